Background: an optimization exercise with open tools, aiming at small area, a short achievable clock period and few clock cycles per item. Do not read the settings as production practice.
At most, simulation tests tie the RTL to the original design; equivalence was not proved.
Runs are listed by start time; runs that overlapped did not see each other's results, and the first one shown may already differ from the original design.
The series may have gaps, and a smaller design here may also do less where the tests do not look.
Only the layout flow was run in runs 3, 4 and 7 to 9; the RTL was not checked for function there.

## design/flow/config.mk

```make
export PLATFORM = sky130hd
export DESIGN_NAME = noc_router
export DESIGN_NICKNAME = noc_router
export VERILOG_FILES = /design/flow/design.v
export SDC_FILE = /design/flow/constraint.sdc
export NUM_CORES = 4
export LEC_CHECK = 0
export CAP_MARGIN = 20
export CORE_MARGIN = 2
export CORE_UTILIZATION = 40
export SLEW_MARGIN = 20
```

## design/flow/constraint.sdc

```tcl
create_clock -name core_clock -period 5.5 [get_ports {clock}]
set_input_delay 1.1000 -clock core_clock [delete_from_list [all_inputs] [get_ports {clock}]]
set_output_delay 1.1000 -clock core_clock [all_outputs]
set_load 0.01 [all_outputs]
```

## design/flow/design.v

```verilog
package noc_pkg;
    localparam int num_ports   = 4;
    localparam int num_sources = num_ports - 1;
    localparam int fifo_depth  = 8;
    localparam int fifo_ptr_w  = $clog2(fifo_depth);
    localparam int fifo_cnt_w  = fifo_ptr_w + 1;
    typedef logic [7:0] byte_t;
    typedef logic [3:0] node_t;
    typedef logic [1:0] port_t;
    typedef struct packed {
        node_t       src;
        node_t       dest;
        logic [23:0] data;
    } pkt_t;
    function automatic port_t route_port(input int router_id, input node_t dest);
        port_t p;
        p = 2'd0;
        if (router_id == 0) begin
            case (dest)
                4'd0:    p = 2'd0;
                4'd1:    p = 2'd2;
                4'd2:    p = 2'd3;
                default: p = 2'd1;
            endcase
        end else begin
            case (dest)
                4'd3:    p = 2'd0;
                4'd4:    p = 2'd1;
                4'd5:    p = 2'd2;
                default: p = 2'd3;
            endcase
        end
        route_port = p;
    endfunction
    function automatic port_t queue_slot(input port_t arrival, input port_t out_port);
        queue_slot = (arrival < out_port) ? arrival : port_t'(arrival - 2'd1);
    endfunction
endpackage
`timescale 1ns/1ps
module packet_fifo (
    input  logic clock,
    input  logic reset_n,
    input  logic [31:0] data_in,
    input  logic write,
    input  logic read,
    output logic [31:0] data_out,
    output logic full,
    output logic empty
);
    logic [31:0]                    mem [noc_pkg::fifo_depth];
    logic [noc_pkg::fifo_ptr_w-1:0] wr_ptr;
    logic [noc_pkg::fifo_ptr_w-1:0] rd_ptr;
    logic [noc_pkg::fifo_cnt_w-1:0] count;
    logic                  do_write;
    logic                  do_read;
    assign full  = (count == noc_pkg::fifo_cnt_w'(noc_pkg::fifo_depth));
    assign empty = (count == '0);
    assign do_write = write && !full;
    assign do_read  = read && !empty;
    assign data_out = mem[rd_ptr];
    always_ff @(posedge clock, negedge reset_n) begin
        if (!reset_n) begin
            wr_ptr <= '0;
            rd_ptr <= '0;
            count  <= '0;
        end else begin
            if (do_write) begin
                wr_ptr <= wr_ptr + 1'b1;
            end
            if (do_read) begin
                rd_ptr <= rd_ptr + 1'b1;
            end
            case ({do_write, do_read})
                2'b10:   count <= count + 1'b1;
                2'b01:   count <= count - 1'b1;
                default: count <= count;
            endcase
        end
    end
    always_ff @(posedge clock) begin
        if (do_write) begin
            mem[wr_ptr] <= data_in;
        end
    end
endmodule
`timescale 1ns/1ps
module input_port #(
    parameter int router_id  = 0,
    parameter int port_index = 0
) (
    input  logic  clock,
    input  logic  reset_n,
    input  logic  put_inbound,
    input  noc_pkg::byte_t payload_inbound,
    input  logic  queue_full,
    output logic  free_inbound,
    output noc_pkg::pkt_t  packet,
    output logic  packet_valid,
    output noc_pkg::port_t out_port,
    output noc_pkg::port_t slot
);
    typedef enum logic [1:0] {
        s_idle,
        s_byte1,
        s_byte2,
        s_byte3
    } rx_state_t;
    rx_state_t   state;
    logic [23:0] upper_q;
    logic        held;
    logic        accept;
    noc_pkg::pkt_t        assembled;
    noc_pkg::port_t       route;
    logic        to_self;
    assign assembled = noc_pkg::pkt_t'({upper_q, payload_inbound});
    assign route     = noc_pkg::route_port(router_id, assembled.dest);
    assign to_self   = (route == noc_pkg::port_t'(port_index));
    assign free_inbound = (state == s_idle) && !held;
    assign accept       = put_inbound && free_inbound;
    assign packet_valid = held && !queue_full;
    always_ff @(posedge clock, negedge reset_n) begin
        if (!reset_n) begin
            state    <= s_idle;
            held     <= 1'b0;
            out_port <= '0;
            slot     <= '0;
        end else begin
            if (packet_valid) begin
                held <= 1'b0;
            end
            case (state)
                s_idle: begin
                    if (accept) begin
                        state <= s_byte1;
                    end
                end
                s_byte1: state <= s_byte2;
                s_byte2: state <= s_byte3;
                s_byte3: begin
                    state <= s_idle;
                    if (!to_self) begin
                        held     <= 1'b1;
                        out_port <= route;
                        slot     <= noc_pkg::queue_slot(noc_pkg::port_t'(port_index), route);
                    end
                end
                default: state <= s_idle;
            endcase
        end
    end
    always_ff @(posedge clock) begin
        if (state == s_idle && accept) begin
            upper_q[23:16] <= payload_inbound;
        end
        if (state == s_byte1) begin
            upper_q[15:8] <= payload_inbound;
        end
        if (state == s_byte2) begin
            upper_q[7:0] <= payload_inbound;
        end
        if (state == s_byte3 && !to_self) begin
            packet <= assembled;
        end
    end
endmodule
`timescale 1ns/1ps
module output_port (
    input  logic                         clock,
    input  logic                         reset_n,
    input  logic                         free_outbound,
    input  logic [noc_pkg::num_sources-1:0]       queue_empty,
    input  logic [noc_pkg::num_sources-1:0][31:0] queue_head,
    output logic [noc_pkg::num_sources-1:0]       queue_read,
    output logic                         put_outbound,
    output noc_pkg::byte_t                        payload_outbound
);
    typedef enum logic [2:0] {
        s_idle,
        s_byte0,
        s_byte1,
        s_byte2,
        s_byte3
    } tx_state_t;
    tx_state_t state;
    noc_pkg::port_t     rr_ptr;
    noc_pkg::port_t     pick;
    noc_pkg::port_t     cand;
    logic      found;
    logic      start;
    noc_pkg::pkt_t      pkt_q;
    always_comb begin
        found = 1'b0;
        pick  = rr_ptr;
        cand  = rr_ptr;
        for (int k = 0; k < noc_pkg::num_sources; k++) begin
            cand = noc_pkg::port_t'((int'(rr_ptr) + k) % noc_pkg::num_sources);
            if (!found && !queue_empty[cand]) begin
                found = 1'b1;
                pick  = cand;
            end
        end
    end
    assign start = (state == s_idle) && free_outbound && found;
    always_comb begin
        queue_read = '0;
        if (start) begin
            queue_read[pick] = 1'b1;
        end
    end
    always_ff @(posedge clock, negedge reset_n) begin
        if (!reset_n) begin
            rr_ptr <= '0;
        end else if (start) begin
            if (pick == noc_pkg::port_t'(noc_pkg::num_sources - 1)) begin
                rr_ptr <= '0;
            end else begin
                rr_ptr <= pick + 1'b1;
            end
        end
    end
    always_ff @(posedge clock, negedge reset_n) begin
        if (!reset_n) begin
            state <= s_idle;
        end else begin
            case (state)
                s_idle: begin
                    if (start) begin
                        state <= s_byte0;
                    end
                end
                s_byte0: state <= s_byte1;
                s_byte1: state <= s_byte2;
                s_byte2: state <= s_byte3;
                s_byte3: state <= s_idle;
                default: state <= s_idle;
            endcase
        end
    end
    always_ff @(posedge clock) begin
        if (start) begin
            pkt_q <= queue_head[pick];
        end
    end
    assign put_outbound = (state == s_byte0);
    always_comb begin
        case (state)
            s_byte0: payload_outbound = {pkt_q.src, pkt_q.dest};
            s_byte1: payload_outbound = pkt_q.data[23:16];
            s_byte2: payload_outbound = pkt_q.data[15:8];
            s_byte3: payload_outbound = pkt_q.data[7:0];
            default: payload_outbound = 8'h00;
        endcase
    end
endmodule
`timescale 1ns/1ps
module noc_router #(
    parameter int router_id = 0
) (
    input  logic                    clock,
    input  logic                    reset_n,
    input  logic  [noc_pkg::num_ports-1:0]   put_inbound,
    input  noc_pkg::byte_t [noc_pkg::num_ports-1:0]   payload_inbound,
    input  logic  [noc_pkg::num_ports-1:0]   free_outbound,
    output logic  [noc_pkg::num_ports-1:0]   free_inbound,
    output logic  [noc_pkg::num_ports-1:0]   put_outbound,
    output noc_pkg::byte_t [noc_pkg::num_ports-1:0]   payload_outbound
);
    logic  [noc_pkg::num_ports-1:0][31:0] in_packet;
    logic  [noc_pkg::num_ports-1:0] in_valid;
    logic  [noc_pkg::num_ports-1:0][1:0] in_out_port;
    logic  [noc_pkg::num_ports-1:0][1:0] in_slot;
    logic  [noc_pkg::num_ports-1:0] in_full;
    logic [noc_pkg::num_ports-1:0][noc_pkg::num_sources-1:0] q_write;
    logic [noc_pkg::num_ports-1:0][noc_pkg::num_sources-1:0] q_read;
    logic [noc_pkg::num_ports-1:0][noc_pkg::num_sources-1:0] q_full;
    logic [noc_pkg::num_ports-1:0][noc_pkg::num_sources-1:0] q_empty;
    logic [noc_pkg::num_ports-1:0][noc_pkg::num_sources-1:0][31:0] q_head;
    for (genvar i = 0; i < noc_pkg::num_ports; i++) begin : g_in
        input_port #(
            .router_id  (router_id),
            .port_index (i)
        ) i_input_port (
            .clock           (clock),
            .reset_n         (reset_n),
            .put_inbound     (put_inbound[i]),
            .payload_inbound (payload_inbound[i]),
            .queue_full      (in_full[i]),
            .free_inbound    (free_inbound[i]),
            .packet          (in_packet[i]),
            .packet_valid    (in_valid[i]),
            .out_port        (in_out_port[i]),
            .slot            (in_slot[i])
        );
    end
    always_comb begin
        q_write = '0;
        for (int i = 0; i < noc_pkg::num_ports; i++) begin
            if (in_valid[i]) begin
                q_write[in_out_port[i]][in_slot[i]] = 1'b1;
            end
        end
    end
    always_comb begin
        for (int i = 0; i < noc_pkg::num_ports; i++) begin
            in_full[i] = q_full[in_out_port[i]][in_slot[i]];
        end
    end
    for (genvar o = 0; o < noc_pkg::num_ports; o++) begin : g_out
        for (genvar s = 0; s < noc_pkg::num_sources; s++) begin : g_slot
            localparam int src = (s < o) ? s : s + 1;
            packet_fifo i_packet_fifo (
                .clock    (clock),
                .reset_n  (reset_n),
                .data_in  (in_packet[src]),
                .write    (q_write[o][s]),
                .read     (q_read[o][s]),
                .data_out (q_head[o][s]),
                .full     (q_full[o][s]),
                .empty    (q_empty[o][s])
            );
        end
        output_port i_output_port (
            .clock            (clock),
            .reset_n          (reset_n),
            .free_outbound    (free_outbound[o]),
            .queue_empty      (q_empty[o]),
            .queue_head       (q_head[o]),
            .queue_read       (q_read[o]),
            .put_outbound     (put_outbound[o]),
            .payload_outbound (payload_outbound[o])
        );
    end
endmodule
```

## design/flow/run.sh

```bash
#!/bin/bash
# synth_recipe.tcl (not shown) runs the flow's synth.tcl, then flattens the netlist and writes it again
# the make line also repeats each setting of config.mk as NAME=value (left out here)
make -C /OpenROAD-flow-scripts/flow DESIGN_CONFIG=/design/flow/config.mk WORK_HOME=/design/flow/orfs CLKGATE_MAP_FILE= SYNTH_SCRIPT=/design/flow/synth_recipe.tcl finish
```

==> results.toml, run 1 <==
[detailed_routing]
first_pass_iters = 6
drc = 0
drtIter0Drc = 7532
num_vias = 67400
wirelength_mm = 349
vias_per_cell = 5.67
wl_per_cell_um = 29.4
ant_nets = 0

[floorplanning]
fp.coreArea_mm2 = 0.350
die_y_um = 597
dieArea_mm2 = 0.356
io_pins = 82
rows = 217
initial_core_util_pct = 40.2
dieWidth_um = 597

[yosys]
synth_area_leaders = "edfxtp_1, mux4_2, mux2i_1, dfrtp_1, ha_1"
synthesis.area_mm2 = 0.141
syn_nets = 6727
yosys_warnings = 7
async_flop_share_pct = 4.57
yosysUniqueCellTypes = 93
synth_ff_type = "edfxtp_1"
syn_inst = 6565
synth_area_per_cell_um2 = 21.4
ys_ff_latch = 3588
synth_top_area_share_pct = 73.1
synth_edf_count = 3424
ys_seq_area_share_pct = 76.1
synth.most_common_cell = "edfxtp_1"
synth_largest_area_cell = "edfxtp_1"
ys_top_cells_by_count = "edfxtp_1, mux4_2, mux2i_1, clkbuf_1, dfrtp_1"

[global_route]
grt_pass1_wl_mm = 498
grt_pass1_vias = 67600
grt_max_degree = 68
grt_antenna_before_repair = 24
grt-ovfl-total = 0
grt_util_all_layers_pct = 19.4

[placement]
port_buffers = 81
pre_cts_slack_ns = 0.433
gp_congestion = 0.843
dpl.hpwl_mm = 224

[worst_setup_path]
reg2reg_from = "g_in[2].i_input_port.out_port[1]"
cpPeakStageDelay_ns = 0.79
required_ns = 6.32
crit_chain = "inv_1 -> fa_1 -> inv_1 -> ha_1 -> inv_1 -> fa_1 -> and2_1 -> ha_1 -> a2111oi_0 -> nand2_1 -> a211oi_1 -> a211oi_2 -> a21oi_1 -> inv_1 -> ha_1 -> ha_1 -> a21o_1 -> a21oi_1 -> xnor2_1 -> nor2_1 -> xor2_1"
r2r_slack_ns = 0.31
worst-r2r-cell-count = 21
critical_path.startpoint_type = "register"
path_max_fanout = 9
r2r-end = "g_out[1].g_slot[1].i_packet_fifo.count[3]"
crit_type = "reg2reg"
crit_arrival_ns = 6.01
critPathSlowestCell = "a2111oi_0"
endpoint_kind = "register"

[sta]
fin_ws_ns = 0.309
min_period_ns = 5.19
fmax_mhz = 193
slew_viol_final = 0
finalHoldViolations = 0
tightest_slew_ns = 1.14
finalCritPeriodShare_pct = 94.4
max_slew_margin_pct = 23.0
rsz0062_at_grt = "false"
skew_ns = 0.0558
setup_viol = 0

[clock_tree]
cts_buffers = 366
clock_sinks = 3588
hold_buffers = 0
cts_repair_resize_count = 0
postCtsSetupBuffers = 0
cts_tree = "done"
clockRootBuffer = "clkbuf_16"
clk_path_buf_depth = 4
htreeDepth = 5
clkLatencyLatePin_ns = 0.95
clkSlewWorstSetupHoldPaths_ns = 0.06

[layout]
area_growth_syn_to_layout_pct = 15.2
final_layout_size_suffix_gt1_share_pct = 25.9
final_net_count = 7128

[status]
outcome = "complete, no violations"

[worst_hold_path]
hp-class = "in2async"

[flow_run]
maxCapViolCount = 0
## metal layers
metal	GRT usage (%)	vias to the layer above	wire length, um
met5	0	-	0
met4	5.12	0	9030
met1	28.4	36300	151000
met2	30.6	2389	165000
li1	-	28200	-
met3	2.67	450	22900
## worst max-delay path by stage
stage          cells past startpoint                                    endpoint  slack [ns]                        startpoint
6_report                          21   g_out[1].g_slot[1].i_packet_fifo.count[3]        0.31  g_in[2].i_input_port.out_port[1]
5_1_grt                           21   g_out[1].g_slot[2].i_packet_fifo.count[3]         0.1  g_in[2].i_input_port.out_port[1]
4_1_cts                           21   g_out[1].g_slot[1].i_packet_fifo.count[3]        0.45  g_in[2].i_input_port.out_port[0]
3_5_place_dp                      21   g_out[1].g_slot[1].i_packet_fifo.count[3]        0.43  g_in[2].i_input_port.out_port[0]
3_3_place_gp                      21   g_out[1].g_slot[2].i_packet_fifo.count[3]        0.46      g_in[2].i_input_port.slot[1]
2_1_floorplan                     15  g_out[3].g_slot[0].i_packet_fifo.mem[1][0]       -1.51      g_in[2].i_input_port.slot[1]
## worst max-delay path: cells and delay by family (launching register included)
family,cells,cell delay (ns)
fa+ha+maj,6,1.90
compound gates,6,1.80
simple gates,3,0.41
flops,1,0.38
buf+inv,4,0.30
xor+xnor,2,0.29
## cells by family after synthesis
group,after synthesis,share of synthesized area (%)
AOI/OAI and AO/OA,405,2.09
xor gates and xnor gates,104,0.648
adders and majority gates,122,1.17
buffers and inverters,453,1.28
DFF,3588,76.1
muxes,1328,16.4
and+or+nand+nor,565,2.33
## layout make-up
type	instances	area (um2)
fillers	28700	188000
flip-flops and latches	3588	107000
multi-input cells	2524	32700
clock buffers	471	9810
well taps	4599	5750
repair buffers	362	4070
clock inverters	202	2220
inverters	124	465
diodes	4	10.0
## through the flow
stage,hold slack (ns),instance area [um2],instances,util (%),setup TNS (ns)
after CTS,0.140,161000,11800,46.1,0
final,0.185,162000,11900,46.3,0
after global placement,0.401,149000,11100,42.6,0
after global routing,0.191,162000,11900,46.3,0
after detailed placement,0.405,149000,11200,42.6,0
after floorplan,0.400,141000,6565,-,-187.56
## registers in the layout (all words and copies together), names as in the netlist
register and cells:
g_out.i_output_port.state 12, g_in.i_input_port.held 4, g_out.g_slot.i_packet_fifo.count 48, g_out.i_output_port.rr_ptr 8, g_out.g_slot.i_packet_fifo.wr_ptr 36, g_in.i_input_port.packet 128
g_in.i_input_port.out_port 8, g_out.i_output_port.pkt_q 128, g_out.g_slot.i_packet_fifo.rd_ptr 36, g_in.i_input_port.state 8, g_in.i_input_port.slot 4, g_out.g_slot.i_packet_fifo.mem 3072
g_in.i_input_port.upper_q 96
## cell usage in the layout, fill, tap and decap left out, types with 103 or more instances in the layout
cell / synthesis / layout
nand2_1: 146 / 146
edfxtp_1: 3424 / 3424
dfrtp_1: 164 / 128
mux4_2: 773 / 773
o22ai_1: 109 / 108
ha_1: 103 / 103
clkbuf_16: 0 / 371
buf_4: 9 / 192
mux2i_1: 467 / 467
inv_1: 124 / 124
Testbench counts, summed over its fixed seeds: cycles 8,954, items 6,400.
Power of run 1 is not shown: the default activity estimate is doubtful for this run.
==> run 2, diff against run 1 <==
==> design/flow/design.v (replaced) <==
package noc_pkg;
    localparam int num_ports   = 4;
    localparam int num_sources = num_ports - 1;
    localparam int fifo_depth  = 8;
    localparam int fifo_ptr_w  = $clog2(fifo_depth);
    localparam int fifo_cnt_w  = fifo_ptr_w + 1;
    typedef logic [7:0] byte_t;
    typedef logic [3:0] node_t;
    typedef logic [1:0] port_t;
    typedef struct packed {
        node_t       src;
        node_t       dest;
        logic [23:0] data;
    } pkt_t;
    function automatic port_t route_port(input int router_id, input node_t dest);
        port_t p;
        p = 2'd0;
        if (router_id == 0) begin
            case (dest)
                4'd0:    p = 2'd0;
                4'd1:    p = 2'd2;
                4'd2:    p = 2'd3;
                default: p = 2'd1;
            endcase
        end else begin
            case (dest)
                4'd3:    p = 2'd0;
                4'd4:    p = 2'd1;
                4'd5:    p = 2'd2;
                default: p = 2'd3;
            endcase
        end
        route_port = p;
    endfunction
    function automatic port_t queue_slot(input port_t arrival, input port_t out_port);
        queue_slot = (arrival < out_port) ? arrival : port_t'(arrival - 2'd1);
    endfunction
    function automatic int dest_count(input int router_id, input int out_port);
        int n;
        n = 0;
        for (int d = 0; d < 16; d++) begin
            if (int'(route_port(router_id, node_t'(d))) == out_port) n = n + 1;
        end
        dest_count = n;
    endfunction
    function automatic int dest_first(input int router_id, input int out_port);
        int f;
        f = 0;
        for (int d = 15; d >= 0; d--) begin
            if (int'(route_port(router_id, node_t'(d))) == out_port) f = d;
        end
        dest_first = f;
    endfunction
endpackage
`timescale 1ns/1ps
module packet_fifo #(
    parameter bit       dest_fixed = 1'b0,
    parameter bit [3:0] dest_value = 4'd0
) (
    input  logic        clock,
    input  logic        reset_n,
    input  logic [31:0] data_in,
    input  logic        write,       
    input  logic        pop,         
    input  logic [1:0]  byte_sel,    
    output logic [7:0]  byte_out,
    output logic        full,
    output logic        nonempty
);
    localparam int depth = noc_pkg::fifo_depth;
    localparam int pw    = noc_pkg::fifo_ptr_w;
    logic [3:0]  src_mem  [depth];
    logic [3:0]  dest_mem [depth];
    logic [23:0] data_mem [depth];
    logic [pw-1:0] wr_ptr;
    logic [pw-1:0] rd_ptr;
    logic [pw:0]   count;
    assign full     = count[pw];
    assign nonempty = |count;
    always_ff @(posedge clock, negedge reset_n) begin
        if (!reset_n) begin
            wr_ptr <= '0;
            rd_ptr <= '0;
            count  <= '0;
        end else begin
            if (write) wr_ptr <= wr_ptr + 1'b1;
            if (pop)   rd_ptr <= rd_ptr + 1'b1;
            if (write && !pop)      count <= count + 1'b1;
            else if (pop && !write) count <= count - 1'b1;
        end
    end
    always_ff @(posedge clock) begin
        if (write) begin
            src_mem[wr_ptr]  <= data_in[31:28];
            data_mem[wr_ptr] <= data_in[23:0];
        end
    end
    if (dest_fixed) begin : g_dest_fixed
        always_comb for (int e = 0; e < depth; e++) dest_mem[e] = dest_value;
    end else begin : g_dest_stored
        always_ff @(posedge clock) begin
            if (write) dest_mem[wr_ptr] <= data_in[27:24];
        end
    end
    always_comb begin
        case (byte_sel)
            2'd0:    byte_out = {src_mem[rd_ptr], dest_mem[rd_ptr]};
            2'd1:    byte_out = data_mem[rd_ptr][23:16];
            2'd2:    byte_out = data_mem[rd_ptr][15:8];
            default: byte_out = data_mem[rd_ptr][7:0];
        endcase
    end
endmodule
`timescale 1ns/1ps
module input_port #(
    parameter int router_id  = 0,
    parameter int port_index = 0
) (
    input  logic  clock,
    input  logic  reset_n,
    input  logic  put_inbound,
    input  noc_pkg::byte_t payload_inbound,
    input  logic [noc_pkg::num_ports-1:0] queue_full,    
    output logic  free_inbound,
    output logic [31:0] packet,
    output logic [noc_pkg::num_ports-1:0] write          
);
    logic [1:0] cnt;         
    logic       pend;        
    logic       hold;        
    logic [noc_pkg::num_ports-1:0] route;    
    logic       space;
    logic       free_q;
    assign free_inbound = free_q;
    assign space        = ~|(route & queue_full);
    logic [noc_pkg::num_ports-1:0] route_dec;
    always_comb begin
        route_dec = '0;
        route_dec[noc_pkg::route_port(router_id, packet[3:0])] = 1'b1;
        route_dec[port_index] = 1'b0;
    end
    assign write = (pend && space) ? route : '0;
    always_ff @(posedge clock, negedge reset_n) begin
        if (!reset_n) begin
            cnt    <= '0;
            pend   <= 1'b0;
            hold   <= 1'b0;
            route  <= '0;
            free_q <= 1'b1;
        end else begin
            if (pend && space) pend <= 1'b0;
            if (cnt == 2'd0) begin
                if (put_inbound && free_q) begin
                    cnt    <= 2'd3;
                    free_q <= 1'b0;
                end
                if (hold && space) begin
                    hold   <= 1'b0;
                    free_q <= 1'b1;
                end
            end else begin
                cnt <= cnt - 1'b1;
                if (cnt == 2'd3) route <= route_dec;
                if (cnt == 2'd1) begin
                    pend   <= 1'b1;
                    hold   <= !space;
                    free_q <= space;
                end
            end
        end
    end
    always_ff @(posedge clock) begin
        if (!hold) packet <= {packet[23:0], payload_inbound};
    end
endmodule
`timescale 1ns/1ps
module output_port (
    input  logic                         clock,
    input  logic                         reset_n,
    input  logic                         free_outbound,
    input  logic [noc_pkg::num_sources-1:0]       queue_nonempty,
    input  logic [noc_pkg::num_sources-1:0][7:0]  queue_byte,
    output logic [1:0]                   byte_sel,
    output logic [noc_pkg::num_sources-1:0]       queue_pop,
    output logic                         put_outbound,
    output noc_pkg::byte_t                        payload_outbound
);
    localparam int ns = noc_pkg::num_sources;
    logic          busy;
    logic [1:0]    bsel;      
    logic [ns-1:0] cur;       
    logic [ns-1:0] last;      
    logic [ns-1:0] pick;      
    logic [ns-1:0] src;
    logic          start;
    logic [7:0]    byte_mux;
    logic          put_q;
    logic [7:0]    pay_q;
    assign byte_sel         = bsel;
    assign put_outbound     = put_q;
    assign payload_outbound = pay_q;
    always_comb begin
        pick = '0;
        for (int k = ns; k >= 1; k--) begin
            for (int j = 0; j < ns; j++) begin
                if (last[j] && queue_nonempty[(j + k) % ns]) begin
                    pick = '0;
                    pick[(j + k) % ns] = 1'b1;
                end
            end
        end
    end
    assign start = !busy && free_outbound && |queue_nonempty;
    assign src   = busy ? cur : pick;
    always_comb begin
        byte_mux = '0;
        for (int j = 0; j < ns; j++) byte_mux |= src[j] ? queue_byte[j] : 8'h00;
    end
    assign queue_pop = (busy && bsel == 2'd3) ? cur : '0;
    always_ff @(posedge clock, negedge reset_n) begin
        if (!reset_n) begin
            busy  <= 1'b0;
            bsel  <= '0;
            cur   <= '0;
            last  <= ns'(1) << (ns - 1);
            put_q <= 1'b0;
        end else begin
            put_q <= start;
            if (start) begin
                busy <= 1'b1;
                bsel <= 2'd1;
                cur  <= pick;
                last <= pick;
            end else if (busy) begin
                bsel <= bsel + 1'b1;
                if (bsel == 2'd3) busy <= 1'b0;
            end
        end
    end
    always_ff @(posedge clock) begin
        pay_q <= byte_mux;
    end
endmodule
`timescale 1ns/1ps
module noc_router #(
    parameter int router_id = 0
) (
    input  logic                    clock,
    input  logic                    reset_n,
    input  logic  [noc_pkg::num_ports-1:0]   put_inbound,
    input  noc_pkg::byte_t [noc_pkg::num_ports-1:0]   payload_inbound,
    input  logic  [noc_pkg::num_ports-1:0]   free_outbound,
    output logic  [noc_pkg::num_ports-1:0]   free_inbound,
    output logic  [noc_pkg::num_ports-1:0]   put_outbound,
    output noc_pkg::byte_t [noc_pkg::num_ports-1:0]   payload_outbound
);
    localparam int np = noc_pkg::num_ports;
    localparam int ns = noc_pkg::num_sources;
    logic [np-1:0][31:0]   in_packet;
    logic [np-1:0][np-1:0] in_write;    
    logic [np-1:0][np-1:0] in_full;     
    logic [np-1:0][ns-1:0]      q_full;
    logic [np-1:0][ns-1:0]      q_nonempty;
    logic [np-1:0][ns-1:0]      q_pop;
    logic [np-1:0][ns-1:0][7:0] q_byte;
    logic [np-1:0][1:0]         q_byte_sel;
    for (genvar i = 0; i < np; i++) begin : g_in
        input_port #(
            .router_id  (router_id),
            .port_index (i)
        ) i_input_port (
            .clock           (clock),
            .reset_n         (reset_n),
            .put_inbound     (put_inbound[i]),
            .payload_inbound (payload_inbound[i]),
            .queue_full      (in_full[i]),
            .free_inbound    (free_inbound[i]),
            .packet          (in_packet[i]),
            .write           (in_write[i])
        );
    end
    for (genvar o = 0; o < np; o++) begin : g_out
        localparam bit fixed = (noc_pkg::dest_count(router_id, o) == 1);
        localparam bit [3:0] dval = 4'(noc_pkg::dest_first(router_id, o));
        assign in_full[o][o] = 1'b0;
        for (genvar s = 0; s < ns; s++) begin : g_slot
            localparam int src = (s < o) ? s : s + 1;
            assign in_full[src][o] = q_full[o][s];
            packet_fifo #(
                .dest_fixed (fixed),
                .dest_value (dval)
            ) i_packet_fifo (
                .clock    (clock),
                .reset_n  (reset_n),
                .data_in  (in_packet[src]),
                .write    (in_write[src][o]),
                .pop      (q_pop[o][s]),
                .byte_sel (q_byte_sel[o]),
                .byte_out (q_byte[o][s]),
                .full     (q_full[o][s]),
                .nonempty (q_nonempty[o][s])
            );
        end
        output_port i_output_port (
            .clock            (clock),
            .reset_n          (reset_n),
            .free_outbound    (free_outbound[o]),
            .queue_nonempty   (q_nonempty[o]),
            .queue_byte       (q_byte[o]),
            .byte_sel         (q_byte_sel[o]),
            .queue_pop        (q_pop[o]),
            .put_outbound     (put_outbound[o]),
            .payload_outbound (payload_outbound[o])
        );
    end
endmodule
==> run 2 against run 1 <==
  * Critical path depth is 15 lower
  * Synthesized cell count decreased by 12%
  * Wire length decreased by 18%
  * Sequential cell count fell by 464
  * Via count fell by 13%
  * Largest cell class unchanged
  * Still clean on timing, DRC and antenna
  * Clock skew fell by 0.0032 ns
  * Sequential share of layout area rose by 0.82 points
  * Critical path type unchanged
  * Register-to-register slack improved by 1.5 ns
==> results.toml, run 2 <==
[detailed_routing]
wirelength_mm = 286
drtIter0Drc = 6274
ant_nets = 0
vias_per_cell = 5.65
drc = 0
wl_per_cell_um = 27.7
first_pass_iters = 6
num_vias = 58400

[clock_tree]
postCtsSetupBuffers = 0
cts_repair_resize_count = 0
clkSlewWorstSetupHoldPaths_ns = 0.06
cts_tree = "done"
hold_buffers = 0
htreeDepth = 5
clkLatencyLatePin_ns = 0.87
clock_sinks = 3124
cts_buffers = 325
clk_path_buf_depth = 4
clockRootBuffer = "clkbuf_16"

[yosys]
yosysUniqueCellTypes = 75
synth_area_leaders = "edfxtp_1, mux4_2, dfrtp_1, mux2i_1, mux2_2"
yosys_warnings = 12
ys_ff_latch = 3124
synth.most_common_cell = "edfxtp_1"
async_flop_share_pct = 5.89
synth_ff_type = "edfxtp_1"
synth_edf_count = 2908
synth_top_area_share_pct = 72.2
syn_inst = 5758
ys_top_cells_by_count = "edfxtp_1, mux4_2, nand2_1, dfrtp_1, mux2i_1"
synth_area_per_cell_um2 = 21.0
ys_seq_area_share_pct = 76.5
synthesis.area_mm2 = 0.121
syn_nets = 5900
synth_largest_area_cell = "edfxtp_1"

[floorplanning]
dieWidth_um = 554
initial_core_util_pct = 40.3
fp.coreArea_mm2 = 0.301
die_y_um = 554
io_pins = 82
dieArea_mm2 = 0.307
rows = 201

[sta]
min_period_ns = 3.72
skew_ns = 0.0526
fmax_mhz = 269
slew_viol_final = 0
fin_tns_setup_ns = 0
rsz0062_at_grt = "false"
tightest_slew_ns = 1.13
finalHoldViolations = 0
max_slew_margin_pct = 24.6
setup_viol = 0
finalCritPeriodShare_pct = 67.7

[placement]
gp_congestion = 0.776
dpl.hpwl_mm = 171
placed_area_mm2 = 0.128
port_buffers = 81

[layout]
final_layout_size_suffix_gt1_share_pct = 25.3
fin_area_mm2 = 0.139
largest_reg_flops = 2304
reg.largest.list = "g_out.g_slot.i_packet_fifo.data_mem x2304, g_out.g_slot.i_packet_fifo.src_mem x384, g_in.i_input_port.packet x124"
largest-register = "g_out.g_slot.i_packet_fifo.data_mem"
final_common_cell = "edfxtp_1"
final_net_count = 6248
mostFrequentLayoutCells = "edfxtp_1, mux4_2, clkbuf_16, nand2_1, buf_4"
area_growth_syn_to_layout_pct = 14.5

[flow_run]
maxCapViolCount = 0

[worst_setup_path]
path_max_fanout = 23
endpoint_kind = "register"
r2r_slack_ns = 1.78
crit_arrival_ns = 4.26
reg2reg_from = "g_out[0].g_slot[1].i_packet_fifo.count[3]"
required_ns = 6.04
crit_type = "reg2reg"
r2r-end = "g_out[1].g_slot[1].i_packet_fifo.dest_mem[5][1]"
critical_path.startpoint_type = "register"
worst-r2r-cell-count = 6

[global_route]
grt_util_all_layers_pct = 18.5
grt_antenna_before_repair = 28
grt-ovfl-total = 0
grt_pass1_wl_mm = 419
grt_pass1_vias = 59800
grt_max_degree = 83

[worst_hold_path]
hp-class = "in2async"

[status]
outcome = "complete, no violations"
[run 2: cells by family after synthesis]
family	count (synthesis)	share of synthesized area, %
compound gates	499	2.99
xor+xnor	100	0.724
fa+ha+maj	100	1.11
buf+inv	370	1.42
flops	3124	76.5
mux	936	14.7
simple gates	629	2.51
[run 2: worst max-delay path by stage]
stage / from / endpoint / slack, ns
floorplan: g_out[0].g_slot[1].i_packet_fifo.count[3] / g_out[1].g_slot[1].i_packet_fifo.data_mem[0][0] / 0.53
CTS: g_out[0].g_slot[1].i_packet_fifo.count[3] / g_out[1].g_slot[1].i_packet_fifo.dest_mem[5][1] / 1.74
detailed placement: g_out[0].g_slot[1].i_packet_fifo.count[3] / g_out[1].g_slot[1].i_packet_fifo.dest_mem[5][2] / 1.76
global placement: g_out[2].g_slot[2].i_packet_fifo.rd_ptr[0] / g_out[2].i_output_port.pay_q[5] / 1.90
finish: g_out[0].g_slot[1].i_packet_fifo.count[3] / g_out[1].g_slot[1].i_packet_fifo.dest_mem[5][1] / 1.78
global route: g_out[3].g_slot[2].i_packet_fifo.count[3] / g_out[1].g_slot[1].i_packet_fifo.dest_mem[5][1] / 1.50
[run 2: critical path, stage by stage, from the launching register on]
cell,delay (ns)
dfrtp_1,0.47
a222oi_1,0.82
nand3_1,0.50
inv_1,0.25
nand2_1,0.25
nor2_4,0.76
buf_4,0.34
[run 2: area by class of cell]
cell class / count / area, um2
fillers: 24600 / 162000
flip-flops and latches: 3124 / 92700
inverters: 85 / 319
clock inverters: 168 / 1670
well taps: 3958 / 4950
multi-input cells: 2264 / 27200
diodes: 9 / 22.5
repair buffers: 306 / 2960
clock buffers: 416 / 8770
[run 2: stage by stage]
| stage | util [%] | worst slack, ns | cells | hold WS (ns) |
|---|---|---|---|---|
| final | 46.1 | 1.78 | 10300 | 0.284 |
| after global routing | 46.1 | 1.50 | 10300 | 0.283 |
| after floorplan | - | 0.525 | 5758 | 0.463 |
| after CTS | 45.9 | 1.74 | 10300 | 0.253 |
| after detailed placement | 42.5 | 1.76 | 9713 | 0.509 |
| after global placement | 42.4 | 1.90 | 9701 | 0.498 |
[run 2: metal layers]
metal	part of all wire [%]	global-route usage [%]	wire, um
met2	48	29.6	138000
met1	44	26.9	125000
met4	1.8	4.03	5170
met5	0.016	0	46
met3	6.4	2.65	18400
Testbench counts for the RTL of run 2, summed over its fixed seeds: cycles 7,239, items 6,400.
Power of run 2 is not shown: the default activity estimate is doubtful for this run.
==> run 3, diff against run 2 <==
==> design/flow/design.v (replaced) <==
package noc_pkg;
    localparam int num_ports   = 4;
    localparam int num_sources = num_ports - 1;
    localparam int fifo_depth  = 8;
    localparam int fifo_ptr_w  = $clog2(fifo_depth);
    localparam int fifo_cnt_w  = fifo_ptr_w + 1;
    typedef logic [7:0] byte_t;
    typedef logic [3:0] node_t;
    typedef logic [1:0] port_t;
    typedef struct packed {
        node_t       src;
        node_t       dest;
        logic [23:0] data;
    } pkt_t;
    function automatic port_t route_port(input int router_id, input node_t dest);
        port_t p;
        p = 2'd0;
        if (router_id == 0) begin
            case (dest)
                4'd0:    p = 2'd0;
                4'd1:    p = 2'd2;
                4'd2:    p = 2'd3;
                default: p = 2'd1;
            endcase
        end else begin
            case (dest)
                4'd3:    p = 2'd0;
                4'd4:    p = 2'd1;
                4'd5:    p = 2'd2;
                default: p = 2'd3;
            endcase
        end
        route_port = p;
    endfunction
    function automatic port_t queue_slot(input port_t arrival, input port_t out_port);
        queue_slot = (arrival < out_port) ? arrival : port_t'(arrival - 2'd1);
    endfunction
    function automatic int dest_count(input int router_id, input int out_port);
        int n;
        n = 0;
        for (int d = 0; d < 16; d++) begin
            if (int'(route_port(router_id, node_t'(d))) == out_port) n = n + 1;
        end
        dest_count = n;
    endfunction
    function automatic int dest_first(input int router_id, input int out_port);
        int f;
        f = 0;
        for (int d = 15; d >= 0; d--) begin
            if (int'(route_port(router_id, node_t'(d))) == out_port) f = d;
        end
        dest_first = f;
    endfunction
endpackage
`timescale 1ns/1ps
module packet_fifo #(
    parameter bit       dest_fixed = 1'b0,
    parameter bit [3:0] dest_value = 4'd0
) (
    input  logic        clock,
    input  logic        reset_n,
    input  logic [31:0] data_in,
    input  logic        write,       
    input  logic        pop,         
    output logic        can_write,   
    output logic        can_read,    
    output logic [31:0] data_out,    
    output logic        nonempty,
    output logic        full,
    output logic        almost_full  
);
    localparam int depth = noc_pkg::fifo_depth;
    localparam int pw    = noc_pkg::fifo_ptr_w;
    logic [pw-1:0] wr_pos;
    logic [pw-1:0] rd_pos;
    logic [pw:0]   count;
    assign nonempty    = (count != '0);
    assign full        = count[pw];
    assign almost_full = (count == pw'(depth - 1));
    assign can_write   = !full && (wr_pos[1:0] == 2'd3);
    assign can_read    = nonempty && (rd_pos[1:0] == 2'd3);
    always_ff @(posedge clock, negedge reset_n) begin
        if (!reset_n) begin
            wr_pos <= '0;
            rd_pos <= '0;
            count  <= '0;
        end else begin
            if (!write) wr_pos <= wr_pos + 1'b1;
            if (!pop)   rd_pos <= rd_pos + 1'b1;
            if (write && !pop)      count <= count + 1'b1;
            else if (pop && !write) count <= count - 1'b1;
        end
    end
    localparam int sw = dest_fixed ? 28 : 32;
    logic [sw-1:0] ring [depth];
    logic [sw-1:0] din;
    logic [sw-1:0] dout;
    if (dest_fixed) begin : g_fixed
        assign din      = {data_in[31:28], data_in[23:0]};
        assign data_out = {dout[27:24], dest_value, dout[23:0]};
    end else begin : g_stored
        assign din      = data_in;
        assign data_out = dout;
    end
    always_ff @(posedge clock) begin
        for (int i = 0; i < depth; i++) begin
            if (i == 0)
                ring[i] <= (write && wr_pos[2]) ? din : ring[depth - 1];
            else if (i == depth / 2)
                ring[i] <= (write && !wr_pos[2]) ? din : ring[i - 1];
            else
                ring[i] <= ring[i - 1];
        end
    end
    assign dout = rd_pos[2] ? ring[depth - 1] : ring[depth / 2 - 1];
endmodule
`timescale 1ns/1ps
module input_port #(
    parameter int router_id  = 0,
    parameter int port_index = 0
) (
    input  logic  clock,
    input  logic  reset_n,
    input  logic  put_inbound,
    input  noc_pkg::byte_t payload_inbound,
    input  logic [noc_pkg::num_ports-1:0] queue_can_write,    
    input  logic [noc_pkg::num_ports-1:0] queue_full,
    input  logic [noc_pkg::num_ports-1:0] queue_almost_full,
    output logic  free_inbound,
    output logic [31:0] packet,
    output logic [noc_pkg::num_ports-1:0] write               
);
    localparam int np = noc_pkg::num_ports;
    logic [1:0]    cnt;         
    logic [23:0]   upper;       
    logic          held;        
    logic [np-1:0] route;       
    logic [np-1:0] route_new;   
    logic          wr;
    logic          room_new;
    logic          free_q;
    assign free_inbound = free_q;
    always_comb begin
        route_new = '0;
        route_new[noc_pkg::route_port(router_id, upper[19:16])] = 1'b1;
        route_new[port_index] = 1'b0;
    end
    assign wr    = held && |(route & queue_can_write);
    assign write = wr ? route : '0;
    assign room_new = !(|(route_new & queue_full) ||
                        (held && |(route_new & route & queue_almost_full)));
    always_ff @(posedge clock, negedge reset_n) begin
        if (!reset_n) begin
            cnt    <= '0;
            held   <= 1'b0;
            route  <= '0;
            free_q <= 1'b1;
        end else begin
            if (wr) held <= 1'b0;
            if (cnt == 2'd0) begin
                if (put_inbound && free_q) begin
                    cnt    <= 2'd3;
                    free_q <= 1'b0;
                end else begin
                    free_q <= !held || !(|(route & queue_full));
                end
            end else begin
                cnt <= cnt - 1'b1;
                if (cnt == 2'd1) begin
                    if (|route_new) begin
                        held  <= 1'b1;
                        route <= route_new;
                    end
                    free_q <= !(|route_new) || room_new;
                end
            end
        end
    end
    always_ff @(posedge clock) begin
        upper <= {upper[15:0], payload_inbound};
        if (cnt == 2'd1) packet <= {upper, payload_inbound};
    end
endmodule
`timescale 1ns/1ps
module output_port #(
    parameter bit       dest_fixed = 1'b0,
    parameter bit [3:0] dest_value = 4'd0
) (
    input  logic                         clock,
    input  logic                         reset_n,
    input  logic                         free_outbound,
    input  logic [noc_pkg::num_sources-1:0]        queue_nonempty,
    input  logic [noc_pkg::num_sources-1:0]        queue_can_read,
    input  logic [noc_pkg::num_sources-1:0][31:0]  queue_data,
    output logic [noc_pkg::num_sources-1:0]        queue_pop,
    output logic                         put_outbound,
    output noc_pkg::byte_t                        payload_outbound
);
    localparam int ns = noc_pkg::num_sources;
    logic [ns-1:0] last;      
    logic [ns-1:0] pick;      
    logic [31:0]   pick_data;
    logic          fill;
    logic          start;
    logic          pf_valid;
    logic [31:0]   pf;
    logic [1:0]    bcnt;      
    logic          put_q;
    logic [31:0]   tx;
    assign put_outbound     = put_q;
    assign payload_outbound = tx[31:24];
    always_comb begin
        pick = '0;
        for (int k = ns; k >= 1; k--) begin
            for (int j = 0; j < ns; j++) begin
                if (last[j] && queue_nonempty[(j + k) % ns]) begin
                    pick = '0;
                    pick[(j + k) % ns] = 1'b1;
                end
            end
        end
    end
    always_comb begin
        pick_data = '0;
        for (int j = 0; j < ns; j++) pick_data |= pick[j] ? queue_data[j] : 32'h0;
    end
    assign start     = (bcnt == 2'd0) && free_outbound && pf_valid;
    assign fill      = |(pick & queue_can_read) && (!pf_valid || start);
    assign queue_pop = fill ? pick : '0;
    always_ff @(posedge clock, negedge reset_n) begin
        if (!reset_n) begin
            last     <= ns'(1) << (ns - 1);
            pf_valid <= 1'b0;
            bcnt     <= '0;
            put_q    <= 1'b0;
        end else begin
            put_q <= start;
            if (fill) begin
                last     <= pick;
                pf_valid <= 1'b1;
            end else if (start) begin
                pf_valid <= 1'b0;
            end
            if (start)              bcnt <= 2'd3;
            else if (bcnt != 2'd0)  bcnt <= bcnt - 1'b1;
        end
    end
    always_ff @(posedge clock) begin
        if (fill) begin
            pf[31:28] <= pick_data[31:28];
            pf[23:0]  <= pick_data[23:0];
        end
        tx <= start ? pf : {tx[23:0], 8'h00};
    end
    if (dest_fixed) begin : g_fixed
        assign pf[27:24] = dest_value;
    end else begin : g_stored
        always_ff @(posedge clock) begin
            if (fill) pf[27:24] <= pick_data[27:24];
        end
    end
endmodule
`timescale 1ns/1ps
module noc_router #(
    parameter int router_id = 0
) (
    input  logic                    clock,
    input  logic                    reset_n,
    input  logic  [noc_pkg::num_ports-1:0]   put_inbound,
    input  noc_pkg::byte_t [noc_pkg::num_ports-1:0]   payload_inbound,
    input  logic  [noc_pkg::num_ports-1:0]   free_outbound,
    output logic  [noc_pkg::num_ports-1:0]   free_inbound,
    output logic  [noc_pkg::num_ports-1:0]   put_outbound,
    output noc_pkg::byte_t [noc_pkg::num_ports-1:0]   payload_outbound
);
    localparam int np = noc_pkg::num_ports;
    localparam int ns = noc_pkg::num_sources;
    logic [np-1:0][31:0]   in_packet;
    logic [np-1:0][np-1:0] in_write;
    logic [np-1:0][np-1:0] in_can_write;
    logic [np-1:0][np-1:0] in_full;
    logic [np-1:0][np-1:0] in_almost_full;
    logic [np-1:0][ns-1:0]       q_nonempty;
    logic [np-1:0][ns-1:0]       q_can_read;
    logic [np-1:0][ns-1:0]       q_pop;
    logic [np-1:0][ns-1:0][31:0] q_data;
    for (genvar i = 0; i < np; i++) begin : g_in
        input_port #(
            .router_id  (router_id),
            .port_index (i)
        ) i_input_port (
            .clock             (clock),
            .reset_n           (reset_n),
            .put_inbound       (put_inbound[i]),
            .payload_inbound   (payload_inbound[i]),
            .queue_can_write   (in_can_write[i]),
            .queue_full        (in_full[i]),
            .queue_almost_full (in_almost_full[i]),
            .free_inbound      (free_inbound[i]),
            .packet            (in_packet[i]),
            .write             (in_write[i])
        );
    end
    for (genvar o = 0; o < np; o++) begin : g_out
        localparam bit fixed = (noc_pkg::dest_count(router_id, o) == 1);
        localparam bit [3:0] dval = 4'(noc_pkg::dest_first(router_id, o));
        assign in_can_write[o][o]   = 1'b0;
        assign in_full[o][o]        = 1'b0;
        assign in_almost_full[o][o] = 1'b0;
        for (genvar s = 0; s < ns; s++) begin : g_slot
            localparam int src = (s < o) ? s : s + 1;
            logic full;
            logic almost_full;
            assign in_full[src][o]        = full;
            assign in_almost_full[src][o] = almost_full;
            packet_fifo #(
                .dest_fixed (fixed),
                .dest_value (dval)
            ) i_packet_fifo (
                .clock       (clock),
                .reset_n     (reset_n),
                .data_in     (in_packet[src]),
                .write       (in_write[src][o]),
                .pop         (q_pop[o][s]),
                .can_write   (in_can_write[src][o]),
                .can_read    (q_can_read[o][s]),
                .data_out    (q_data[o][s]),
                .nonempty    (q_nonempty[o][s]),
                .full        (full),
                .almost_full (almost_full)
            );
        end
        output_port #(
            .dest_fixed (fixed),
            .dest_value (dval)
        ) i_output_port (
            .clock            (clock),
            .reset_n          (reset_n),
            .free_outbound    (free_outbound[o]),
            .queue_nonempty   (q_nonempty[o]),
            .queue_can_read   (q_can_read[o]),
            .queue_data       (q_data[o]),
            .queue_pop        (q_pop[o]),
            .put_outbound     (put_outbound[o]),
            .payload_outbound (payload_outbound[o])
        );
    end
endmodule
--- a/design/flow/config.mk
+++ b/design/flow/config.mk
@@ -7,5 +7,7 @@
 export LEC_CHECK = 0
+export ABC_CLOCK_PERIOD_IN_PS = 2500
 export CAP_MARGIN = 20
 export CORE_MARGIN = 2
-export CORE_UTILIZATION = 40
+export CORE_UTILIZATION = 50
+export SETUP_SLACK_MARGIN = 3.0
 export SLEW_MARGIN = 20
==> run 3 against run 2 <==
  * Sequential cell count grew 300
  * First-iteration DRC count shrank 60%
  * Hold slack lost 0.10 ns
  * Setup slack gained 0.67 ns
  * Wire length shrank 27%
  * Clock-buffer cell count grew 86
  * Register-to-register slack gained 0.67 ns
  * Synthesized cell count grew 2.9%
  * Cell count shrank 12%
  * Critical path depth grew 7
  * Critical endpoint is now g_out[3].g_slot[1].i_packet_fifo.count[3]
  * Area after synthesis shrank 24%
==> results.toml, run 3 <==
[global_route]
grt-ovfl-total = 0
grt_pass1_wl_mm = 298
grt_antenna_before_repair = 19
grt_util_all_layers_pct = 21.9
grt_pass1_vias = 44300
grt_max_degree = 75

[sta]
slew_viol_final = 0
max_slew_margin_pct = 20.9
fin_tns_setup_ns = 0
min_period_ns = 3.05
finalHoldViolations = 0
finalCritPeriodShare_pct = 55.5
skew_ns = 0.0603
fmax_mhz = 328
tightest_slew_ns = 1.15
fin_ws_ns = 2.45
rsz0062_at_grt = "true"
setup_viol = 0

[floorplanning]
io_pins = 82
rows = 157
initial_core_util_pct = 50.3
dieArea_mm2 = 0.188
fp.coreArea_mm2 = 0.183
die_y_um = 434
dieWidth_um = 434

[clock_tree]
clk_path_buf_depth = 4
htreeDepth = 5
clkSlewWorstSetupHoldPaths_ns = 0.06
clkLatencyLatePin_ns = 0.95
clock_sinks = 3424
cts_buffers = 335
clockRootBuffer = "clkbuf_16"
cts_tree = "done"

[layout]
mostFrequentLayoutCells = "dfxtp_1, mux2_2, clkbuf_16, mux2i_1, nand2_1"
final_layout_size_suffix_gt1_share_pct = 26.8
final_common_cell = "dfxtp_1"
largest-register = "g_out.g_slot.i_packet_fifo.ring"
largest_reg_flops = 2784
area_growth_syn_to_layout_pct = 19.1
fin_area_mm2 = 0.110
final_net_count = 6498
reg.largest.list = "g_out.g_slot.i_packet_fifo.ring x2784, g_out.i_output_port.tx x128, g_in.i_input_port.packet x124"

[yosys]
ys_top_cells_by_count = "dfxtp_1, mux2_2, mux2i_1, nand2_1, edfxtp_1"
synth_edf_count = 240
synth_largest_area_cell = "dfxtp_1"
syn_inst = 5923
synth_area_per_cell_um2 = 15.6
yosysUniqueCellTypes = 81
synth.most_common_cell = "dfxtp_1"
ys_ff_latch = 3424
yosys_warnings = 19
async_flop_share_pct = 5.14
synth_ff_type = "dfxtp_1"
synthesis.area_mm2 = 0.0923
synth_area_leaders = "dfxtp_1, mux2_2, edfxtp_1, dfrtp_1, mux2i_1"
synth_top_area_share_pct = 65.3
syn_nets = 6049
ys_seq_area_share_pct = 77.9

[detailed_routing]
first_pass_iters = 5
drc = 0
wirelength_mm = 208
ant_nets = 0
vias_per_cell = 4.88
drtIter0Drc = 2532
num_vias = 44400
wl_per_cell_um = 22.8

[placement]
pre_cts_slack_ns = 1.70
gp_congestion = 0.835
placed_area_mm2 = 0.0960
dpl.hpwl_mm = 134
port_buffers = 81

[worst_setup_path]
path_max_fanout = 4
crit_type = "reg2reg"
endpoint_kind = "register"
crit_arrival_ns = 3.85
worst-r2r-cell-count = 13
reg2reg_from = "g_out[3].g_slot[0].i_packet_fifo.count[1]"
cp-startpoint = "g_out[3].g_slot[0].i_packet_fifo.count[1]"
required_ns = 6.29
critical_path.startpoint_type = "register"

[worst_hold_path]
hp-class = "in2async"

[status]
outcome = "complete, no violations"

[flow_run]
maxCapViolCount = 0
run 3: path summary, 6_finish.rpt:
kind | slack, ns | end
max | 2.45 | g_out[3].g_slot[1].i_packet_fifo.count[3]
min | 0.18 | g_out[1].g_slot[1].i_packet_fifo.rd_pos[2]
max reg2reg | 2.45 | g_out[3].g_slot[1].i_packet_fifo.count[3]
min reg2reg | 0.28 | g_out[0].g_slot[0].i_packet_fifo.ring[7][12]
max in group asynchronous | 4.10 | g_out[3].g_slot[0].i_packet_fifo.rd_pos[2]
min in group core_clock | 0.28 | g_out[0].g_slot[0].i_packet_fifo.ring[7][12]
run 3: kinds of logic after synthesis:
family / Yosys count / synth area share, %
AO/OA/AOI/OAI: 406 / 3.03
XOR/XNOR: 100 / 0.949
adder cells (fa/ha/maj): 84 / 1.24
buffers and inverters: 280 / 1.42
flip-flops: 3424 / 77.9
multiplexers: 1084 / 12.8
AND/OR/NAND/NOR: 545 / 2.73
run 3: repair_timing:
| action | 4_1_cts | 5_1_grt |
|---|---|---|
| endpoints found under the setup margin | 565 | 561 |
| cloned | 16 | 9 |
| pin swaps | 59 | 82 |
| hold buffers | 0 | 0 |
| setup buffers | 123 | 53 |
| resized for setup | 382 | 167 |
run 3: per-stage QoR:
stage                     hold WS (ns)  util, %  cells
after global placement           0.309     52.4   8298
after global routing             0.176     60.0   9091
final                            0.183     60.0   9096
after detailed placement         0.312     52.4   8298
after floorplan                  0.310        -   5923
after CTS                        0.143     59.3   9028
run 3: worst max-delay path: stages, from the launching register on:
cell,delay [ns]
dfrtp_2,0.45
or4_4,0.53
nor2_1,0.21
o211ai_1,0.17
buf_6,0.17
a311o_2,0.34
ha_4,0.18
inv_4,0.06
ha_4,0.19
a21o_1,0.16
a21oi_2,0.16
xnor2_1,0.13
nor2_1,0.07
xnor2_1,0.12
run 3: final cells by class:
type | instances | area (um2)
diodes | 6 | 15.0
clock buffers | 502 | 9960
clock inverters | 89 | 882
fillers | 13800 | 73400
inverters | 67 | 289
multi-input cells | 2230 | 20500
flip-flops and latches | 3424 | 72000
well taps | 2464 | 3080
repair buffers | 314 | 3240
run 3: layer usage:
metal	part of all wire [%]	global-route usage (%)	up-vias	wire, um
li1	-	-	21000	-
met1	48	31.3	22200	99300
met2	45	33.8	839	93800
met3	4.0	3.49	311	8250
met4	3.0	7.63	0	6300
met5	0	0	-	0
Power of run 3 is not shown: the default activity estimate is doubtful for this run.
==> run 4, diff against run 3 <==
--- a/design/flow/config.mk
+++ b/design/flow/config.mk
@@ -11,2 +11,4 @@
 export CORE_UTILIZATION = 50
+export CTS_CLUSTER_DIAMETER = 100
+export CTS_CLUSTER_SIZE = 30
 export SETUP_SLACK_MARGIN = 3.0
==> run 4 against run 3 <==
  * Still clean
  * Non-clock buffer count up 3
  * Critical path depth unchanged
  * Wire length down 3.0%
  * Largest cell class unchanged
  * Synthesized cell count unchanged
  * Global-route usage down 0.66 points
  * Die area unchanged
  * Highest routed layer is now met5
  * Sequential cell count unchanged
  * First-iteration DRC count up 17%
  * Design area down 6.5%
==> results.toml, run 4 <==
[status]
outcome = "complete, no violations"

[worst_hold_path]
hp-class = "in2async"

[clock_tree]
htreeDepth = 4
cts_tree = "done"
clkSlewWorstSetupHoldPaths_ns = 0.12
clkLatencyLatePin_ns = 0.83
cts_buffers = 133
clock_sinks = 3424
clk_path_buf_depth = 3
clockRootBuffer = "clkbuf_16"

[yosys]
synth_area_leaders = "dfxtp_1, mux2_2, edfxtp_1, dfrtp_1, mux2i_1"
ys_top_cells_by_count = "dfxtp_1, mux2_2, mux2i_1, nand2_1, edfxtp_1"
ys_ff_latch = 3424
yosysUniqueCellTypes = 81
synthesis.area_mm2 = 0.0923
syn_nets = 6049
synth_top_area_share_pct = 65.3
yosys_warnings = 19
synth_area_per_cell_um2 = 15.6
async_flop_share_pct = 5.14
synth_largest_area_cell = "dfxtp_1"
synth.most_common_cell = "dfxtp_1"
synth_ff_type = "dfxtp_1"
synth_edf_count = 240
ys_seq_area_share_pct = 77.9
syn_inst = 5923

[placement]
dpl.hpwl_mm = 134
port_buffers = 81
gp_congestion = 0.835
placed_area_mm2 = 0.0960

[worst_setup_path]
r2r-end = "g_out[3].g_slot[1].i_packet_fifo.count[3]"
critPathSlowestCell = "or4_4"
crit_chain = "or4_4 -> a21oi_2 -> o211ai_1 -> buf_6 -> a311o_2 -> ha_4 -> inv_4 -> ha_4 -> a21o_1 -> a21oi_2 -> xnor2_1 -> nor2_1 -> xnor2_1"
r2r_slack_ns = 2.49
cpPeakStageDelay_ns = 0.59
crit_arrival_ns = 3.74
reg2reg_from = "g_out[3].g_slot[2].i_packet_fifo.count[3]"
crit_type = "reg2reg"
endpoint_kind = "register"
worst-r2r-cell-count = 13
path_max_fanout = 4
critical_path.startpoint_type = "register"
required_ns = 6.23

[detailed_routing]
wl_per_cell_um = 23.1
dr_wl_met2_mm = 90.8
drtIter0Drc = 2964
drc = 0
wirelength_mm = 201
vias_per_cell = 4.89
num_vias = 42700
top_layer = "met5"
drt-met1-wl_mm = 98.4
ant_nets = 0
first_pass_iters = 6
met3_length_mm = 6.45

[sta]
fmax_mhz = 333
tightest_slew_ns = 1.14
finalHoldViolations = 0
finalCritPeriodShare_pct = 54.6
max_slew_margin_pct = 21.7
slew_viol_final = 0
min_period_ns = 3.01
rsz0062_at_grt = "true"
skew_ns = 0.0471
fin_tns_setup_ns = 0
setup_viol = 0

[layout]
fin_area_mm2 = 0.103
final_layout_size_suffix_gt1_share_pct = 22.8
largest-register = "g_out.g_slot.i_packet_fifo.ring"
final_net_count = 6298
mostFrequentLayoutCells = "dfxtp_1, mux2_2, mux2i_1, nand2_1, edfxtp_1"
largest_reg_flops = 2784
area_growth_syn_to_layout_pct = 11.3
n_fill_cell = 14500
reg.largest.list = "g_out.g_slot.i_packet_fifo.ring x2784, g_out.i_output_port.tx x128, g_in.i_input_port.packet x124"
final_common_cell = "dfxtp_1"

[floorplanning]
rows = 157
die_y_um = 434
dieWidth_um = 434
dieArea_mm2 = 0.188
initial_core_util_pct = 50.3
fp.coreArea_mm2 = 0.183
io_pins = 82

[global_route]
grt-ovfl-total = 0
grt_util_all_layers_pct = 21.2
grt_pass1_wl_mm = 287
grt_max_degree = 75
grt_pass1_vias = 41700
grt_antenna_before_repair = 22

[flow_run]
maxCapViolCount = 0
## run 4: per-layer routing
layer	vias up	global-route usage [%]
met1	21500	31.0
met2	596	33.1
met4	2	6.39
met3	221	2.41
met5	-	0
li1	20400	-
## run 4: final cells by class
cell class / instances / area, um2 / area share (%)
Antenna cell: 8 / 20.0 / 0.0195
Tap cell: 2464 / 3080 / 3.00
Multi-Input combinational cell: 2229 / 20400 / 19.9
Inverter: 67 / 289 / 0.281
Clock inverter: 12 / 166 / 0.162
Sequential cell: 3424 / 72000 / 70.1
Clock buffer: 214 / 3780 / 3.68
Timing Repair Buffer: 317 / 3020 / 2.94
## run 4: worst max-delay path, delay by kind of cell, from the launching register on
family | cells | cell delay, ns
AOI/OAI and AO/OA | 5 | 0.96
xor gates and xnor gates | 2 | 0.25
adders and majority gates | 2 | 0.37
buffers and inverters | 2 | 0.23
DFF | 1 | 0.42
and+or+nand+nor | 2 | 0.66
## run 4: kinds of logic after synthesis
| family | count (synthesis) | share of synthesized area [%] |
|---|---|---|
| adders and majority gates | 84 | 1.24 |
| muxes | 1084 | 12.8 |
| AOI/OAI and AO/OA | 406 | 3.03 |
| buffers and inverters | 280 | 1.42 |
| DFF | 3424 | 77.9 |
| and+or+nand+nor | 545 | 2.73 |
| xor gates and xnor gates | 100 | 0.949 |
## run 4: how the worst max path moves through the flow
stage	from	to	slack, ns	cells past startpoint
after detailed placement	free_outbound[3]	g_out[3].g_slot[1].i_packet_fifo.count[3]	1.70	12
after global routing	g_out[0].g_slot[0].i_packet_fifo.count[3]	g_out[0].g_slot[2].i_packet_fifo.count[3]	2.42	13
after global placement	free_outbound[3]	g_out[3].g_slot[1].i_packet_fifo.count[3]	1.72	12
after CTS	g_out[0].g_slot[0].i_packet_fifo.count[1]	g_out[0].g_slot[1].i_packet_fifo.count[3]	2.53	14
final	g_out[3].g_slot[2].i_packet_fifo.count[3]	g_out[3].g_slot[1].i_packet_fifo.count[3]	2.49	13
after floorplan	free_outbound[1]	g_out[1].g_slot[2].i_packet_fifo.count[3]	2.45	13
## run 4: stage by stage
step                      setup slack [ns]  utilization (%)  hold slack [ns]  std cells
after floorplan                       2.45                -            0.310       5923
after global placement                1.72             52.4            0.309       8298
after detailed placement              1.70             52.4            0.312       8298
after CTS                             2.53             55.5            0.220       8661
after global routing                  2.42             56.0            0.269       8729
final                                 2.49             56.0            0.260       8735
## run 4: what timing repair did
item,4_1_cts,5_1_grt
setup buffers,123,59
pin swaps,57,89
hold buffers,0,0
resized for setup,352,126
gates cloned,14,7
hold endpoints to repair,0,0
endpoints found under the setup margin,578,485
Power of run 4 is not shown: the default activity estimate is doubtful for this run.
==> run 5, diff against run 4 <==
--- a/design/flow/design.v
+++ b/design/flow/design.v
@@ -75,8 +75,16 @@
     logic [pw-1:0] rd_pos;
-    logic [pw:0]   count;
-    assign nonempty    = (count != '0);
-    assign full        = count[pw];
-    assign almost_full = (count == pw'(depth - 1));
-    assign can_write   = !full && (wr_pos[1:0] == 2'd3);
-    assign can_read    = nonempty && (rd_pos[1:0] == 2'd3);
+    logic [pw-1:0] diff;       
+    logic          ne_q;       
+    logic          full_q;     
+    logic          af_q;       
+    logic          inc;
+    logic          dec;
+    assign nonempty    = ne_q;
+    assign full        = full_q;
+    assign almost_full = af_q;
+    assign can_write   = !full_q && (wr_pos[1:0] == 2'd3);
+    assign can_read    = ne_q && (rd_pos[1:0] == 2'd3);
+    assign diff = rd_pos - wr_pos;
+    assign inc = write && !pop;
+    assign dec = pop && !write;
     always_ff @(posedge clock, negedge reset_n) begin
@@ -85,3 +93,5 @@
             rd_pos <= '0;
-            count  <= '0;
+            ne_q   <= 1'b0;
+            full_q <= 1'b0;
+            af_q   <= 1'b0;
         end else begin
@@ -89,4 +99,11 @@
             if (!pop)   rd_pos <= rd_pos + 1'b1;
-            if (write && !pop)      count <= count + 1'b1;
-            else if (pop && !write) count <= count - 1'b1;
+            if (inc) begin
+                ne_q   <= 1'b1;
+                full_q <= af_q;
+                af_q   <= (diff == pw'(depth - 2));
+            end else if (dec) begin
+                ne_q   <= (diff != pw'(1));
+                full_q <= 1'b0;
+                af_q   <= full_q;
+            end
         end
@@ -252,3 +269,4 @@
         end
-        tx <= start ? pf : {tx[23:0], 8'h00};
+        tx[31:8] <= start ? pf[31:8] : tx[23:0];
+        tx[7:0]  <= pf[7:0];
     end
==> design/flow/config.mk (replaced) <==
export PLATFORM = sky130hd
export DESIGN_NAME = noc_router
export DESIGN_NICKNAME = noc_router
export VERILOG_FILES = /design/flow/design.v
export SDC_FILE = /design/flow/constraint.sdc
export NUM_CORES = 4
export LEC_CHECK = 0
export ABC_CLOCK_PERIOD_IN_PS = 2000
export CAP_MARGIN = 20
export CORE_MARGIN = 2
export CORE_UTILIZATION = 50
export CTS_CLUSTER_DIAMETER = 90
export CTS_CLUSTER_SIZE = 25
export SETUP_SLACK_MARGIN = 3.5
export SLEW_MARGIN = 20
==> run 5 against run 4 <==
  * Still clean
  * Utilization rose by 4.5 points
  * Maximum frequency rose by 14%
  * Via count rose by 1.7%
  * Clock skew fell by 0.014 ns
  * Cell count fell by 0.71%
  * Register-to-register slack improved by 0.57 ns
  * Critical path type is now reg2out
  * Critical endpoint is now free_inbound[2]
  * Largest cell class unchanged
==> results.toml, run 5 <==
[global_route]
grt-ovfl-total = 0
grt_max_degree = 106
grt_antenna_before_repair = 11
grt_util_all_layers_pct = 22.5
grt_pass1_wl_mm = 303
grt_pass1_vias = 42900

[sta]
slew_viol_final = 0
rsz0062_at_grt = "true"
finalHoldViolations = 0
min_period_ns = 2.64
max_slew_margin_pct = 32.7
tightest_slew_ns = 1.01
skew_ns = 0.0328
fmax_mhz = 379
finalCritPeriodShare_pct = 48.0
setup_viol = 0
timing.hold.ws_ns = 0.169
fin_tns_setup_ns = 0

[layout]
multi_input_area_mm2 = 0.0233
seq_area_mm2 = 0.0716
n_fill_cell = 13200
layout.cells.non_filler = 8673
final_common_cell = "dfxtp_1"
largest-register = "g_out.g_slot.i_packet_fifo.ring"
mostFrequentLayoutCells = "dfxtp_1, mux2_4, mux2i_1, edfxtp_1, mux2_2"
area_growth_syn_to_layout_pct = 20.1
final_layout_size_suffix_gt1_share_pct = 29.7
final_net_count = 6317
reg.largest.list = "g_out.g_slot.i_packet_fifo.ring x2784, g_out.i_output_port.tx x128, g_in.i_input_port.packet x124"
largest_reg_flops = 2784

[yosys]
ys_ff_latch = 3412
synthesis.area_mm2 = 0.0915
synth_area_leaders = "dfxtp_1, mux2_2, edfxtp_1, dfrtp_1, mux2i_1"
yosys_warnings = 19
synth_largest_area_cell = "dfxtp_1"
synth.most_common_cell = "dfxtp_1"
synth_area_per_cell_um2 = 16.1
syn_inst = 5694
ys_seq_area_share_pct = 78.2
synth_ff_type = "dfxtp_1"
synth_edf_count = 240
syn_nets = 5808
yosysUniqueCellTypes = 69
async_flop_share_pct = 4.81
ys_top_cells_by_count = "dfxtp_1, mux2_2, mux2i_1, edfxtp_1, o21ai_0"
synth_top_area_share_pct = 65.8

[worst_setup_path]
cpPeakStageDelay_ns = 0.57
crit_type = "reg2out"
path_max_fanout = 2
crit_buf_inv = 1
path_delay_family = "flip-flops"
crit_chain = "buf_6"
crit_arrival_ns = 1.54
required_ns = 4.40
endpoint_kind = "output pin"
critPathSlowestCell = "dfstp_2"
critical_path.startpoint_type = "register"

[floorplanning]
io_pins = 82
dieArea_mm2 = 0.186
fp.coreArea_mm2 = 0.181
die_y_um = 432
initial_core_util_pct = 50.4
rows = 156
dieWidth_um = 432

[detailed_routing]
first_pass_iters = 5
drtIter0Drc = 2838
num_vias = 43500
wl_per_cell_um = 25.2
ant_nets = 0
drc = 0
vias_per_cell = 5.01
wirelength_mm = 218

[clock_tree]
clk_path_buf_depth = 3
clock_sinks = 3412
htreeDepth = 4
clockRootBuffer = "clkbuf_16"
clkLatencyLatePin_ns = 0.84
cts_tree = "done"
hold_buffers = 0
clkSlewWorstSetupHoldPaths_ns = 0.10
cts_buffers = 156

[placement]
port_buffers = 81
gp_congestion = 0.796
placed_cells = 7990
dpl.hpwl_mm = 131

[worst_hold_path]
hp-class = "in2async"

[status]
outcome = "complete, no violations"

[flow_run]
maxCapViolCount = 0
[run 5: changes by cell type after synthesis, sizes merged, moves of 14 or more]
cell | previous run | this run
nand2 | 329 | 98
and2 | 52 | 16
mux2 | 733 | 811
clkbuf | 96 | 67
a21o | 16 | 2
xor2 | 26 | 4
inv | 67 | 107
[run 5: metal layers]
layer,wire (um),global-route usage [%],vias up
met5,0,0,-
met4,5220,5.45,0
met3,7470,2.79,227
met2,101000,36.2,701
met1,104000,32.5,22200
li1,-,-,20300
[run 5: stage by stage]
stage                     worst slack (ns)  instance area [um2]  util [%]
final                                 2.86               110000      60.6
after global routing                  2.80               110000      60.6
after CTS                             2.79               106000      58.4
after detailed placement              2.27                94900      52.3
after global placement                2.27                94900      52.3
after floorplan                       3.17                91900         -
[run 5: what timing repair did]
item / in CTS / in global routing
gates cloned: 67 / 24
pin swaps: 81 / 95
setup buffers: 256 / 78
endpoints found under the setup margin: 1086 / 1017
hold endpoints to repair: 0 / 0
gates resized for setup: 928 / 708
[run 5: final timing paths]
| kind | startpoint | endpoint | slack [ns] | cells after the start |
|---|---|---|---|---|
| worst max-delay path | g_in[2].i_input_port.free_q | free_inbound[2] | 2.86 | 1 |
| worst min-delay path | reset_n | g_out[3].i_output_port.bcnt[0] | 0.17 | 1 |
| worst max register to register | g_out[3].i_output_port.last[2] | g_out[3].g_slot[1].i_packet_fifo.af_q | 3.06 | 7 |
| worst min register to register | g_out[0].g_slot[1].i_packet_fifo.ring[2][13] | g_out[0].g_slot[1].i_packet_fifo.ring[3][13] | 0.32 | 0 |
| max in group asynchronous | reset_n | g_out[1].g_slot[0].i_packet_fifo.rd_pos[2] | 4.03 | 2 |
| min in group core_clock | g_out[0].g_slot[1].i_packet_fifo.ring[2][13] | g_out[0].g_slot[1].i_packet_fifo.ring[3][13] | 0.32 | 0 |
[run 5: final cells by class]
type	instances	share of cell area (%)
diodes	4	0.00911
clock buffers	235	3.86
clock inverters	19	0.253
inverters	107	0.427
multi-input cells	2007	21.2
flip-flops and latches	3412	65.2
well taps	2370	2.70
repair buffers	518	6.31
repair inverters	1	0.00683
[run 5: kinds of logic (layout without fill, tap and decap cells)]
kind of cell | Yosys count | after routing | synth area share [%]
other cells | 0 | 4 | 0
fa+ha+maj | 72 | 72 | 1.08
mux | 1162 | 1162 | 13.8
compound gates | 409 | 413 | 3.05
xor+xnor | 76 | 76 | 0.728
flops | 3412 | 3412 | 78.2
simple gates | 262 | 284 | 1.40
buf+inv | 301 | 880 | 1.68
Testbench counts for the RTL of run 5, summed over its fixed seeds: cycles 7,325, items 6,400.
Power of run 5 is not shown: the default activity estimate is doubtful for this run.
==> run 6, diff against run 5 <==
==> design/flow/config.mk (replaced) <==
export PLATFORM = sky130hd
export DESIGN_NAME = noc_router
export DESIGN_NICKNAME = noc_router
export VERILOG_FILES = /design/flow/design.v
export SDC_FILE = /design/flow/constraint.sdc
export NUM_CORES = 4
export LEC_CHECK = 0
export ABC_CLOCK_PERIOD_IN_PS = 2500
export CAP_MARGIN = 20
export CORE_MARGIN = 2
export CORE_UTILIZATION = 50
export CTS_CLUSTER_DIAMETER = 100
export CTS_CLUSTER_SIZE = 30
export SETUP_SLACK_MARGIN = 3.0
export SLEW_MARGIN = 20
==> run 6 against run 5 <==
  * Register-to-register slack lost 0.02 ns
  * Die area unchanged
  * Clock skew rose by 0.015 ns
  * Sequential cell count did not move
  * Maximum frequency hardly changed
  * Utilization down 5.7 points
  * Non-clock buffer count shrank 341
==> results.toml, run 6 <==
[status]
outcome = "complete, no violations"

[flow_run]
maxCapViolCount = 0

[floorplanning]
die_y_um = 432
dieArea_mm2 = 0.186
fp.coreArea_mm2 = 0.181
dieWidth_um = 432
io_pins = 82
rows = 156
initial_core_util_pct = 50.4

[detailed_routing]
drtIter0Drc = 2767
vias_per_cell = 4.90
drc = 0
first_pass_iters = 7
ant_nets = 0
wirelength_mm = 191
wl_per_cell_um = 23.0
num_vias = 40600

[global_route]
grt_pass1_vias = 40000
grt_antenna_before_repair = 16
grt_pass1_wl_mm = 275
grt-ovfl-total = 0
grt_util_all_layers_pct = 20.3
grt_max_degree = 81

[placement]
port_buffers = 81
pre_cts_slack_ns = 1.99
dpl.hpwl_mm = 130
gp_congestion = 0.810

[clock_tree]
clkLatencyLatePin_ns = 0.82
clockRootBuffer = "clkbuf_16"
cts_buffers = 132
clkSlewWorstSetupHoldPaths_ns = 0.11
clk_path_buf_depth = 3
clock_sinks = 3412
cts_tree = "done"
htreeDepth = 4

[layout]
final_layout_size_suffix_gt1_share_pct = 21.1
largest-register = "g_out.g_slot.i_packet_fifo.ring"
largest_reg_flops = 2784
mostFrequentLayoutCells = "dfxtp_1, mux2_2, mux2i_1, edfxtp_1, o21ai_0"
area_growth_syn_to_layout_pct = 8.71
reg.largest.list = "g_out.g_slot.i_packet_fifo.ring x2784, g_out.i_output_port.tx x128, g_in.i_input_port.packet x124"
final_net_count = 5930
final_common_cell = "dfxtp_1"

[yosys]
synth_ff_type = "dfxtp_1"
ys_ff_latch = 3412
yosysUniqueCellTypes = 69
synth_area_per_cell_um2 = 16.1
yosys_warnings = 19
synth-compound-area-share_pct = 3.05
synthMuxAreaShare_pct = 13.8
synth.most_common_cell = "dfxtp_1"
synth_xor_area_share_pct = 0.728
synth_area_leaders = "dfxtp_1, mux2_2, edfxtp_1, dfrtp_1, mux2i_1"
synth_simple_gate_area_share_pct = 1.40
synth_largest_area_cell = "dfxtp_1"
synth_comb_area_leader = "multiplexers"
synthesis.area_mm2 = 0.0915
ys_seq_area_share_pct = 78.2
syn_nets = 5808
synth_edf_count = 240
async_flop_share_pct = 4.81
synthAdderAreaFrac_pct = 1.08
syn_inst = 5694
synth_top_area_share_pct = 65.8
ys_top_cells_by_count = "dfxtp_1, mux2_2, mux2i_1, edfxtp_1, o21ai_0"

[sta]
skew_ns = 0.0477
fin_tns_setup_ns = 0
setup_viol = 0
max_slew_margin_pct = 27.3
rsz0062_at_grt = "true"
tightest_slew_ns = 1.09
fmax_mhz = 379
timing.hold.ws_ns = 0.166
min_period_ns = 2.64
finalHoldViolations = 0
fin_ws_ns = 2.86
slew_viol_final = 0
finalCritPeriodShare_pct = 48.0

[worst_setup_path]
crit_arrival_ns = 1.54
crit_type = "reg2out"
path_max_fanout = 3
required_ns = 4.40
path_delay_family = "flip-flops"
crit_chain = "buf_6"
critPathSlowestCell = "dfstp_2"
cpPeakStageDelay_ns = 0.62
critical_path.startpoint_type = "register"
endpoint_kind = "output pin"
crit_buf_inv = 1

[worst_hold_path]
hp-class = "in2async"
==> run 6: cell counts after synthesis <==
No cell type changed its count.
==> run 6: what timing repair did <==
item | CTS | global route
resized for setup | 273 | 39
setup buffers | 26 | 20
endpoints found under the setup margin | 807 | 520
hold buffers | 0 | 0
pin swaps | 14 | 14
gates cloned | 6 | 2
==> run 6: final cells by class <==
class                   count  area [um2]
well taps                2370        2970
flip-flops and latches   3412       71600
multi-input cells        1985       19000
diodes                      9        22.5
clock inverters            12         166
inverters                 107         405
clock buffers             208        3700
fillers                 14600       81900
repair inverters            1        7.51
repair buffers            177        1600
==> run 6: per-stage QoR <==
| stage | util (%) | cell area [um2] | instances |
|---|---|---|---|
| after floorplan | - | 91500 | 5694 |
| after global placement | 52.2 | 94600 | 7998 |
| after detailed placement | 52.2 | 94600 | 7998 |
| after CTS | 54.6 | 99000 | 8250 |
| after global routing | 54.8 | 99400 | 8272 |
| final | 54.8 | 99400 | 8281 |
==> run 6: worst paths after layout <==
path                                                                   from                                           end  slack [ns]  cells after the start
worst max-delay path                            g_in[1].i_input_port.free_q                               free_inbound[1]        2.86                      1
worst min-delay path                                                reset_n                  g_out[2].i_output_port.put_q        0.17                      1
worst max register to register   g_out[0].g_slot[0].i_packet_fifo.wr_pos[0]  g_out[2].g_slot[1].i_packet_fifo.ring[0][18]        3.04                      9
worst min register to register  g_out[3].g_slot[1].i_packet_fifo.ring[2][4]   g_out[3].g_slot[1].i_packet_fifo.ring[3][4]        0.30                      0
max in group asynchronous                                           reset_n    g_out[0].g_slot[0].i_packet_fifo.rd_pos[2]        4.15                      2
min in group core_clock         g_out[3].g_slot[1].i_packet_fifo.ring[2][4]   g_out[3].g_slot[1].i_packet_fifo.ring[3][4]        0.30                      0
==> run 6: kinds of logic after synthesis <==
group / after synthesis
adder cells (fa/ha/maj): 72
flip-flops: 3412
XOR/XNOR: 76
AO/OA/AOI/OAI: 409
multiplexers: 1162
buffers and inverters: 301
AND/OR/NAND/NOR: 262
==> run 6: layer usage <==
metal	up-vias	share of wire (%)	routed length [um]	GRT usage (%)
li1	19500	-	-	-
met1	20400	49	93700	29.7
met2	510	45	86300	31.9
met3	196	3.0	5790	2.61
met4	0	2.6	4890	5.45
met5	-	0	0	0
Power of run 6 is not shown: the default activity estimate is doubtful for this run.
==> run 7, diff against run 6 <==
--- a/design/flow/design.v
+++ b/design/flow/design.v
@@ -86,3 +86,7 @@
     assign can_read    = ne_q && (rd_pos[1:0] == 2'd3);
-    assign diff = rd_pos - wr_pos;
+    logic ne_dec;
+    logic af_inc;
+    assign diff   = rd_pos - wr_pos;
+    assign ne_dec = (diff != pw'(1));
+    assign af_inc = (diff == pw'(depth - 2));
     assign inc = write && !pop;
@@ -102,5 +106,5 @@
                 full_q <= af_q;
-                af_q   <= (diff == pw'(depth - 2));
+                af_q   <= af_inc;
             end else if (dec) begin
-                ne_q   <= (diff != pw'(1));
+                ne_q   <= ne_dec;
                 full_q <= 1'b0;
@@ -173,3 +177,3 @@
             route  <= '0;
-            free_q <= 1'b1;
+            free_q <= 1'b0;
         end else begin
@@ -243,5 +247,11 @@
     end
-    assign start     = (bcnt == 2'd0) && free_outbound && pf_valid;
-    assign fill      = |(pick & queue_can_read) && (!pf_valid || start);
-    assign queue_pop = fill ? pick : '0;
+    logic          idle;
+    logic [ns-1:0] take_empty;    
+    logic [ns-1:0] take_swap;     
+    assign idle       = (bcnt == 2'd0);
+    assign start      = idle && pf_valid && free_outbound;
+    assign take_empty = (pick & queue_can_read) & {ns{!pf_valid}};
+    assign take_swap  = (pick & queue_can_read) & {ns{idle && pf_valid}};
+    assign queue_pop  = take_empty | (take_swap & {ns{free_outbound}});
+    assign fill       = |queue_pop;
     always_ff @(posedge clock, negedge reset_n) begin
@@ -269,3 +279,3 @@
         end
-        tx[31:8] <= start ? pf[31:8] : tx[23:0];
+        tx[31:8] <= idle ? pf[31:8] : tx[23:0];
         tx[7:0]  <= pf[7:0];
==> design/flow/config.mk (replaced) <==
export PLATFORM = sky130hd
export DESIGN_NAME = noc_router
export DESIGN_NICKNAME = noc_router
export VERILOG_FILES = /design/flow/design.v
export SDC_FILE = /design/flow/constraint.sdc
export NUM_CORES = 4
export LEC_CHECK = 0
export ABC_CLOCK_PERIOD_IN_PS = 2300
export CAP_MARGIN = 20
export CORE_MARGIN = 2
export CORE_UTILIZATION = 65
export CTS_CLUSTER_DIAMETER = 80
export CTS_CLUSTER_SIZE = 30
export SETUP_SLACK_MARGIN = 3.2
export SLEW_MARGIN = 20
==> run 7 against run 6 <==
  * Maximum frequency rose by 5.5%
  * Cell count down 5.2%
  * Design area increased by 1.3%
  * Largest cell class unchanged
==> results.toml, run 7 <==
[yosys]
syn_inst = 5687
synth_area_per_cell_um2 = 16.1
syn_nets = 5801
synth_top_area_share_pct = 65.7
synth.most_common_cell = "dfxtp_1"
synth_area_leaders = "dfxtp_1, mux2_2, edfxtp_1, dfrtp_1, mux2i_1"
yosysUniqueCellTypes = 73
ys_seq_area_share_pct = 78.0
async_flop_share_pct = 4.81
yosys_warnings = 19
synth_largest_area_cell = "dfxtp_1"
synth_ff_type = "dfxtp_1"
synthesis.area_mm2 = 0.0917
synth_edf_count = 240
ys_top_cells_by_count = "dfxtp_1, mux2_2, mux2i_1, edfxtp_1, dfrtp_1"
ys_ff_latch = 3412

[clock_tree]
hold_buffers = 0
clock_sinks = 3412
htreeDepth = 4
clkSlewWorstSetupHoldPaths_ns = 0.11
clkLatencyLatePin_ns = 0.81
cts_buffers = 136
cts_tree = "done"
clk_path_buf_depth = 3
clockRootBuffer = "clkbuf_16"

[worst_setup_path]
required_ns = 4.40
crit_type = "reg2out"
crit_arrival_ns = 1.40
crit_buf_inv = 1
reg2reg_from = "g_out[3].g_slot[2].i_packet_fifo.wr_pos[1]"
critPathSlowestCell = "dfrtp_2"
cpPeakStageDelay_ns = 0.47
r2r_slack_ns = 3.16
cp-startpoint = "g_in[2].i_input_port.free_q"
critical_path.startpoint_type = "register"
r2r-end = "g_out[1].g_slot[1].i_packet_fifo.af_q"
endpoint_kind = "output pin"
path_delay_family = "flip-flops"
worst-r2r-cell-count = 7
crit_chain = "buf_6"
path_max_fanout = 2

[detailed_routing]
wl_per_cell_um = 24.9
num_vias = 41800
first_pass_iters = 5
vias_per_cell = 5.33
ant_nets = 0
drtIter0Drc = 3020
drc = 0
wirelength_mm = 195

[floorplanning]
io_pins = 82
dieWidth_um = 380
initial_core_util_pct = 65.6
fp.coreArea_mm2 = 0.140
rows = 137
dieArea_mm2 = 0.144
die_y_um = 380

[sta]
finalCritPeriodShare_pct = 45.5
fmax_mhz = 400
finalHoldViolations = 0
max_slew_margin_pct = 36.5
rsz0062_at_grt = "true"
skew_ns = 0.0298
tightest_slew_ns = 0.952
timing.hold.ws_ns = 0.188
setup_viol = 0
min_period_ns = 2.50
fin_tns_setup_ns = 0
slew_viol_final = 0

[layout]
mostFrequentLayoutCells = "dfxtp_1, mux2_2, mux2i_1, edfxtp_1, clkbuf_16"
layout.cells.non_filler = 7850
largest_reg_flops = 2784
final_layout_size_suffix_gt1_share_pct = 22.1
reg.largest.list = "g_out.g_slot.i_packet_fifo.ring x2784, g_out.i_output_port.tx x128, g_in.i_input_port.packet x124"
area_growth_syn_to_layout_pct = 9.82
final_common_cell = "dfxtp_1"
final_net_count = 5996
largest-register = "g_out.g_slot.i_packet_fifo.ring"

[global_route]
grt_util_all_layers_pct = 26.7
grt_max_degree = 126
grt_antenna_before_repair = 26
grt_pass1_wl_mm = 279
grt_pass1_vias = 40700
grt-ovfl-total = 0

[placement]
gp_congestion = 0.825
dpl.hpwl_mm = 126
port_buffers = 81
placed_cells = 7488

[flow_run]
maxCapViolCount = 0

[worst_hold_path]
hp-class = "in2async"

[status]
outcome = "complete, no violations"
run 7: logic make-up (layout without fill, tap and decap cells):
family                   after synthesis  in the layout  share of synthesized area [%]
AO/OA/AOI/OAI                        373            373                           2.99
flip-flops                          3412           3412                           78.0
XOR/XNOR                              75             75                          0.716
other                                  0              3                              0
multiplexers                        1164           1164                           13.9
AND/OR/NAND/NOR                      287            302                           1.63
adder cells (fa/ha/maj)               72             72                           1.08
buffers and inverters                304            573                           1.71
run 7: how the worst max path moves through the flow:
stage	to	slack, ns	depth (start not counted)
2_1_floorplan	g_out[2].g_slot[0].i_packet_fifo.af_q	3.09	4
3_3_place_gp	g_out[2].i_output_port.pf[11]	2.27	4
3_5_place_dp	g_out[2].i_output_port.pf[11]	2.27	4
4_1_cts	free_inbound[2]	2.93	1
5_1_grt	free_inbound[2]	2.94	1
6_report	free_inbound[2]	3.00	1
run 7: repair_timing:
action	CTS	global route
setup endpoints to repair	872	534
setup buffers	69	40
gates cloned	15	8
pin swaps	31	22
resized for setup	288	73
run 7: per-layer routing:
| layer | vias to the layer above | GRT usage [%] | share of wire [%] |
|---|---|---|---|
| met1 | 21000 | 40.2 | 48 |
| met4 | 2 | 7.39 | 2.5 |
| met2 | 891 | 40.6 | 44 |
| met5 | - | 0 | 0.0067 |
| li1 | 19700 | - | - |
| met3 | 218 | 3.91 | 5.1 |
run 7: final cells by class:
type	count	area, um2
inverter	106	432
tap	1876	2350
clock inverter	23	283
antenna	3	7.51
sequential	3412	71600
timing repair buffer	240	2460
multi-input combinational	1986	19700
fill	9126	39000
clock buffer	204	3890
run 7: metrics by stage:
| step | utilization [%] | worst slack (ns) | instance area [um2] |
|---|---|---|---|
| after floorplan | - | 3.09 | 92000 |
| after global placement | 67.6 | 2.27 | 94400 |
| after detailed placement | 67.6 | 2.27 | 94400 |
| after CTS | 71.5 | 2.93 | 99900 |
| after global routing | 72.1 | 2.94 | 101000 |
| final | 72.1 | 3.00 | 101000 |
Power of run 7 is not shown: the default activity estimate is doubtful for this run.
==> run 8, diff against run 7 <==
--- a/design/flow/design.v
+++ b/design/flow/design.v
@@ -85,3 +85,3 @@
     assign can_write   = !full_q && (wr_pos[1:0] == 2'd3);
-    assign can_read    = ne_q && (rd_pos[1:0] == 2'd3);
+    assign can_read    = ne_q && (rd_pos[1:0] == 2'd0);
     logic ne_dec;
@@ -135,3 +135,3 @@
     end
-    assign dout = rd_pos[2] ? ring[depth - 1] : ring[depth / 2 - 1];
+    assign dout = rd_pos[2] ? ring[depth / 2] : ring[0];
 endmodule
==> design/flow/config.mk (replaced) <==
export PLATFORM = sky130hd
export DESIGN_NAME = noc_router
export DESIGN_NICKNAME = noc_router
export VERILOG_FILES = /design/flow/design.v
export SDC_FILE = /design/flow/constraint.sdc
export NUM_CORES = 4
export LEC_CHECK = 0
export ABC_CLOCK_PERIOD_IN_PS = 2500
export CAP_MARGIN = 20
export CORE_MARGIN = 2
export CORE_UTILIZATION = 70
export CTS_CLUSTER_DIAMETER = 70
export CTS_CLUSTER_SIZE = 30
export PLACE_DENSITY = 0.78
export SETUP_SLACK_MARGIN = 3.1
export SLEW_MARGIN = 20
==> run 8 against run 7 <==
  * Cell count fell by 1.9%
  * Non-clock buffer count fell by 43
  * First-iteration DRC count rose by 12%
  * Critical path depth did not move
  * Sequential share of layout area rose by 0.57 points
  * Highest routed layer is now met4
==> results.toml, run 8 <==
[worst_setup_path]
endpoint_kind = "output pin"
crit_arrival_ns = 1.42
r2r-end = "g_out[2].g_slot[0].i_packet_fifo.ring[4][21]"
r2r_slack_ns = 3.13
crit_chain = "buf_6"
crit_buf_inv = 1
crit_type = "reg2out"
path_delay_family = "flip-flops"
cpPeakStageDelay_ns = 0.48
worst-r2r-cell-count = 7
reg2reg_from = "g_out[2].g_slot[0].i_packet_fifo.wr_pos[0]"
path_max_fanout = 2
critical_path.startpoint_type = "register"
critPathSlowestCell = "dfrtp_2"
required_ns = 4.40

[clock_tree]
clkLatencyLatePin_ns = 0.81
clockRootBuffer = "clkbuf_16"
clkSlewWorstSetupHoldPaths_ns = 0.10
cts_tree = "done"
clk_path_buf_depth = 3
htreeDepth = 4
clock_sinks = 3412
cts_buffers = 137

[layout]
seq_area_mm2 = 0.0716
n_fill_cell = 7652
reg.largest.list = "g_out.g_slot.i_packet_fifo.ring x2784, g_out.i_output_port.tx x128, g_in.i_input_port.packet x124"
fin_area_mm2 = 0.0999
final_layout_size_suffix_gt1_share_pct = 21.4
largest_reg_flops = 2784
multi_input_area_mm2 = 0.0196
mostFrequentLayoutCells = "dfxtp_1, mux2_2, mux2i_1, edfxtp_1, clkbuf_16"
largest-register = "g_out.g_slot.i_packet_fifo.ring"
area_growth_syn_to_layout_pct = 8.57
final_net_count = 5974
final_common_cell = "dfxtp_1"
layout.cells.non_filler = 7704

[detailed_routing]
drt-met1-wl_mm = 88.1
wirelength_mm = 189
vias_per_cell = 5.44
drc = 0
top_layer = "met4"
wl_per_cell_um = 24.6
met3_length_mm = 9.01
num_vias = 41900
first_pass_iters = 7
dr_wl_met2_mm = 85.9
ant_nets = 0
drtIter0Drc = 3380

[yosys]
synth_largest_area_cell = "dfxtp_1"
ys_top_cells_by_count = "dfxtp_1, mux2_2, mux2i_1, edfxtp_1, dfrtp_1"
yosysUniqueCellTypes = 67
synthesis.area_mm2 = 0.0920
syn_nets = 5847
synth_top_area_share_pct = 65.5
synth_edf_count = 240
synth_area_per_cell_um2 = 16.1
yosys_warnings = 19
ys_seq_area_share_pct = 77.8
synth_area_leaders = "dfxtp_1, mux2_2, edfxtp_1, dfrtp_1, mux2i_1"
syn_inst = 5721
ys_ff_latch = 3412
synth_ff_type = "dfxtp_1"
async_flop_share_pct = 4.81
synth.most_common_cell = "dfxtp_1"

[sta]
setup_viol = 0
slew_viol_final = 0
finalHoldViolations = 0
min_period_ns = 2.52
finalCritPeriodShare_pct = 45.8
skew_ns = 0.0302
fin_tns_setup_ns = 0
timing.hold.ws_ns = 0.259
tightest_slew_ns = 1.12
rsz0062_at_grt = "true"
max_slew_margin_pct = 25.4
fmax_mhz = 397

[global_route]
grt_pass1_wl_mm = 273
grt_pass1_vias = 41400
grt_antenna_before_repair = 30
grt-ovfl-total = 0
grt_util_all_layers_pct = 27.7
grt_max_degree = 99

[placement]
placed_cells = 7384
placed_area_mm2 = 0.0945
port_buffers = 81
dpl.hpwl_mm = 123
gp_congestion = 0.861

[floorplanning]
dieArea_mm2 = 0.134
rows = 133
io_pins = 82
die_y_um = 367
initial_core_util_pct = 70.2
fp.coreArea_mm2 = 0.131
dieWidth_um = 367

[worst_hold_path]
hp-class = "in2async"

[status]
outcome = "complete, no violations"

[flow_run]
maxCapViolCount = 0
[run 8: cell types whose count changed in the layout (fill, tap and decap cells not counted), sizes merged, moves of 12 or more]
cell / before / now
ha: 60 / 72
buf: 192 / 148
o21ai: 121 / 139
inv: 118 / 106
and2: 3 / 18
nand2: 126 / 99
[run 8: metrics by stage]
stage | setup slack [ns] | util, %
5_1_grt | 2.93 | 76.3
3_3_place_gp | 2.12 | 72.2
6_report | 2.98 | 76.3
3_5_place_dp | 2.06 | 72.2
2_1_floorplan | 3.04 | -
4_1_cts | 2.90 | 75.8
[run 8: metal layers]
layer / global-route usage, % / vias up
met5: 0 / -
met4: 9.21 / 0
met3: 3.35 / 241
met2: 42.9 / 1001
met1: 40.9 / 21000
li1: - / 19600
[run 8: logic make-up after synthesis]
logic type,share of synthesized area (%)
adder cells (fa/ha/maj),1.24
AND/OR/NAND/NOR,1.65
flip-flops,77.8
multiplexers,14.0
XOR/XNOR,0.704
AO/OA/AOI/OAI,2.90
buffers and inverters,1.73
[run 8: worst max path at each step]
stage | cells after the start | slack (ns) | startpoint | endpoint
after floorplan | 8 | 3.04 | free_outbound[0] | g_out[0].g_slot[0].i_packet_fifo.ne_q
after global placement | 6 | 2.12 | free_outbound[3] | g_out[3].i_output_port.pf[30]
after detailed placement | 6 | 2.06 | free_outbound[3] | g_out[3].i_output_port.pf[28]
after CTS | 1 | 2.90 | g_in[1].i_input_port.free_q | free_inbound[1]
after global routing | 1 | 2.93 | g_in[1].i_input_port.free_q | free_inbound[1]
final | 1 | 2.98 | g_in[1].i_input_port.free_q | free_inbound[1]
[run 8: cell type report]
type | count | share of cell area [%]
inverters | 99 | 0.382
flip-flops and latches | 3412 | 71.7
diodes | 3 | 0.00752
clock buffers | 212 | 3.95
well taps | 1755 | 2.20
repair buffers | 197 | 1.88
multi-input cells | 2001 | 19.6
clock inverters | 25 | 0.299
[run 8: repair_timing]
action / CTS / global route
resized for setup: 264 / 38
setup endpoints to repair: 885 / 489
gates cloned: 6 / 8
setup buffers: 30 / 36
hold buffers: 0 / 0
pin swaps: 16 / 16
endpoints found under the hold margin: 0 / 0
Power of run 8 is not shown: the default activity estimate is doubtful for this run.
==> run 9, diff against run 8 <==
--- a/design/flow/config.mk
+++ b/design/flow/config.mk
@@ -10,7 +10,6 @@
 export CORE_MARGIN = 2
-export CORE_UTILIZATION = 70
-export CTS_CLUSTER_DIAMETER = 70
+export CORE_UTILIZATION = 65
+export CTS_CLUSTER_DIAMETER = 80
 export CTS_CLUSTER_SIZE = 30
-export PLACE_DENSITY = 0.78
-export SETUP_SLACK_MARGIN = 3.1
+export SETUP_SLACK_MARGIN = 3.0
 export SLEW_MARGIN = 20
==> run 9 against run 8 <==
  * Clock skew increased by 0.0012 ns
  * Wire length decreased by 0.40%
  * Global-route usage decreased by 1.8 points
  * Clock-buffer cell count decreased by 7
  * Critical path depth unchanged
  * Utilization decreased by 5.8 points
  * Die area increased by 7.6%
  * Via count decreased by 2.0%
  * Register-to-register slack got worse by 0.09 ns
  * Largest cell class unchanged
==> results.toml, run 9 <==
[global_route]
grt-ovfl-total = 0
grt_pass1_vias = 40400
grt_max_degree = 82
grt_util_all_layers_pct = 25.9
grt_antenna_before_repair = 23
grt_pass1_wl_mm = 271

[worst_setup_path]
crit_buf_inv = 1
required_ns = 4.40
worst-r2r-cell-count = 5
r2r_slack_ns = 3.04
crit_chain = "buf_6"
crit_type = "reg2out"
path_max_fanout = 3
crit_arrival_ns = 1.43
critPathSlowestCell = "dfrtp_2"
r2r-end = "g_out[1].g_slot[2].i_packet_fifo.ring[0][2]"
endpoint_kind = "output pin"
critical_path.startpoint_type = "register"
reg2reg_from = "g_out[0].g_slot[2].i_packet_fifo.wr_pos[0]"
cp-startpoint = "g_in[3].i_input_port.free_q"
path_delay_family = "flip-flops"
cpPeakStageDelay_ns = 0.50

[layout]
largest_reg_flops = 2784
final_net_count = 5934
area_growth_syn_to_layout_pct = 8.11
layout.cells.non_filler = 7806
final_common_cell = "dfxtp_1"
fin_area_mm2 = 0.0995
reg.largest.list = "g_out.g_slot.i_packet_fifo.ring x2784, g_out.i_output_port.tx x128, g_in.i_input_port.packet x124"
final_layout_size_suffix_gt1_share_pct = 20.7
mostFrequentLayoutCells = "dfxtp_1, mux2_2, mux2i_1, edfxtp_1, dfrtp_1"
largest-register = "g_out.g_slot.i_packet_fifo.ring"

[placement]
gp_congestion = 0.805
placed_area_mm2 = 0.0946
placed_cells = 7524
dpl.hpwl_mm = 126
port_buffers = 81
pre_cts_slack_ns = 1.91

[yosys]
ys_ff_latch = 3412
synthesis.area_mm2 = 0.0920
ys_top_cells_by_count = "dfxtp_1, mux2_2, mux2i_1, edfxtp_1, dfrtp_1"
synth_ff_type = "dfxtp_1"
synth_area_leaders = "dfxtp_1, mux2_2, edfxtp_1, dfrtp_1, mux2i_1"
yosysUniqueCellTypes = 67
ys_seq_area_share_pct = 77.8
synth.most_common_cell = "dfxtp_1"
synth_largest_area_cell = "dfxtp_1"
synth_area_per_cell_um2 = 16.1
async_flop_share_pct = 4.81
syn_inst = 5721
synth_edf_count = 240
syn_nets = 5847
yosys_warnings = 19
synth_top_area_share_pct = 65.5

[sta]
slew_viol_final = 0
fin_tns_setup_ns = 0
min_period_ns = 2.53
setup_viol = 0
fmax_mhz = 395
max_slew_margin_pct = 26.0
fin_ws_ns = 2.97
tightest_slew_ns = 1.11
skew_ns = 0.0314
rsz0062_at_grt = "true"
finalHoldViolations = 0
finalCritPeriodShare_pct = 46.0

[floorplanning]
dieArea_mm2 = 0.145
fp.coreArea_mm2 = 0.141
dieWidth_um = 380
die_y_um = 380
initial_core_util_pct = 65.2
io_pins = 82
rows = 138

[detailed_routing]
wl_per_cell_um = 24.2
first_pass_iters = 5
num_vias = 41100
wirelength_mm = 189
ant_nets = 0
drc = 0
drtIter0Drc = 2815
vias_per_cell = 5.26

[clock_tree]
hold_buffers = 0
htreeDepth = 4
cts_tree = "done"
clkLatencyLatePin_ns = 0.79
clockRootBuffer = "clkbuf_16"
clkSlewWorstSetupHoldPaths_ns = 0.11
clk_path_buf_depth = 3
clock_sinks = 3412
cts_buffers = 135

[worst_hold_path]
hp-class = "in2async"

[status]
outcome = "complete, no violations"

[flow_run]
maxCapViolCount = 0
run 9: cell counts after synthesis:
No cell type changed its count.
run 9: metrics by stage:
step	util (%)	hold slack (ns)
after floorplan	-	0.310
after global placement	67.1	0.310
after detailed placement	67.1	0.312
after CTS	70.2	0.250
after global routing	70.5	0.267
final	70.5	0.240
run 9: routing by layer:
metal  GRT usage, %  up-vias  routed length [um]
met4           9.15        0                6850
met2           39.2      759               83300
li1               -    19500                   -
met5              0        -                   0
met3           3.98      241                8610
met1           38.3    20600               89900
run 9: layout make-up:
cell class                 count  area [um2]
fill                        9593       41600
clock inverter                25         262
timing repair buffer         165        1550
multi-input combinational   1995       19400
inverter                      99         375
antenna                       15        37.5
clock buffer                 205        3860
sequential                  3412       71600
tap                         1890        2360
run 9: worst max path at each step:
| stage | endpoint | depth (start not counted) |
|---|---|---|
| after detailed placement | g_out[3].i_output_port.pf[1] | 6 |
| after CTS | free_inbound[3] | 1 |
| after global placement | g_out[3].i_output_port.pf[9] | 6 |
| final | free_inbound[3] | 1 |
| after global routing | free_inbound[3] | 1 |
| after floorplan | g_out[0].i_output_port.pf[0] | 5 |
run 9: logic make-up after synthesis:
| family | synth area share [%] |
|---|---|
| xor gates and xnor gates | 0.704 |
| and+or+nand+nor | 1.65 |
| adders and majority gates | 1.24 |
| AOI/OAI and AO/OA | 2.90 |
| muxes | 14.0 |
| buffers and inverters | 1.73 |
| DFF | 77.8 |
run 9: what timing repair did:
item / in CTS / in global routing
cloned: 2 / 3
resized for setup: 196 / 53
setup buffers: 11 / 21
setup endpoints to repair: 722 / 506
pin swaps: 4 / 7
Power of run 9 is not shown: the default activity estimate is doubtful for this run.
==> run 10, diff against run 9 <==
--- a/design/flow/design.v
+++ b/design/flow/design.v
@@ -128,5 +128,5 @@
             if (i == 0)
-                ring[i] <= (write && wr_pos[2]) ? din : ring[depth - 1];
+                ring[i] <= ~((write && wr_pos[2]) ? din : ring[depth - 1]);
             else if (i == depth / 2)
-                ring[i] <= (write && !wr_pos[2]) ? din : ring[i - 1];
+                ring[i] <= ~((write && !wr_pos[2]) ? ~din : ring[i - 1]);
             else
@@ -135,3 +135,3 @@
     end
-    assign dout = rd_pos[2] ? ring[depth / 2] : ring[0];
+    assign dout = rd_pos[2] ? ring[depth / 2] : ~ring[0];
 endmodule
--- a/design/flow/config.mk
+++ b/design/flow/config.mk
@@ -10,6 +10,7 @@
 export CORE_MARGIN = 2
-export CORE_UTILIZATION = 65
-export CTS_CLUSTER_DIAMETER = 80
+export CORE_UTILIZATION = 70
+export CTS_CLUSTER_DIAMETER = 70
 export CTS_CLUSTER_SIZE = 30
-export SETUP_SLACK_MARGIN = 3.0
+export PLACE_DENSITY = 0.78
+export SETUP_SLACK_MARGIN = 3.1
 export SLEW_MARGIN = 20
==> run 10 against run 9 <==
  * Still clean
  * Cell count increased by 8.4%
  * Non-clock buffer count increased by 15
  * Clock skew increased by 0.0035 ns
  * Area after synthesis decreased by 1.1%
  * Sequential cell count unchanged
  * First-iteration DRC count increased by 59%
  * Register-to-register slack improved by 0.05 ns
  * Wire length increased by 3.6%
  * Critical path type unchanged
  * Largest cell class unchanged
==> results.toml, run 10 <==
[status]
outcome = "complete, no violations"

[clock_tree]
cts_tree = "done"
clkSlewWorstSetupHoldPaths_ns = 0.10
clockRootBuffer = "clkbuf_16"
htreeDepth = 4
cts_buffers = 139
clk_path_buf_depth = 3
clkLatencyLatePin_ns = 0.82
hold_buffers = 0
clock_sinks = 3412

[worst_setup_path]
critical_path.startpoint_type = "register"
required_ns = 4.40
path_delay_family = "flip-flops"
r2r_slack_ns = 3.09
crit_chain = "buf_6"
cpPeakStageDelay_ns = 0.48
crit_arrival_ns = 1.43
critPathSlowestCell = "dfrtp_2"
crit_type = "reg2out"
crit_buf_inv = 1
path_max_fanout = 1
endpoint_kind = "output pin"

[floorplanning]
rows = 132
fp.coreArea_mm2 = 0.129
dieWidth_um = 364
dieArea_mm2 = 0.133
initial_core_util_pct = 70.4
io_pins = 82
die_y_um = 364

[yosys]
ys_seq_area_share_pct = 78.7
async_flop_share_pct = 4.81
yosysUniqueCellTypes = 72
syn_inst = 6586
ys_ff_latch = 3412
synth_area_leaders = "dfxtp_1, edfxtp_1, dfrtp_1, mux2i_1, nand2_1"
syn_nets = 6712
yosys_warnings = 19
synth_area_per_cell_um2 = 13.8
synth_ff_type = "dfxtp_1"
synthesis.area_mm2 = 0.0909
synth_top_area_share_pct = 66.2
synth.most_common_cell = "dfxtp_1"
synth_edf_count = 240
ys_top_cells_by_count = "dfxtp_1, nand2_1, a21oi_1, nor2_1, o21ai_0"
synth_largest_area_cell = "dfxtp_1"

[layout]
area_growth_syn_to_layout_pct = 7.88
largest-register = "g_out.g_slot.i_packet_fifo.ring"
final_common_cell = "dfxtp_1"
utilization_pct = 76.0
largest_reg_flops = 2784
final_net_count = 6749
mostFrequentLayoutCells = "dfxtp_1, nand2_1, a21oi_1, nor2_1, o21ai_0"
reg.largest.list = "g_out.g_slot.i_packet_fifo.ring x2784, g_out.i_output_port.tx x128, g_in.i_input_port.packet x124"
final_layout_size_suffix_gt1_share_pct = 8.90

[global_route]
grt-ovfl-total = 0
grt_pass1_vias = 45100
grt_pass1_wl_mm = 283
grt_max_degree = 93
grt_util_all_layers_pct = 28.9
grt_antenna_before_repair = 6

[detailed_routing]
vias_per_cell = 5.53
num_vias = 46800
ant_nets = 0
wirelength_mm = 195
first_pass_iters = 5
wl_per_cell_um = 23.1
drc = 0
drtIter0Drc = 4488

[flow_run]
maxCapViolCount = 0

[sta]
finalCritPeriodShare_pct = 46.0
finalHoldViolations = 0
slew_viol_final = 0
fin_tns_setup_ns = 0
fmax_mhz = 395
max_slew_margin_pct = 28.5
tightest_slew_ns = 1.07
skew_ns = 0.0350
timing.hold.ws_ns = 0.311
min_period_ns = 2.53
setup_viol = 0
rsz0062_at_grt = "true"

[placement]
dpl.hpwl_mm = 127
gp_congestion = 0.861
port_buffers = 81

[worst_hold_path]
hp-class = "reg2reg"
-- run 10: changes by cell type after synthesis, moves of 86 or more --
cell,previous run,this run
a21oi_1,36,414
a22oi_1,4,119
mux2_2,717,116
nand2_1,99,564
nor2_1,41,377
o21ai_0,139,373
o22a_1,88,2
-- run 10: final timing paths --
kind	startpoint	to	cells after the start
max	g_out[2].i_output_port.put_q	put_outbound[2]	1
min	g_out[1].g_slot[2].i_packet_fifo.ring[2][4]	g_out[1].g_slot[2].i_packet_fifo.ring[3][4]	0
max reg2reg	g_out[0].g_slot[1].i_packet_fifo.full_q	g_out[3].g_slot[2].i_packet_fifo.ne_q	5
min reg2reg	g_out[1].g_slot[2].i_packet_fifo.ring[2][4]	g_out[1].g_slot[2].i_packet_fifo.ring[3][4]	0
max in group asynchronous	reset_n	g_out[0].i_output_port.last[0]	2
min in group asynchronous	reset_n	g_out[1].i_output_port.put_q	1
-- run 10: final cells by class --
cell class	count	area (um2)
Clock buffer	201	3950
Antenna cell	4	10.0
Fill cell	7832	31000
Sequential cell	3412	71600
Clock inverter	33	374
Timing Repair Buffer	180	1610
Multi-Input combinational cell	2780	18000
Tap cell	1742	2180
Inverter	110	418
-- run 10: worst register-to-register path, delay by kind of cell, from the launching register on --
family	cells	cell delay [ns]
simple gates	2	0.78
fa+ha+maj	1	0.18
flops	1	0.63
compound gates	1	0.43
mux	1	0.28
-- run 10: logic make-up after synthesis --
group / after synthesis / share of synthesized area [%]
adder cells (fa/ha/maj): 84 / 1.25
flip-flops: 3412 / 78.7
AO/OA/AOI/OAI: 1013 / 6.51
XOR/XNOR: 75 / 0.722
buffers and inverters: 407 / 2.37
multiplexers: 468 / 5.31
AND/OR/NAND/NOR: 1127 / 5.18
-- run 10: repair_timing --
| action | CTS | global route |
|---|---|---|
| setup endpoints to repair | 511 | 340 |
| cloned | 7 | 8 |
| pin swaps | 9 | 18 |
| setup buffers | 28 | 30 |
| gates resized for setup | 225 | 39 |
-- run 10: per-stage QoR --
step                      instances  worst slack [ns]  cell area (um2)
after floorplan                6586              2.96            91200
after global placement         8150              2.25            92900
after detailed placement       8151              2.23            93000
after CTS                      8420              2.92            97600
after global routing           8459              2.93            98100
final                          8462              2.97            98100
-- run 10: per-layer routing --
metal / global-route usage [%] / wire (um) / vias up
li1: - / - / 22000
met1: 42.6 / 89400 / 23200
met2: 44.1 / 87800 / 1387
met3: 4.18 / 11100 / 303
met4: 10.8 / 7160 / 0
met5: 0 / 0 / -
Testbench counts for the RTL of run 10, summed over its fixed seeds: cycles 7,266, items 6,400.
Power of run 10 is not shown: the default activity estimate is doubtful for this run.
==> run 11, diff against run 10 <==
--- a/design/flow/config.mk
+++ b/design/flow/config.mk
@@ -11,4 +11,5 @@
 export CORE_UTILIZATION = 70
-export CTS_CLUSTER_DIAMETER = 70
-export CTS_CLUSTER_SIZE = 30
+export CTS_BUF_LIST = sky130_fd_sc_hd__clkbuf_8 sky130_fd_sc_hd__clkbuf_16
+export CTS_CLUSTER_DIAMETER = 50
+export CTS_CLUSTER_SIZE = 18
 export PLACE_DENSITY = 0.78
==> run 11 against run 10 <==
  * Area after synthesis unchanged
  * Clock-buffer cell count increased by 34
  * Setup slack got worse by 0.0071 ns
  * Register-to-register slack about the same
  * Synthesized cell count unchanged
  * Largest cell class unchanged
==> results.toml, run 11 <==
[yosys]
yosys_warnings = 19
async_flop_share_pct = 4.81
yosysUniqueCellTypes = 72
synth_ff_type = "dfxtp_1"
synth_area_per_cell_um2 = 13.8
syn_inst = 6586
ys_seq_area_share_pct = 78.7
synth_edf_count = 240
syn_nets = 6712
synth.most_common_cell = "dfxtp_1"
ys_ff_latch = 3412
ys_top_cells_by_count = "dfxtp_1, nand2_1, a21oi_1, nor2_1, o21ai_0"
synth_top_area_share_pct = 66.2
synthesis.area_mm2 = 0.0909
synth_area_leaders = "dfxtp_1, edfxtp_1, dfrtp_1, mux2i_1, nand2_1"
synth_largest_area_cell = "dfxtp_1"

[floorplanning]
initial_core_util_pct = 70.4
die_y_um = 364
dieArea_mm2 = 0.133
dieWidth_um = 364
fp.coreArea_mm2 = 0.129
rows = 132
io_pins = 82

[worst_setup_path]
path_delay_family = "flip-flops"
required_ns = 4.40
cpPeakStageDelay_ns = 0.47
path_max_fanout = 1
critPathSlowestCell = "dfrtp_2"
critical_path.startpoint_type = "register"
endpoint_kind = "output pin"
r2r_slack_ns = 3.08
crit_type = "reg2out"
crit_buf_inv = 1
crit_chain = "buf_6"
crit_arrival_ns = 1.44

[global_route]
grt_max_degree = 93
grt_pass1_wl_mm = 292
grt_pass1_vias = 46600
grt_util_all_layers_pct = 29.8
grt-ovfl-total = 0
grt_antenna_before_repair = 4

[layout]
n_fill_cell = 7517
reg.largest.list = "g_out.g_slot.i_packet_fifo.ring x2784, g_out.i_output_port.tx x128, g_in.i_input_port.packet x124"
utilization_pct = 77.4
final_layout_size_suffix_gt1_share_pct = 9.66
final_common_cell = "dfxtp_1"
largest-register = "g_out.g_slot.i_packet_fifo.ring"
final_net_count = 6809
largest_reg_flops = 2784
mostFrequentLayoutCells = "dfxtp_1, nand2_1, a21oi_1, nor2_1, o21ai_0"
area_growth_syn_to_layout_pct = 9.96

[placement]
gp_congestion = 0.861
port_buffers = 81
dpl.hpwl_mm = 127

[clock_tree]
clkLatencyLatePin_ns = 0.83
clk_path_buf_depth = 3
htreeDepth = 4
clock_sinks = 3412
clkSlewWorstSetupHoldPaths_ns = 0.08
clockRootBuffer = "clkbuf_16"
hold_buffers = 0
cts_buffers = 215
cts_tree = "done"

[sta]
rsz0062_at_grt = "true"
min_period_ns = 2.54
finalHoldViolations = 0
max_slew_margin_pct = 30.8
skew_ns = 0.0307
tightest_slew_ns = 1.04
slew_viol_final = 0
finalCritPeriodShare_pct = 46.2
fmax_mhz = 394
setup_viol = 0
fin_tns_setup_ns = 0

[flow_run]
maxCapViolCount = 0

[detailed_routing]
ant_nets = 0
first_pass_iters = 6
drc = 0
drtIter0Drc = 4663
num_vias = 47400
wirelength_mm = 199
wl_per_cell_um = 23.3
vias_per_cell = 5.54

[worst_hold_path]
hp-class = "in2async"

[status]
outcome = "complete, no violations"
-- run 11: cell count changes in the layout (fill, tap and decap cells not counted), moves of 3 or more --
cell | previous run | this run
clkbuf_8 | 1 | 10
inv_1 | 103 | 186
diode_2 | 4 | 1
inv_8 | 6 | 2
buf_12 | 8 | 5
clkbuf_1 | 50 | 0
clkbuf_16 | 151 | 226
buf_4 | 78 | 69
-- run 11: path summary, 6_finish.rpt --
check,depth (start not counted),to,startpoint
setup / recovery,1,put_outbound[2],g_out[2].i_output_port.put_q
hold / removal,1,g_out[1].i_output_port.put_q,reset_n
setup reg to reg,6,g_out[3].g_slot[2].i_packet_fifo.ne_q,g_out[0].g_slot[1].i_packet_fifo.wr_pos[0]
hold reg to reg,0,g_out[0].g_slot[0].i_packet_fifo.ring[7][20],g_out[0].g_slot[0].i_packet_fifo.ring[6][20]
max in group asynchronous,2,g_out[0].i_output_port.last[0],reset_n
min in group core_clock,0,g_out[0].g_slot[0].i_packet_fifo.ring[7][20],g_out[0].g_slot[0].i_packet_fifo.ring[6][20]
-- run 11: layer usage --
metal	GRT usage, %	routed length, um	vias up	part of all wire (%)
met1	43.3	89900	23400	45
met2	45.9	90200	1531	45
li1	-	-	22100	-
met5	0	0	-	0
met4	11.2	7360	0	3.7
met3	4.50	11700	343	5.9
-- run 11: timing repair --
action / 4_1_cts / 5_1_grt
gates resized for setup: 227 / 37
pin swaps: 9 / 12
setup endpoints to repair: 486 / 198
setup buffers: 26 / 19
gates cloned: 9 / 3
-- run 11: cells by family after synthesis --
logic type | share of synthesized area, %
and+or+nand+nor | 5.18
muxes | 5.31
DFF | 78.7
xor gates and xnor gates | 0.722
buffers and inverters | 2.37
AOI/OAI and AO/OA | 6.51
adders and majority gates | 1.25
-- run 11: final cells by class --
cell class / count / area (um2) / area share, %
Antenna cell: 1 / 2.50 / 0.00250
Clock buffer: 235 / 5780 / 5.78
Clock inverter: 110 / 604 / 0.604
Inverter: 110 / 418 / 0.418
Multi-Input combinational cell: 2778 / 18000 / 18.0
Sequential cell: 3412 / 71600 / 71.6
Tap cell: 1742 / 2180 / 2.18
Timing Repair Buffer: 166 / 1460 / 1.46
-- run 11: per-stage QoR --
step,setup WS (ns),instance area (um2),hold slack (ns),instances
3_5_place_dp,2.23,93000,0.312,8151
5_1_grt,2.91,100000,0.316,8553
6_report,2.96,100000,0.300,8554
3_3_place_gp,2.25,92900,0.310,8150
4_1_cts,2.91,99700,0.291,8531
2_1_floorplan,2.96,91200,0.310,6586
Power of run 11 is not shown: the default activity estimate is doubtful for this run.
==> run 12, diff against run 11 <==
--- a/design/flow/design.v
+++ b/design/flow/design.v
@@ -66,3 +66,5 @@
     output logic        can_read,    
-    output logic [31:0] data_out,    
+    output logic [1:0][31:0] tap_data,   
+    output logic        ne_next,     
+    output logic        tap_next,    
     output logic        nonempty,
@@ -93,2 +95,8 @@
     assign dec = pop && !write;
+    logic [pw-1:0] rd_pos_d;
+    always_comb begin
+        rd_pos_d = pop ? rd_pos : rd_pos + 1'b1;
+        ne_next  = inc ? 1'b1 : dec ? ne_dec : ne_q;
+    end
+    assign tap_next = rd_pos_d[2];
     always_ff @(posedge clock, negedge reset_n) begin
@@ -102,5 +110,5 @@
             if (!write) wr_pos <= wr_pos + 1'b1;
-            if (!pop)   rd_pos <= rd_pos + 1'b1;
+            rd_pos <= rd_pos_d;
+            ne_q   <= ne_next;
             if (inc) begin
-                ne_q   <= 1'b1;
                 full_q <= af_q;
@@ -108,3 +116,2 @@
             end else if (dec) begin
-                ne_q   <= ne_dec;
                 full_q <= 1'b0;
@@ -117,9 +124,11 @@
     logic [sw-1:0] din;
-    logic [sw-1:0] dout;
+    logic [1:0][sw-1:0] dout;
     if (dest_fixed) begin : g_fixed
         assign din      = {data_in[31:28], data_in[23:0]};
-        assign data_out = {dout[27:24], dest_value, dout[23:0]};
+        for (genvar t = 0; t < 2; t++) begin : g_tap
+            assign tap_data[t] = {dout[t][27:24], dest_value, dout[t][23:0]};
+        end
     end else begin : g_stored
         assign din      = data_in;
-        assign data_out = dout;
+        assign tap_data = dout;
     end
@@ -135,3 +144,4 @@
     end
-    assign dout = rd_pos[2] ? ring[depth / 2] : ~ring[0];
+    assign dout[0] = ~ring[0];
+    assign dout[1] = ring[depth / 2];
 endmodule
@@ -214,3 +224,5 @@
     input  logic [noc_pkg::num_sources-1:0]        queue_can_read,
-    input  logic [noc_pkg::num_sources-1:0][31:0]  queue_data,
+    input  logic [noc_pkg::num_sources-1:0][1:0][31:0]  queue_tap_data,
+    input  logic [noc_pkg::num_sources-1:0]        queue_ne_next,
+    input  logic [noc_pkg::num_sources-1:0]        queue_tap_next,
     output logic [noc_pkg::num_sources-1:0]        queue_pop,
@@ -232,9 +244,10 @@
     assign payload_outbound = tx[31:24];
-    always_comb begin
-        pick = '0;
+    function automatic logic [ns-1:0] rr(input logic [ns-1:0] l, input logic [ns-1:0] ne);
+        logic [ns-1:0] p;
+        p = '0;
         for (int k = ns; k >= 1; k--) begin
             for (int j = 0; j < ns; j++) begin
-                if (last[j] && queue_nonempty[(j + k) % ns]) begin
-                    pick = '0;
-                    pick[(j + k) % ns] = 1'b1;
+                if (l[j] && ne[(j + k) % ns]) begin
+                    p = '0;
+                    p[(j + k) % ns] = 1'b1;
                 end
@@ -242,2 +255,16 @@
         end
+        rr = p;
+    endfunction
+    assign pick = rr(last, queue_nonempty);
+    logic [ns-1:0]      last_d;
+    logic [ns-1:0]      pick_d;
+    logic [ns-1:0][1:0] sel_d;
+    logic [ns-1:0][1:0] sel_q;
+    assign last_d = fill ? pick : last;
+    assign pick_d = rr(last_d, queue_ne_next);
+    always_comb begin
+        for (int j = 0; j < ns; j++) begin
+            sel_d[j][0] = pick_d[j] && !queue_tap_next[j];
+            sel_d[j][1] = pick_d[j] &&  queue_tap_next[j];
+        end
     end
@@ -245,3 +272,5 @@
         pick_data = '0;
-        for (int j = 0; j < ns; j++) pick_data |= pick[j] ? queue_data[j] : 32'h0;
+        for (int j = 0; j < ns; j++)
+            for (int t = 0; t < 2; t++)
+                pick_data |= sel_q[j][t] ? queue_tap_data[j][t] : 32'h0;
     end
@@ -259,2 +288,3 @@
             last     <= ns'(1) << (ns - 1);
+            sel_q    <= '0;
             pf_valid <= 1'b0;
@@ -264,2 +294,3 @@
             put_q <= start;
+            sel_q <= sel_d;
             if (fill) begin
@@ -313,3 +344,5 @@
     logic [np-1:0][ns-1:0]       q_pop;
-    logic [np-1:0][ns-1:0][31:0] q_data;
+    logic [np-1:0][ns-1:0][1:0][31:0] q_tap_data;
+    logic [np-1:0][ns-1:0]       q_ne_next;
+    logic [np-1:0][ns-1:0]       q_tap_next;
     for (genvar i = 0; i < np; i++) begin : g_in
@@ -354,3 +387,5 @@
                 .can_read    (q_can_read[o][s]),
-                .data_out    (q_data[o][s]),
+                .tap_data    (q_tap_data[o][s]),
+                .ne_next     (q_ne_next[o][s]),
+                .tap_next    (q_tap_next[o][s]),
                 .nonempty    (q_nonempty[o][s]),
@@ -369,3 +404,5 @@
             .queue_can_read   (q_can_read[o]),
-            .queue_data       (q_data[o]),
+            .queue_tap_data   (q_tap_data[o]),
+            .queue_ne_next    (q_ne_next[o]),
+            .queue_tap_next   (q_tap_next[o]),
             .queue_pop        (q_pop[o]),
==> design/flow/flow/run.sh (new file) <==
#!/bin/bash
# The standard layout with one change to clock tree synthesis: leaf clock
# buffers are clkbuf_8 on smaller sink clusters, and no dummy loads are added.
set -e
CTS="-sink_clustering_enable -repair_clock_nets -sink_clustering_size 20 -sink_clustering_max_diameter 60"
CTS="$CTS -sink_clustering_buffer sky130_fd_sc_hd__clkbuf_8 -root_buf sky130_fd_sc_hd__clkbuf_16"
CTS="$CTS -tree_buf sky130_fd_sc_hd__clkbuf_16 -buf_list {sky130_fd_sc_hd__clkbuf_8 sky130_fd_sc_hd__clkbuf_16}"
CTS="$CTS -dont_use_dummy_load"
bash standard.sh "CTS_ARGS=$CTS" finish > standard.log 2>&1
==> design/flow/standard.sh (new file) <==
#!/bin/bash
# synth_recipe.tcl (not shown) runs the flow's synth.tcl, then flattens the netlist and writes it again
# the make line also repeats each setting of config.mk as NAME=value (left out here)
make -C /OpenROAD-flow-scripts/flow DESIGN_CONFIG=/design/flow/config.mk WORK_HOME=/design/flow/orfs CLKGATE_MAP_FILE= SYNTH_SCRIPT=/design/flow/synth_recipe.tcl "${@:-finish}"
--- a/design/flow/config.mk
+++ b/design/flow/config.mk
@@ -11,5 +11,4 @@
 export CORE_UTILIZATION = 70
-export CTS_BUF_LIST = sky130_fd_sc_hd__clkbuf_8 sky130_fd_sc_hd__clkbuf_16
-export CTS_CLUSTER_DIAMETER = 50
-export CTS_CLUSTER_SIZE = 18
+export CTS_CLUSTER_DIAMETER = 70
+export CTS_CLUSTER_SIZE = 30
 export PLACE_DENSITY = 0.78
removed: design/flow/run.sh
==> run 12 against run 11 <==
  * Still clean on timing, DRC and antenna
  * Critical path depth rose by 11
  * Synthesized cell count fell by 6.9%
  * Clock-buffer cell count fell by 40
  * Design area fell by 3.0%
  * Sequential cell count rose by 24
  * Clock skew rose by 0.041 ns
==> results.toml, run 12 <==
[yosys]
yosysUniqueCellTypes = 85
ys_seq_area_share_pct = 80.0
synth_ff_type = "dfxtp_1"
synth_largest_area_cell = "dfxtp_1"
synth_area_leaders = "dfxtp_1, edfxtp_1, dfrtp_1, mux2i_1, a21oi_1"
ys_ff_latch = 3436
synth.most_common_cell = "dfxtp_1"
synth_xor_area_share_pct = 0.767
syn_nets = 6270
synthesis.area_mm2 = 0.0902
ys_top_cells_by_count = "dfxtp_1, nor2_1, a21oi_1, mux2i_1, edfxtp_1"
synth_simple_gate_area_share_pct = 3.91
synth_top_area_share_pct = 66.8
synthMuxAreaShare_pct = 5.17
synth-compound-area-share_pct = 6.76
async_flop_share_pct = 5.47
synth_comb_area_leader = "compound AO/OA/AOI/OAI gates"
synth_edf_count = 240
synthAdderAreaFrac_pct = 1.43
syn_inst = 6132
yosys_warnings = 19
synth_area_per_cell_um2 = 14.7

[clock_tree]
clkSlewWorstSetupHoldPaths_ns = 0.11
clockRootBuffer = "clkbuf_16"
cts_buffers = 195
htreeDepth = 4
clock_sinks = 3436
hold_buffers = 0
cts_tree = "done"
clkLatencyLatePin_ns = 0.79
clk_path_buf_depth = 3

[worst_setup_path]
crit_type = "reg2reg"
critical_path.startpoint_type = "register"
required_ns = 6.14
r2r_slack_ns = 3.01
path_max_fanout = 3
crit_arrival_ns = 3.14
r2r-end = "g_out[3].i_output_port.sel_q[2]"
reg2reg_from = "g_out[0].g_slot[1].i_packet_fifo.wr_pos[0]"
worst-r2r-cell-count = 12
endpoint_kind = "register"

[floorplanning]
dieWidth_um = 363
initial_core_util_pct = 70.6
io_pins = 82
die_y_um = 363
fp.coreArea_mm2 = 0.128
rows = 131
dieArea_mm2 = 0.132

[placement]
dpl.hpwl_mm = 118
gp_congestion = 0.850
port_buffers = 81

[sta]
fmax_mhz = 401
finalHoldViolations = 0
fin_tns_setup_ns = 0
tightest_slew_ns = 1.09
skew_ns = 0.0722
min_period_ns = 2.49
rsz0062_at_grt = "true"
setup_viol = 0
finalCritPeriodShare_pct = 45.3
max_slew_margin_pct = 27.5
slew_viol_final = 0

[status]
outcome = "complete, no violations"

[layout]
reg.largest.list = "g_out.g_slot.i_packet_fifo.ring x2784, g_out.i_output_port.tx x128, g_in.i_input_port.packet x124"
n_fill_cell = 7527
largest-register = "g_out.g_slot.i_packet_fifo.ring"
final_layout_size_suffix_gt1_share_pct = 11.6
multi_input_area_mm2 = 0.0173
final_net_count = 6479
largest_reg_flops = 2784
final_common_cell = "dfxtp_1"
area_growth_syn_to_layout_pct = 7.63
antennaDiodeCount = 0
seq_area_mm2 = 0.0722
mostFrequentLayoutCells = "dfxtp_1, nor2_1, a21oi_1, mux2i_1, edfxtp_1"

[detailed_routing]
drtIter0Drc = 3263
vias_per_cell = 5.61
first_pass_iters = 5
wl_per_cell_um = 23.7
wirelength_mm = 189
num_vias = 44900
drc = 0
ant_nets = 0

[flow_run]
maxCapViolCount = 0

[worst_hold_path]
whs_path_depth = 0
hp-class = "reg2reg"
holdPathEnd = "g_out[3].g_slot[1].i_packet_fifo.ring[6][3]"
hold_start = "g_out[3].g_slot[1].i_packet_fifo.ring[5][3]"

[global_route]
grt_antenna_before_repair = 10
grt_pass1_wl_mm = 281
grt_pass1_vias = 45700
grt_max_degree = 134
grt-ovfl-total = 0
grt_util_all_layers_pct = 28.7
==> run 12: cell families (layout without fill, tap and decap cells) <==
group / count (synthesis) / after routing
multiplexers: 453 / 453
adder cells (fa/ha/maj): 96 / 96
flip-flops: 3436 / 3436
buffers and inverters: 375 / 578
XOR/XNOR: 66 / 66
AND/OR/NAND/NOR: 800 / 804
AO/OA/AOI/OAI: 906 / 906
==> run 12: area by class of cell <==
type	instances	area share, %
Inverter	139	0.563
Clock buffer	195	2.96
Timing Repair Buffer	244	2.15
Tap cell	1662	2.14
Sequential cell	3436	74.4
Multi-Input combinational cell	2325	17.8
==> run 12: how the worst max path moves through the flow <==
stage	startpoint	to	slack (ns)	depth (start not counted)
after floorplan	free_outbound[3]	g_out[3].i_output_port.sel_q[3]	2.84	9
after global placement	free_outbound[0]	g_out[0].i_output_port.sel_q[3]	1.89	10
after detailed placement	free_outbound[1]	g_out[1].i_output_port.sel_q[4]	1.80	10
after CTS	g_in[2].i_input_port.free_q	free_inbound[2]	3.00	1
after global routing	g_out[0].g_slot[1].i_packet_fifo.wr_pos[0]	g_out[3].i_output_port.sel_q[2]	2.92	12
final	g_out[0].g_slot[1].i_packet_fifo.wr_pos[0]	g_out[3].i_output_port.sel_q[2]	3.01	12
==> run 12: stage by stage <==
| step | instance area (um2) | instances | util (%) | hold slack [ns] | worst slack, ns |
|---|---|---|---|---|---|
| after floorplan | 90400 | 6132 | - | 0.310 | 2.84 |
| after global placement | 92500 | 7687 | 72.5 | 0.310 | 1.89 |
| after detailed placement | 92500 | 7687 | 72.5 | 0.312 | 1.80 |
| after CTS | 96300 | 7947 | 75.4 | 0.275 | 3.00 |
| after global routing | 97000 | 8001 | 76.0 | 0.300 | 2.92 |
| final | 97000 | 8001 | 76.0 | 0.302 | 3.01 |
==> run 12: timing repair <==
action / 4_1_cts / 5_1_grt
gates resized for setup: 273 / 90
setup endpoints to repair: 642 / 353
pin swaps: 27 / 56
setup buffers: 60 / 54
cloned: 5 / 0
==> run 12: worst max-delay path, stage by stage (launching register included) <==
cell      delay (ns)
dfrtp_1         0.43
ha_2            0.20
nand3b_1        0.14
o21ai_2         0.10
o211ai_4        0.21
buf_12          0.15
ha_4            0.12
nor3b_2         0.14
a21oi_1         0.08
nor2_1          0.18
inv_1           0.09
a2111o_1        0.44
nor2_1          0.10
==> run 12: per-layer routing <==
| metal | global-route usage, % | part of all wire (%) |
|---|---|---|
| met1 | 40.2 | 45 |
| met2 | 45.9 | 46 |
| met3 | 3.66 | 4.6 |
| met4 | 11.9 | 4.3 |
| met5 | 0 | 0 |
Testbench counts for the RTL of run 12, summed over its fixed seeds: cycles 7,266, items 6,400.
Power of run 12 is not shown: the default activity estimate is doubtful for this run.
==> run 13, diff against run 12 <==
==> design/flow/run.sh (new file) <==
#!/bin/bash
# synth_recipe.tcl (not shown) runs the flow's synth.tcl, then flattens the netlist and writes it again
# the make line also repeats each setting of config.mk as NAME=value (left out here)
make -C /OpenROAD-flow-scripts/flow DESIGN_CONFIG=/design/flow/config.mk WORK_HOME=/design/flow/orfs CLKGATE_MAP_FILE= SYNTH_SCRIPT=/design/flow/synth_recipe.tcl finish
removed: design/flow/flow/run.sh
removed: design/flow/standard.sh
==> run 13 against run 12 <==
  * Still clean
  * Wire length grew 2.7%
  * Utilization grew 1.5 points
  * Non-clock buffer count grew 9
  * First-iteration DRC count grew 11%
  * Area after synthesis is the same
  * Via count grew 1.4%
  * Register-to-register slack gained 0.03 ns
  * Setup slack lost 0.0043 ns
  * Sequential share of layout area shrank 1.4 points
  * Hold slack lost 0.034 ns
  * Die area is the same
  * Critical path type is now reg2out
  * Critical endpoint is now free_inbound[2]
  * Largest cell class unchanged
==> results.toml, run 13 <==
[detailed_routing]
vias_per_cell = 5.65
drtIter0Drc = 3616
wl_per_cell_um = 24.1
first_pass_iters = 7
wirelength_mm = 194
drc = 0
num_vias = 45500
ant_nets = 0

[clock_tree]
clkSlewWorstSetupHoldPaths_ns = 0.10
hold_buffers = 0
htreeDepth = 4
cts_buffers = 141
clockRootBuffer = "clkbuf_16"
clkLatencyLatePin_ns = 0.81
clk_path_buf_depth = 3
clock_sinks = 3436
cts_tree = "done"

[worst_setup_path]
critPathSlowestCell = "dfrtp_2"
path_max_fanout = 2
cpPeakStageDelay_ns = 0.47
worst-r2r-cell-count = 14
crit_chain = "buf_6"
endpoint_kind = "output pin"
crit_buf_inv = 1
reg2reg_from = "g_out[3].i_output_port.bcnt[1]"
path_delay_family = "flip-flops"
crit_arrival_ns = 1.40
critical_path.startpoint_type = "register"
r2r_slack_ns = 3.04
r2r-end = "g_out[3].i_output_port.sel_q[3]"
required_ns = 4.40
crit_type = "reg2out"

[layout]
final_common_cell = "dfxtp_1"
utilization_pct = 77.5
area_growth_syn_to_layout_pct = 9.69
largest-register = "g_out.g_slot.i_packet_fifo.ring"
multi_input_area_mm2 = 0.0174
largest_reg_flops = 2784
final_net_count = 6436
final_layout_size_suffix_gt1_share_pct = 11.5
mostFrequentLayoutCells = "dfxtp_1, nor2_1, a21oi_1, mux2i_1, edfxtp_1"
n_fill_cell = 7225
seq_area_mm2 = 0.0722
reg.largest.list = "g_out.g_slot.i_packet_fifo.ring x2784, g_out.i_output_port.tx x128, g_in.i_input_port.packet x124"

[flow_run]
maxCapViolCount = 0

[yosys]
synth.most_common_cell = "dfxtp_1"
synth_area_leaders = "dfxtp_1, edfxtp_1, dfrtp_1, mux2i_1, a21oi_1"
syn_nets = 6270
ys_top_cells_by_count = "dfxtp_1, nor2_1, a21oi_1, mux2i_1, edfxtp_1"
ys_ff_latch = 3436
ys_seq_area_share_pct = 80.0
async_flop_share_pct = 5.47
yosysUniqueCellTypes = 85
synthesis.area_mm2 = 0.0902
synth_xor_area_share_pct = 0.767
synthAdderAreaFrac_pct = 1.43
syn_inst = 6132
synth_ff_type = "dfxtp_1"
synth_top_area_share_pct = 66.8
synth_largest_area_cell = "dfxtp_1"
synth_area_per_cell_um2 = 14.7
synthMuxAreaShare_pct = 5.17
synth-compound-area-share_pct = 6.76
synth_simple_gate_area_share_pct = 3.91
yosys_warnings = 19
synth_comb_area_leader = "compound AO/OA/AOI/OAI gates"
synth_edf_count = 240

[sta]
min_period_ns = 2.50
max_slew_margin_pct = 25.9
setup_viol = 0
rsz0062_at_grt = "true"
timing.hold.ws_ns = 0.268
fmax_mhz = 401
finalHoldViolations = 0
slew_viol_final = 0
skew_ns = 0.0469
tightest_slew_ns = 1.11
finalCritPeriodShare_pct = 45.4
fin_tns_setup_ns = 0

[floorplanning]
die_y_um = 363
io_pins = 82
rows = 131
dieArea_mm2 = 0.132
fp.coreArea_mm2 = 0.128
initial_core_util_pct = 70.6
dieWidth_um = 363

[global_route]
grt_util_all_layers_pct = 29.2
grt_antenna_before_repair = 9
grt-ovfl-total = 0
grt_pass1_wl_mm = 285
grt_max_degree = 134
grt_pass1_vias = 46000

[worst_hold_path]
hp-class = "in2async"

[placement]
port_buffers = 81
gp_congestion = 0.850
dpl.hpwl_mm = 118

[status]
outcome = "complete, no violations"
run 13: changes by cell type in the layout (fill, tap and decap cells not counted), sizes merged:
cell	before	now
or2	5	6
inv	137	149
nand2	183	184
buf	202	211
diode	0	1
clkinv	2	13
clkbuf	196	215
bufinv	0	3
clkinvlp	0	2
run 13: cells by family (layout without fill, tap and decap cells):
family	after synthesis	in the layout
adders and majority gates	96	96
buffers and inverters	375	634
xor gates and xnor gates	66	66
DFF	3436	3436
other	0	1
muxes	453	453
AOI/OAI and AO/OA	906	906
and+or+nand+nor	800	806
run 13: layout make-up:
cell class	count	share of cell area, %
sequential	3436	73.0
multi-input combinational	2327	17.5
clock buffer	214	4.07
timing repair buffer	253	2.26
tap	1662	2.10
inverter	139	0.567
clock inverter	28	0.468
antenna	1	0.00253
run 13: metal layers:
| metal | wire length (um) | global-route usage (%) | share of wire [%] |
|---|---|---|---|
| met4 | 8080 | 11.5 | 4.2 |
| met5 | 0 | 0 | 0 |
| met1 | 84600 | 40.4 | 43 |
| met3 | 9500 | 3.45 | 4.9 |
| met2 | 92200 | 47.7 | 47 |
run 13: worst max path at each step:
| stage | slack [ns] | cells after the start | end | from |
|---|---|---|---|---|
| 6_report | 3.00 | 1 | free_inbound[2] | g_in[2].i_input_port.free_q |
| 2_1_floorplan | 2.84 | 9 | g_out[3].i_output_port.sel_q[3] | free_outbound[3] |
| 4_1_cts | 2.97 | 1 | free_inbound[0] | g_in[0].i_input_port.free_q |
| 5_1_grt | 2.94 | 11 | g_out[2].i_output_port.sel_q[5] | g_out[0].g_slot[0].i_packet_fifo.wr_pos[0] |
| 3_3_place_gp | 1.89 | 10 | g_out[0].i_output_port.sel_q[3] | free_outbound[0] |
| 3_5_place_dp | 1.80 | 10 | g_out[1].i_output_port.sel_q[4] | free_outbound[1] |
run 13: stage by stage:
| stage | setup WS, ns | cells | area, um2 |
|---|---|---|---|
| after floorplan | 2.84 | 6132 | 90400 |
| after global placement | 1.89 | 7687 | 92500 |
| after detailed placement | 1.80 | 7687 | 92500 |
| after CTS | 2.97 | 7998 | 98000 |
| after global routing | 2.94 | 8059 | 98900 |
| final | 3.00 | 8060 | 98900 |
run 13: repair_timing:
| item | CTS | global route |
|---|---|---|
| resized for setup | 282 | 111 |
| cloned | 6 | 1 |
| setup endpoints to repair | 674 | 387 |
| setup buffers | 63 | 60 |
| pin swaps | 31 | 46 |
Power of run 13 is not shown: the default activity estimate is doubtful for this run.
==> run 14, diff against run 13 <==
--- a/design/flow/config.mk
+++ b/design/flow/config.mk
@@ -14,3 +14,3 @@
 export PLACE_DENSITY = 0.78
-export SETUP_SLACK_MARGIN = 3.1
+export SETUP_SLACK_MARGIN = 2.9
 export SLEW_MARGIN = 20
==> run 14 against run 13 <==
  * Still clean
  * Via count shrank 1.5%
  * Die area unchanged
  * First-iteration DRC count is 6.4% higher
  * Area after synthesis unchanged
  * Critical path depth rose by 4
  * Cell count shrank 0.83%
  * Clock-buffer cell count up 6
  * Design area down 1.1%
  * Register-to-register slack got worse by 0.13 ns
  * Sequential share of layout area increased by 0.77 points
  * Hold slack improved by 0.046 ns
  * Synthesized cell count unchanged
==> results.toml, run 14 <==
[yosys]
syn_nets = 6270
async_flop_share_pct = 5.47
ys_seq_area_share_pct = 80.0
synth_xor_area_share_pct = 0.767
synth_comb_area_leader = "compound AO/OA/AOI/OAI gates"
synth_top_area_share_pct = 66.8
synth_edf_count = 240
synth_ff_type = "dfxtp_1"
synth.most_common_cell = "dfxtp_1"
yosysUniqueCellTypes = 85
synthesis.area_mm2 = 0.0902
synth_area_leaders = "dfxtp_1, edfxtp_1, dfrtp_1, mux2i_1, a21oi_1"
synthMuxAreaShare_pct = 5.17
synth_area_per_cell_um2 = 14.7
ys_top_cells_by_count = "dfxtp_1, nor2_1, a21oi_1, mux2i_1, edfxtp_1"
synthAdderAreaFrac_pct = 1.43
synth_simple_gate_area_share_pct = 3.91
syn_inst = 6132
synth_largest_area_cell = "dfxtp_1"
yosys_warnings = 19
synth-compound-area-share_pct = 6.76
ys_ff_latch = 3436

[layout]
seq_area_mm2 = 0.0722
reg.largest.list = "g_out.g_slot.i_packet_fifo.ring x2784, g_out.i_output_port.tx x128, g_in.i_input_port.packet x124"
final_layout_size_suffix_gt1_share_pct = 8.92
antennaDiodeCount = 0
largest_reg_flops = 2784
largest-register = "g_out.g_slot.i_packet_fifo.ring"
area_growth_syn_to_layout_pct = 8.49
multi_input_area_mm2 = 0.0170
mostFrequentLayoutCells = "dfxtp_1, nor2_1, a21oi_1, mux2i_1, edfxtp_1"
final_common_cell = "dfxtp_1"
n_fill_cell = 7309
final_net_count = 6364

[worst_setup_path]
path_max_fanout = 17
required_ns = 6.01
crit_type = "reg2reg"
crit_arrival_ns = 3.10
critical_path.startpoint_type = "register"
endpoint_kind = "register"

[flow_run]
maxCapViolCount = 0

[global_route]
grt_max_degree = 85
grt_pass1_vias = 45700
grt_antenna_before_repair = 6
grt-ovfl-total = 0
grt_util_all_layers_pct = 29.1
grt_pass1_wl_mm = 284

[sta]
tightest_slew_ns = 1.06
max_slew_margin_pct = 29.5
finalCritPeriodShare_pct = 47.0
finalHoldViolations = 0
min_period_ns = 2.59
setup_viol = 0
fmax_mhz = 387
rsz0062_at_grt = "true"
skew_ns = 0.0396
fin_tns_setup_ns = 0
slew_viol_final = 0

[clock_tree]
clkLatencyLatePin_ns = 0.81
clockRootBuffer = "clkbuf_16"
htreeDepth = 4
clock_sinks = 3436
clk_path_buf_depth = 3
cts_tree = "done"
hold_buffers = 0
clkSlewWorstSetupHoldPaths_ns = 0.11
cts_buffers = 139

[placement]
port_buffers = 81
dpl.hpwl_mm = 119
gp_congestion = 0.862

[floorplanning]
die_y_um = 363
rows = 131
initial_core_util_pct = 70.6
io_pins = 82
dieArea_mm2 = 0.132
fp.coreArea_mm2 = 0.128
dieWidth_um = 363

[detailed_routing]
num_vias = 44900
drc = 0
drtIter0Drc = 3849
wl_per_cell_um = 24.1
ant_nets = 0
wirelength_mm = 193
vias_per_cell = 5.61
first_pass_iters = 8

[status]
outcome = "complete, no violations"

[worst_hold_path]
hp-class = "reg2reg"
==> run 14: routing by layer <==
| layer | global-route usage [%] | routed length, um |
|---|---|---|
| met5 | 0 | 0 |
| met2 | 46.4 | 89600 |
| met4 | 13.3 | 8690 |
| met3 | 3.19 | 9130 |
| met1 | 40.8 | 85500 |
==> run 14: per-stage QoR <==
step	std cells	cell area, um2	hold slack, ns	util [%]	setup WS (ns)
3_5_place_dp	7688	92500	0.312	72.4	1.85
4_1_cts	7958	97200	0.316	76.1	2.68
2_1_floorplan	6132	90400	0.310	-	2.84
3_3_place_gp	7688	92500	0.310	72.4	1.92
5_1_grt	7993	97800	0.321	76.6	2.80
6_report	7993	97800	0.314	76.6	2.91
==> run 14: cell type report <==
type                            count  area share, %
Sequential cell                  3436           73.8
Multi-Input combinational cell   2324           17.3
Clock buffer                      220           4.11
Tap cell                         1662           2.13
Timing Repair Buffer              186           1.77
Inverter                          139          0.564
Clock inverter                     26          0.340
==> run 14: critical path: stages, from the launching register on <==
cell and delay [ns]:
dfrtp_1 0.38, inv_2 0.48, buf_4 0.44, o21ai_0 0.40, a221oi_1 0.36, o221ai_1 0.22
==> run 14: repair_timing <==
item,in CTS,in global routing
resized for setup,112,61
gates cloned,1,4
setup buffers,23,31
pin swaps,9,14
endpoints found under the setup margin,368,242
==> run 14: path summary, 6_finish.rpt <==
| kind | start | to | slack (ns) | cells past startpoint |
|---|---|---|---|---|
| worst max-delay path | g_out[0].i_output_port.sel_q[0] | g_out[0].i_output_port.pf[21] | 2.91 | 5 |
| min in group asynchronous | reset_n | g_out[3].g_slot[1].i_packet_fifo.rd_pos[2] | 0.33 | 1 |
| worst min register to register | g_out[3].g_slot[2].i_packet_fifo.ring[6][16] | g_out[3].g_slot[2].i_packet_fifo.ring[7][16] | 0.31 | 0 |
| max in group asynchronous | reset_n | g_out[1].i_output_port.sel_q[2] | 3.84 | 2 |
| worst max register to register | g_out[0].i_output_port.sel_q[0] | g_out[0].i_output_port.pf[21] | 2.91 | 5 |
| worst min-delay path | g_out[3].g_slot[2].i_packet_fifo.ring[6][16] | g_out[3].g_slot[2].i_packet_fifo.ring[7][16] | 0.31 | 0 |
==> run 14: cell families after synthesis <==
group,Yosys count
XOR/XNOR,66
flip-flops,3436
adder cells (fa/ha/maj),96
multiplexers,453
AND/OR/NAND/NOR,800
buffers and inverters,375
AO/OA/AOI/OAI,906
Power of run 14 is not shown: the default activity estimate is doubtful for this run.

## separate check: timing with driven ports
How much do the figures lean on ideal ports? The routed layouts below were timed once more, with nothing changed but the port constraints.
Step 1 (the two cells are an assumption about what drives the block):
set clk [get_ports {clock}]
set_driving_cell -lib_cell sky130_fd_sc_hd__clkbuf_16 $clk
set_driving_cell -lib_cell sky130_fd_sc_hd__buf_2 [delete_from_list [all_inputs] $clk]
Step 2 moves the port delays by t, midway between the first and last clock arrival at a register: inputs arrive t later, outputs are due t later. That takes back most of the time a late clock gives input paths.
Three values: ideal ports, drivers, drivers and shift; two values: the first two.
run | t (ns) | setup WS [ns] | clock arrival spread, ns | pins driven straight from the clock port
run 1 | 1.022 | 0.309 / 0.309 / 0.309 | 0.059 / 0.059 | 1
run 2 | 0.938 | 1.779 / 1.779 / 1.779 | 0.061 / 0.062 | 1
run 3 | 1.002 | 2.447 / 2.447 / 1.786 | 0.065 / 0.065 | 1
run 4 | 0.896 | 2.495 / 2.495 / 1.805 | 0.057 / 0.058 | 1
run 5 | 0.905 | 2.863 / 2.778 / 2.379 | 0.040 / 0.041 | 1
run 6 | 0.874 | 2.861 / 2.784 / 2.306 | 0.051 / 0.050 | 1
run 7 | 0.865 | 3.000 / 2.928 / 2.404 | 0.032 / 0.032 | 1
run 8 | 0.865 | 2.982 / 2.911 / 2.298 | 0.031 / 0.031 | 1
run 9 | 0.859 | 2.970 / 2.892 / 2.244 | 0.040 / 0.041 | 1
run 10 | 0.879 | 2.969 / 2.888 / 2.284 | 0.047 / 0.047 | 1
run 11 | 0.896 | 2.962 / 2.881 / 2.252 | 0.033 / 0.032 | 1
run 12 | 0.830 | 3.008 / 2.958 / 2.336 | 0.081 / 0.081 | 1
run 13 | 0.865 | 3.004 / 2.923 / 2.323 | 0.047 / 0.047 | 1
run 14 | 0.871 | 2.914 / 2.875 / 2.196 | 0.041 / 0.041 | 1
After both steps setup and hold are still met in every run listed. The setup slack of run 9, which loses most, moves by -0.078 ns with the drivers and by -0.726 ns with both steps.
